Source: an optimization exercise on an open RTL-to-GDS flow (aim: small area). Production flows keep margins and buffers that such runs may drop. In this exercise RTL edits were held to simulation tests only and were not proved equivalent to the original. Order is by start time. A run may have started before the one above it ended, and the first run may already hold edits. Some runs may be left out. An edit can pass the tests and still lose a function that they never use. The clock port is modelled as an ideal driver; clocking choices that lean on that would not hold on a real chip. Power and IR drop assume default switching activity.

==> design.v <==
module branch_predictor_sa #(
  parameter int         SET_BITS = 3,
  parameter int         WAYS     = 4,
  parameter int         TAG_W    = 30 - SET_BITS,
  parameter logic [1:0] CNT_INIT = 2'b10
) (
  input  logic        clk,
  input  logic        RESET,
  input  logic [31:0] PC_F,
  output logic        PrPCSrc_F,
  output logic [31:0] PrALUResult_F,
  input  logic        BrValid_E,
  input  logic [31:0] PC_E,
  input  logic        PCSrc_E,
  input  logic [31:0] ALUResult_E,
  input  logic        PrPCSrc_E,
  input  logic        Flush,
  output logic [31:0] BrCount,
  output logic [31:0] MispCount
);
  localparam int SETS  = 1 << SET_BITS;
  localparam int PTR_W = (WAYS > 1) ? $clog2(WAYS) : 1;
  logic [WAYS-1:0]  valid_q  [SETS];
  logic [WAYS-1:0]  valid_d  [SETS];
  logic [TAG_W-1:0] tag_q    [SETS][WAYS];
  logic [TAG_W-1:0] tag_d    [SETS][WAYS];
  logic [31:0]      target_q [SETS][WAYS];
  logic [31:0]      target_d [SETS][WAYS];
  logic [1:0]       cnt_q    [SETS][WAYS];
  logic [1:0]       cnt_d    [SETS][WAYS];
  logic [PTR_W-1:0] ptr_q    [SETS];
  logic [PTR_W-1:0] ptr_d    [SETS];
  logic [SET_BITS-1:0] f_set;
  logic [TAG_W-1:0]    f_tag;
  logic                f_hit;
  logic                f_msb;
  logic [31:0]         f_target;
  logic [SET_BITS-1:0] e_set;
  logic [TAG_W-1:0]    e_tag;
  logic                e_hit;
  logic [PTR_W-1:0]    e_hit_way;
  logic                e_any_inv;
  logic [PTR_W-1:0]    e_inv_way;
  logic [PTR_W-1:0]    e_victim;
  logic unused_pc_bits;
  assign unused_pc_bits = ^{PC_F[1:0], PC_E[1:0]};
  assign f_set = PC_F[SET_BITS+1:2];
  assign f_tag = PC_F[31:SET_BITS+2];
  assign e_set = PC_E[SET_BITS+1:2];
  assign e_tag = PC_E[31:SET_BITS+2];
  always_comb begin
    f_hit    = 1'b0;
    f_msb    = 1'b0;
    f_target = 32'd0;
    for (int w = 0; w < WAYS; w++) begin
      if (!f_hit && valid_q[f_set][w] && (tag_q[f_set][w] == f_tag)) begin
        f_hit    = 1'b1;
        f_msb    = cnt_q[f_set][w][1];
        f_target = target_q[f_set][w];
      end
    end
  end
  assign PrPCSrc_F     = f_hit & f_msb;
  assign PrALUResult_F = PrPCSrc_F ? f_target : 32'd0;
  always_comb begin
    e_hit     = 1'b0;
    e_hit_way = '0;
    e_any_inv = 1'b0;
    e_inv_way = '0;
    for (int w = 0; w < WAYS; w++) begin
      if (!e_hit && valid_q[e_set][w] && (tag_q[e_set][w] == e_tag)) begin
        e_hit     = 1'b1;
        e_hit_way = PTR_W'(w);
      end
    end
    for (int w = WAYS - 1; w >= 0; w--) begin
      if (!valid_q[e_set][w]) begin
        e_any_inv = 1'b1;
        e_inv_way = PTR_W'(w);
      end
    end
    e_victim = e_any_inv ? e_inv_way : ptr_q[e_set];
  end
  always_comb begin
    for (int s = 0; s < SETS; s++) begin
      valid_d[s] = valid_q[s];
      ptr_d[s]   = ptr_q[s];
      for (int w = 0; w < WAYS; w++) begin
        tag_d[s][w]    = tag_q[s][w];
        target_d[s][w] = target_q[s][w];
        cnt_d[s][w]    = cnt_q[s][w];
      end
    end
    if (Flush) begin
      for (int s = 0; s < SETS; s++) begin
        valid_d[s] = '0;
      end
    end else if (BrValid_E) begin
      if (e_hit) begin
        if (PCSrc_E) begin
          if (cnt_q[e_set][e_hit_way] != 2'b11) begin
            cnt_d[e_set][e_hit_way] = cnt_q[e_set][e_hit_way] + 2'b01;
          end
          target_d[e_set][e_hit_way] = ALUResult_E;
        end else if (cnt_q[e_set][e_hit_way] != 2'b00) begin
          cnt_d[e_set][e_hit_way] = cnt_q[e_set][e_hit_way] - 2'b01;
        end
      end else if (PCSrc_E) begin
        valid_d[e_set][e_victim]  = 1'b1;
        tag_d[e_set][e_victim]    = e_tag;
        target_d[e_set][e_victim] = ALUResult_E;
        cnt_d[e_set][e_victim]    = CNT_INIT;
        if (!e_any_inv) begin
          ptr_d[e_set] = ptr_q[e_set] + 1'b1;
        end
      end
    end
  end
  always_ff @(posedge clk or negedge RESET) begin
    if (!RESET) begin
      for (int s = 0; s < SETS; s++) begin
        valid_q[s] <= '0;
        for (int w = 0; w < WAYS; w++) begin
          tag_q[s][w]    <= '0;
          target_q[s][w] <= 32'd0;
          cnt_q[s][w]    <= CNT_INIT;
        end
      end
    end else begin
      for (int s = 0; s < SETS; s++) begin
        valid_q[s] <= valid_d[s];
        for (int w = 0; w < WAYS; w++) begin
          tag_q[s][w]    <= tag_d[s][w];
          target_q[s][w] <= target_d[s][w];
          cnt_q[s][w]    <= cnt_d[s][w];
        end
      end
    end
  end
  generate
    if (WAYS > 1) begin : g_ptr
      always_ff @(posedge clk or negedge RESET) begin
        if (!RESET) begin
          for (int s = 0; s < SETS; s++) begin
            ptr_q[s] <= '0;
          end
        end else begin
          for (int s = 0; s < SETS; s++) begin
            ptr_q[s] <= ptr_d[s];
          end
        end
      end
    end else begin : g_no_ptr
      always_comb begin
        for (int s = 0; s < SETS; s++) begin
          ptr_q[s] = '0;
        end
      end
    end
  endgenerate
  logic [31:0] br_count_q;
  logic [31:0] br_count_d;
  logic [31:0] misp_count_q;
  logic [31:0] misp_count_d;
  always_comb begin
    br_count_d   = br_count_q;
    misp_count_d = misp_count_q;
    if (BrValid_E) begin
      br_count_d = br_count_q + 32'd1;
      if (PrPCSrc_E != PCSrc_E) begin
        misp_count_d = misp_count_q + 32'd1;
      end
    end
  end
  always_ff @(posedge clk or negedge RESET) begin
    if (!RESET) begin
      br_count_q   <= 32'd0;
      misp_count_q <= 32'd0;
    end else begin
      br_count_q   <= br_count_d;
      misp_count_q <= misp_count_d;
    end
  end
  assign BrCount   = br_count_q;
  assign MispCount = misp_count_q;
endmodule
==> run.sh <==
#!/bin/bash
# synth_recipe.tcl (not shown) runs the flow's synth.tcl, then flattens the netlist and writes it again
# the make line also repeats each setting of config.mk as NAME=value (left out here)
make -C /OpenROAD-flow-scripts/flow DESIGN_CONFIG=/design/flow/config.mk WORK_HOME=/design/flow/orfs CLKGATE_MAP_FILE= SYNTH_SCRIPT=/design/flow/synth_recipe.tcl finish
==> config.mk <==
export PLATFORM = sky130hd
export DESIGN_NAME = branch_predictor_sa
export DESIGN_NICKNAME = branch_predictor_sa
export VERILOG_FILES = /design/flow/design.v
export SDC_FILE = /design/flow/constraint.sdc
export NUM_CORES = 4
export LEC_CHECK = 0
export CAP_MARGIN = 20
export CORE_MARGIN = 2
export CORE_UTILIZATION = 40
export SETUP_SLACK_MARGIN = 0.2
export SLEW_MARGIN = 20
==> constraint.sdc <==
create_clock -name core_clock -period 8.0 [get_ports {clk}]
set_input_delay 1.6000 -clock core_clock [delete_from_list [all_inputs] [get_ports {clk}]]
set_output_delay 1.6000 -clock core_clock [all_outputs]
set_load 0.01 [all_outputs]
==> results of run 1 <==
==> sequential cells by signal, indices dropped and copies added, names as in the netlist <==
signal	cells
target_q	1024
cnt_q	64
tag_q	864
br_count_q	32
valid_q	32
misp_count_q	32
ptr_q	16
==> layout by cell type, fill, tap and decap left out, drive strengths merged, types with 34 or more instances in the layout <==
| cell type | instances |
|---|---|
| mux2 | 1982 |
| buf | 580 |
| nor3 | 51 |
| clkbuf | 333 |
| o22ai | 89 |
| a211oi | 34 |
| clkdlybuf4s50 | 127 |
| nand2 | 377 |
| dfrtp | 2032 |
| o21ai | 248 |
| nand3 | 103 |
| mux4 | 76 |
| a21oi | 177 |
| nor2 | 305 |
| a22oi | 638 |
| inv | 51 |
| mux2i | 246 |
| nand4 | 152 |
| nor4 | 42 |
| a22o | 62 |
| xor2 | 111 |
| xnor2 | 138 |
| clkinv | 55 |
| a221oi | 150 |
==> metrics by stage <==
| stage | instance area [um^2] | setup WS (ns) |
|---|---|---|
| finish | 118400 | 0.1730 |
| global route | 118400 | 0.09958 |
| CTS | 118200 | 0.09552 |
| detailed placement | 110100 | -0.3666 |
| global placement | 110100 | -0.4050 |
| floorplan | 101200 | 0.7683 |
==> kinds of logic (layout without fill, tap and decap cells) <==
kind of cell    after synthesis  after routing  share of synthesized area, %
mux                        2304           2304                         26.18
fa+ha+maj                     2              2                       0.02473
flops                      2064           2064                         51.08
simple gates               1221           1221                         5.897
compound gates             1599           1599                         11.24
other cells                   0             10                             0
buf+inv                     838           1203                         3.424
xor+xnor                    249            249                         2.155
==> worst register-to-register path: cells and delay by family (launching register included) <==
family	cells	cell delay, ns
DFF	1	0.40
buffers and inverters	3	0.58
muxes	2	0.67
xor gates and xnor gates	1	0.29
and+or+nand+nor	4	1.06
AOI/OAI and AO/OA	7	2.60
==> layout make-up <==
class,count,share of cell area (%)
Antenna cell,10,0.02113
Clock buffer,326,5.478
Clock inverter,86,1.090
Inverter,48,0.1563
Multi-Input combinational cell,5375,39.55
Sequential cell,2064,43.64
Tap cell,3348,3.537
Timing Repair Buffer,743,6.530
==> power groups by stage <==
stage	Clock, W	Combinational, W	Sequential (W)
floorplan	0	0.00154	0.0116
global placement	0	0.00270	0.0117
detailed placement	0	0.00275	0.0117
CTS	0.0111	0.00278	0.0115
global route	0.0115	0.00298	0.0116
finish	0.0109	0.00283	0.0115
==> worst paths after layout <==
path | end | slack, ns | cells past startpoint
worst max-delay path | PrALUResult_F[26] | 0.17 | 22
worst min-delay path | br_count_q[31] | 0.47 | 1
worst max register to register | cnt_q[2][0] | 2.26 | 17
worst min register to register | br_count_q[31] | 0.47 | 1
max in group asynchronous | target_q[3][7] | 5.35 | 3
min in group asynchronous | tag_q[9][19] | 0.68 | 1
==> per-layer routing <==
metal	vias to the layer above	part of all wire, %
li1	31161	-
met1	40191	41
met2	4395	43
met3	1097	10
met4	16	5.6
met5	-	0.030
==> what timing repair did <==
item                       in CTS  in global routing
setup buffers                  12                  9
hold endpoints to repair        0                  0
gates resized for setup        48                 60
setup endpoints to repair      33                 33
cloned                          4                  1
pin swaps                       9                 10
==> results.cfg, run 1 <==
[clocking]
cts_buffers = 222
clockRootBuffer = clkbuf_16
htree_levels = 4
clockBufferDepth = 3
cts_tree = done
postCtsHoldBufs = 0
path_clk_slew_ns = 0.05
clock_latency_ns = 0.93
cts_sinks = 2064

[synthesis]
yosysMostFrequentCell = dfrtp_1
synthArstFlopShare_pct = 100.0
synth_top_cell_by_area = dfrtp_1
syn_avg_cell_area_um2 = 12.23
yosysSeqAreaShare_pct = 51.08
synth_nets = 8381
synth_area_um2 = 101200
synth_commonest_cells = 2,032 x dfrtp_1, 1,975 x mux2_2, 638 x a22oi_1
synth_edf_count = 0
netlist.area_leader.share_pct = 50.25
ys_seq_elements = 2064
synth.top_cells.by_area = dfrtp_1 50%, mux2_2 22%, a22oi_1 4.7%
synthFlopType = dfrtp_1
netlist_instances = 8277
synth_cell_types = 84
ys_warn_count = 11

[detailed_routing]
avgViaCountPerCell = 6.405
firstDrtPassIters = 6
drt-wirelength-per-cell_um = 32.15
drt-initial-drc-count = 9723
routed_wl_mm = 385.7
ant_nets = 0
drc = 0
via_count = 76860

[power]
switchingPower_w = 0.006678
powerDensity_nw_per_um2 = 213.8
total_leakage_power_nw = 54.10
netSwitchingFraction_pct = 26.37
peakVddDrop_uv = 210.1
p_clk_share_pct = 43.2
p_total_w = 0.02533
p_comb_share_pct = 11.2
intPower_w = 0.01865
seqPwrFrac_pct = 45.6

[worst_setup_path]
max_stage_delay_ns = 0.53
cp_max_fo = 13
cp_cell_sequence = buf_12 -> nand2_2 -> nor2_4 -> buf_12 -> buf_4 -> a22oi_1 -> nand4_1 -> xnor2_2 -> nand4_1 -> nor4_2 -> buf_4 -> nand3_2 -> nand4b_1 -> buf_6 -> nor3b_4 -> buf_6 -> a22oi_2 -> buf_4 -> clkbuf_16 -> a41oi_2 -> buf_6 -> dlygate4sd2_1
cp.required_ns = 6.40
cp.arrival_ns = 6.23
setup.worst_path.start = PC_F[3]
cp-start-kind = input pin
r2r_start = tag_q[15][26]
critPathKind = input pin to primary output
cp_slowest_cell = nand4b_1
worst-path-buf-inv = 10
worstSetupEndpointType = primary output
cpLargestDelayFamily = buffers and inverters

[timing]
drv_slew = 0
tightest_slew_ns = 1.218
fin_crit_ns = 7.827
hold_ws_ns = 0.4723
final.setup.tns_ns = 0
skew_ns = 0.08591
final-hold-violation-count = 0
fmax_ghz = 0.1278
fin_crit_sh_pct = 97.84
rsz0062_at_grt = yes
setup_viol = 0
relSlewSlack_pct = 18.62

[hold_path]
hold_start = br_count_q[31]
hold_class = flop to flop

[cells_and_area]
finalNonFillerCells = 12000
seqCellArea_um2 = 51690
multi_input_comb_area_um2 = 46840
drive_above_1_share_pct = 37.20
fin_nets = 8558
syn_to_final_growth_pct = 17.05
fin_util_pct = 47.11
num-fill-cells = 22432

[grt]
use_met3_pct = 7.921
grt_pass1_wl_mm = 555.5
grt_busiest_layer = met2
antenna_found_initial = 22
grt_start_max_net_pins = 186
grt_overflow = 0
met2_usage_pct = 43.65
grt_pass1_vias = 76916
met1_usage_pct = 39.45
grt_use_total_pct = 29.37

[floorplan]
dieWidth_um = 507.0
fp-row-count = 184
die-height_um = 507.0
start_util_pct = 40.25
core_um2 = 251400
dieArea_um2 = 257000
ios = 199

[outcome]
outcome = finished clean

[placed_design]
io_buffers = 194
detailed_place_hpwl_mm = 241.1
dp.cells = 11551
routabilityCongestion = 0.9831

[job]
max_cap_viol_count = 0
==> run 2: changes to the inputs <==
==> design.v (replaced) <==
module branch_predictor_sa #(
  parameter int         SET_BITS = 3,
  parameter int         WAYS     = 4,
  parameter int         TAG_W    = 30 - SET_BITS,
  parameter logic [1:0] CNT_INIT = 2'b10
) (
  input  logic        clk,
  input  logic        RESET,
  input  logic [31:0] PC_F,
  output logic        PrPCSrc_F,
  output logic [31:0] PrALUResult_F,
  input  logic        BrValid_E,
  input  logic [31:0] PC_E,
  input  logic        PCSrc_E,
  input  logic [31:0] ALUResult_E,
  input  logic        PrPCSrc_E,
  input  logic        Flush,
  output logic [31:0] BrCount,
  output logic [31:0] MispCount
);
  localparam int SETS  = 1 << SET_BITS;
  localparam int PTR_W = (WAYS > 1) ? $clog2(WAYS) : 1;
  localparam int N     = SETS * WAYS;
  logic [N-1:0]     valid_q;
  logic [TAG_W-1:0] tag_q    [N];
  logic [31:0]      target_q [N];
  logic [1:0]       cnt_q    [N];
  logic [PTR_W-1:0] ptr_q    [SETS];
  logic [SET_BITS-1:0] f_set, e_set;
  logic [TAG_W-1:0]    f_tag, e_tag;
  logic [SETS-1:0]     f_sel, e_sel;
  logic unused_pc_bits;
  assign unused_pc_bits = ^{PC_F[1:0], PC_E[1:0]};
  assign f_set = PC_F[SET_BITS+1:2];
  assign f_tag = PC_F[31:SET_BITS+2];
  assign e_set = PC_E[SET_BITS+1:2];
  assign e_tag = PC_E[31:SET_BITS+2];
  always_comb begin
    for (int s = 0; s < SETS; s++) begin
      f_sel[s] = (f_set == SET_BITS'(s));
      e_sel[s] = (e_set == SET_BITS'(s));
    end
  end
  logic [WAYS-1:0]  f_way_msb, f_hit_vec, f_take;
  logic [N-1:0]     f_ent_sel;
  for (genvar w = 0; w < WAYS; w++) begin : g_f_way
    logic [SETS*TAG_W-1:0] tags;
    logic [SETS-1:0]       vs, msbs;
    for (genvar s = 0; s < SETS; s++) begin : g_s
      assign tags[s*TAG_W +: TAG_W] = tag_q[s*WAYS+w];
      assign vs[s]   = valid_q[s*WAYS+w];
      assign msbs[s] = cnt_q[s*WAYS+w][1];
    end
    bp_way_match #(.SETS(SETS), .TAG_W(TAG_W)) u_match (
      .sel(f_sel), .tags(tags), .vs(vs), .key(f_tag), .hit(f_hit_vec[w])
    );
    bp_sel_bit #(.SETS(SETS)) u_msb (.sel(f_sel), .d(msbs), .q(f_way_msb[w]));
  end
  assign f_take = f_hit_vec & f_way_msb;
  always_comb begin
    for (int s = 0; s < SETS; s++)
      for (int w = 0; w < WAYS; w++)
        f_ent_sel[s*WAYS+w] = f_sel[s] & f_take[w];
  end
  assign PrPCSrc_F = |f_take;
  logic [N*32-1:0] target_flat;
  for (genvar e = 0; e < N; e++) begin : g_tflat
    assign target_flat[e*32 +: 32] = target_q[e];
  end
  bp_sel_word #(.N(N)) u_target_rd (.sel(f_ent_sel), .d(target_flat), .q(PrALUResult_F));
  logic [WAYS-1:0]  e_way_v, e_hit_vec, e_victim, e_way_sel;
  logic [PTR_W-1:0] e_ptr;
  logic             e_hit, e_full;
  for (genvar w = 0; w < WAYS; w++) begin : g_e_way
    logic [SETS*TAG_W-1:0] tags;
    logic [SETS-1:0]       vs;
    for (genvar s = 0; s < SETS; s++) begin : g_s
      assign tags[s*TAG_W +: TAG_W] = tag_q[s*WAYS+w];
      assign vs[s]   = valid_q[s*WAYS+w];
    end
    bp_way_match #(.SETS(SETS), .TAG_W(TAG_W)) u_match (
      .sel(e_sel), .tags(tags), .vs(vs), .key(e_tag), .hit(e_hit_vec[w])
    );
    bp_sel_bit #(.SETS(SETS)) u_v (.sel(e_sel), .d(vs), .q(e_way_v[w]));
  end
  always_comb begin
    e_ptr = '0;
    for (int s = 0; s < SETS; s++)
      e_ptr = e_ptr | ({PTR_W{e_sel[s]}} & ptr_q[s]);
    e_hit  = |e_hit_vec;
    e_full = e_way_v[WAYS-1];
    for (int w = 0; w < WAYS; w++) begin
      if (e_full)
        e_victim[w] = (e_ptr == PTR_W'(w));
      else if (w == 0)
        e_victim[w] = !e_way_v[0];
      else
        e_victim[w] = e_way_v[w-1] & !e_way_v[w];
    end
    e_way_sel = e_hit ? e_hit_vec : e_victim;
  end
  logic train, wr_tt, alloc;
  assign train = !Flush & BrValid_E;
  assign wr_tt = train & PCSrc_E;             
  assign alloc = wr_tt & !e_hit;
  logic [1:0] cnt_new [N];
  always_comb begin
    for (int e = 0; e < N; e++) begin
      if (!e_hit)
        cnt_new[e] = CNT_INIT;
      else if (PCSrc_E)
        cnt_new[e] = (cnt_q[e] == 2'b11) ? 2'b11 : cnt_q[e] + 2'b01;
      else
        cnt_new[e] = (cnt_q[e] == 2'b00) ? 2'b00 : cnt_q[e] - 2'b01;
    end
  end
  always_ff @(posedge clk) begin
    for (int s = 0; s < SETS; s++) begin
      for (int w = 0; w < WAYS; w++) begin
        if (wr_tt & e_sel[s] & e_way_sel[w]) begin
          tag_q[s*WAYS+w]    <= e_tag;
          target_q[s*WAYS+w] <= ALUResult_E;
        end
        if (train & e_sel[s] & (e_hit ? e_hit_vec[w] : (PCSrc_E & e_victim[w])))
          cnt_q[s*WAYS+w] <= cnt_new[s*WAYS+w];
      end
    end
  end
  always_ff @(posedge clk or negedge RESET) begin
    if (!RESET) begin
      valid_q <= '0;
      for (int s = 0; s < SETS; s++) ptr_q[s] <= '0;
    end else if (Flush) begin
      valid_q <= '0;
    end else begin
      for (int s = 0; s < SETS; s++) begin
        for (int w = 0; w < WAYS; w++)
          if (alloc & e_sel[s] & e_victim[w]) valid_q[s*WAYS+w] <= 1'b1;
        if (alloc & e_sel[s] & e_full) ptr_q[s] <= ptr_q[s] + 1'b1;
      end
    end
  end
  logic [31:0] br_count_q;
  logic [31:0] misp_count_q;
  always_ff @(posedge clk or negedge RESET) begin
    if (!RESET) begin
      br_count_q   <= 32'd0;
      misp_count_q <= 32'd0;
    end else if (BrValid_E) begin
      br_count_q <= br_count_q + 32'd1;
      if (PrPCSrc_E != PCSrc_E) misp_count_q <= misp_count_q + 32'd1;
    end
  end
  assign BrCount   = br_count_q;
  assign MispCount = misp_count_q;
endmodule
module bp_sel_bit #(
  parameter int SETS = 8
) (
  input  logic [SETS-1:0] sel,
  input  logic [SETS-1:0] d,
  output logic            q
);
  assign q = |(sel & d);
endmodule
module bp_way_match #(
  parameter int SETS  = 8,
  parameter int TAG_W = 27
) (
  input  logic [SETS-1:0]  sel,
  input  logic [SETS*TAG_W-1:0] tags,
  input  logic [SETS-1:0]  vs,
  input  logic [TAG_W-1:0] key,
  output logic             hit
);
  logic [TAG_W-1:0] t;
  always_comb begin
    t = '0;
    for (int s = 0; s < SETS; s++)
      t = t | ({TAG_W{sel[s]}} & tags[s*TAG_W +: TAG_W]);
  end
  assign hit = |(sel & vs) & (t == key);
endmodule
module bp_sel_word #(
  parameter int N = 32
) (
  input  logic [N-1:0]  sel,
  input  logic [N*32-1:0] d,
  output logic [31:0]   q
);
  always_comb begin
    q = '0;
    for (int e = 0; e < N; e++)
      q = q | ({32{sel[e]}} & d[e*32 +: 32]);
  end
endmodule
--- a/config.mk
+++ b/config.mk
@@ -11,2 +11,4 @@
 export SETUP_SLACK_MARGIN = 0.2
 export SLEW_MARGIN = 20
+export SYNTH_HIERARCHICAL = 1
+export SYNTH_MINIMUM_KEEP_SIZE = 0
==> run 2 against run 1 <==
  * Via count down 27%
  * Sequential cell count unchanged
  * First-iteration DRC count down 16%
  * Synthesized cell count down 37%
  * Wire length down 28%
  * Clock power down 11%
  * Power down 10%
  * Fmax up 1.1%
  * Critical path type unchanged
  * Largest cell class unchanged
  * Design area down 14%
  * Sequential share of layout area up 16 points
==> results.cfg, run 2 <==
[outcome]
outcome = finished clean

[clocking]
postCtsHoldBufs = 0
cts_tree = done
path_clk_slew_ns = 0.06
clockRootBuffer = clkbuf_16
htree_levels = 4
clock_latency_ns = 0.88
cts_buffers = 209
cts_sinks = 2064
clockBufferDepth = 3

[cells_and_area]
largest_reg_flops = 1024
syn_to_final_growth_pct = 21.99
finalNonFillerCells = 8876
top_regs = target_q x1024, tag_q x864, cnt_q x64
num-fill-cells = 17303
mostFrequentLayoutCell = edfxtp_1
fin_util_pct = 49.19
fin_nets = 6016
drive_above_1_share_pct = 19.07
final_area_um2 = 102200
largest-register = target_q
layout.cells.most_common_list = 1,952 x edfxtp_1, 1,335 x a22oi_1, 398 x nand4_1, 346 x buf_4, 235 x buf_12

[detailed_routing]
firstDrtPassIters = 6
avgViaCountPerCell = 6.317
met3WireLength_mm = 28.72
met1_length_mm = 107.0
met2_length_mm = 130.2
drt-initial-drc-count = 8196
routed_wl_mm = 277.1
via_count = 56069
drt-wirelength-per-cell_um = 31.22
drc = 0
routed.top_layer = met5
ant_nets = 0

[synthesis]
synthSimpleGateAreaFrac_pct = 5.562
synth_commonest_cells = 1,952 x edfxtp_1, 1,336 x a22oi_1, 398 x nand4_1
syn_avg_cell_area_um2 = 16.05
yosysMostFrequentCell = edfxtp_1
synth.top_cells.by_area = edfxtp_1 70%, a22oi_1 12%, dfrtp_1 3.3%
netlist.area_leader.share_pct = 69.99
synth-compound-area-share_pct = 14.90
ys_warn_count = 14
synthFlopType = edfxtp_1
synthArstFlopShare_pct = 5.426
synth_cell_types = 56
netlist_instances = 5219
synth_xor_xnor_area_share_pct = 3.043
synthMuxAreaShare_pct = 0.1016
synth_comb_area_leader = compound AO/OA/AOI/OAI gates
yosysSeqAreaShare_pct = 73.34
ys_seq_elements = 2064
synth_edf_count = 1952
synth-adder-area-share_pct = 0.02988
synth_area_um2 = 83740
synth_top_cell_by_area = edfxtp_1
synth_nets = 5323

[grt]
antenna_found_initial = 25
grt_overflow = 0
grt_pass1_vias = 54586
grt_start_max_net_pins = 80
grt_use_total_pct = 25.42
grt_pass1_wl_mm = 391.8

[timing]
fin_crit_sh_pct = 96.74
skew_ns = 0.06083
tightest_slew_ns = 1.154
drv_slew = 0
fin_crit_ns = 7.739
setup_viol = 0
final-hold-violation-count = 0
fmax_ghz = 0.1292
rsz0062_at_grt = yes
relSlewSlack_pct = 22.81

[worst_setup_path]
cpLargestDelayFamily = buffers and inverters
worstSetupEndpointType = primary output
cpMostUsedCell = buf_4
cp_slowest_cell = clkdlybuf4s50_1
cp-start-kind = input pin
critPathKind = input pin to primary output
cp.required_ns = 6.40
max_stage_delay_ns = 0.53
cp_max_fo = 17
cp_cell_sequence = clkbuf_2 -> buf_4 -> nand3b_1 -> bufinv_16 -> buf_16 -> buf_4 -> a22oi_1 -> nand4_1 -> xor2_1 -> nor4_2 -> nand3_1 -> buf_6 -> nor4_4 -> nand2_2 -> buf_4 -> bufbuf_16 -> nor2_4 -> buf_12 -> a22oi_1 -> nand4_1 -> or4_4 -> buf_12 -> clkdlybuf4s50_1
worst-path-buf-inv = 11
cp.arrival_ns = 6.14

[floorplan]
fp-row-count = 167
die-height_um = 461.6
core_um2 = 207700
ios = 199
dieArea_um2 = 213000
start_util_pct = 40.32
dieWidth_um = 461.6

[job]
max_cap_viol_count = 0

[placed_design]
place_area_um2 = 94330
io_buffers = 194
dp.cells = 8421
routabilityCongestion = 0.8873
detailed_place_hpwl_mm = 167.4

[hold_path]
hold_class = flop to flop

[power]
peakVddDrop_uv = 238.4
powerDensity_nw_per_um2 = 222.7
total_leakage_power_nw = 32.74
run 2: cell count changes after synthesis, sizes merged, moves of 75 or more:
cell and delta:
clkbuf -396, a221oi -142, nand2 -282, buf -75, nor2 -141, a22oi +787, edfxtp +1952, mux4 -75
nand4 +246, mux2 -1980, o21ai -184, mux2i -242, dfrtp -1920, a21oi -95
run 2: cell type report:
type | count | area (um^2) | area share, %
Sequential cell | 2064 | 61420 | 60.12
Timing Repair Buffer | 799 | 9634 | 9.431
Inverter | 61 | 351.6 | 0.3442
Clock buffer | 251 | 5418 | 5.303
Timing Repair inverter | 2 | 15.01 | 0.01470
Clock inverter | 126 | 1311 | 1.284
Multi-Input combinational cell | 2775 | 20500 | 20.06
Tap cell | 2788 | 3488 | 3.415
Antenna cell | 10 | 25.02 | 0.02449
run 2: routing by layer:
| layer | global-route usage, % | vias up |
|---|---|---|
| met5 | 0 | - |
| met4 | 9.713 | 10 |
| met3 | 5.321 | 660 |
| met2 | 40.77 | 3534 |
| met1 | 34.00 | 28679 |
| li1 | - | 23186 |
run 2: final timing paths:
path / startpoint / endpoint / slack (ns) / cells after the start
setup / recovery: PC_F[2] / PrALUResult_F[26] / 0.26 / 23
hold / removal: misp_count_q[31] / misp_count_q[31] / 0.47 / 1
setup reg to reg: tag_q[1][20] / target_q[23][29] / 3.79 / 13
hold reg to reg: misp_count_q[31] / misp_count_q[31] / 0.47 / 1
max in group asynchronous: RESET / valid_q[22] / 5.91 / 2
min in group asynchronous: RESET / br_count_q[8] / 0.70 / 1
run 2: kinds of logic (layout without fill, tap and decap cells):
family,Yosys count,in the layout
buffers and inverters,380,1239
other,0,10
AND/OR/NAND/NOR,827,827
adder cells (fa/ha/maj),2,2
AO/OA/AOI/OAI,1648,1648
XOR/XNOR,291,291
multiplexers,7,7
flip-flops,2064,2064
run 2: worst reg2reg max path, stage by stage (launching register included):
cell and delay [ns]:
edfxtp_1 0.38, a22oi_1 0.25, nand4_1 0.14, xor2_1 0.16, nor4_1 0.69, nand3_1 0.54
nor4_2 0.27, buf_4 0.19, nor4_2 0.08, and3_1 0.22, a311oi_2 0.38, buf_12 0.22
nor2_4 0.12, buf_12 0.23
run 2: stage by stage:
step / setup TNS, ns / total power [W] / hold slack, ns / setup slack, ns
2_1_floorplan: 0 / 0.01268 / 0.4375 / 0.4192
3_3_place_gp: -6.191 / 0.01325 / 0.4595 / -0.2942
3_5_place_dp: -6.659 / 0.01327 / 0.4686 / -0.2877
4_1_cts: 0 / 0.02285 / 0.4783 / 0.1316
5_1_grt: 0 / 0.02336 / 0.4907 / 0.08903
6_report: 0 / 0.02275 / 0.4745 / 0.2611
run 2: where the power goes:
part / internal (W) / switching [W] / total [W] / leakage [nW]
registers: 0.0119 / 0.0000481 / 0.0119 / 19.2
clock network: 0.00544 / 0.00422 / 0.00967 / 3.27
logic: 0.000431 / 0.000743 / 0.00117 / 10.2
total: 0.0177 / 0.00501 / 0.0228 / 32.7
run 2: what timing repair did:
action,CTS,global route
gates cloned,10,1
gates resized for setup,63,43
endpoints found under the setup margin,32,30
pin swaps,24,18
setup buffers,32,24
==> run 3: changes to the inputs <==
--- a/config.mk
+++ b/config.mk
@@ -8,5 +8,6 @@
 export CAP_MARGIN = 20
 export CORE_MARGIN = 2
-export CORE_UTILIZATION = 40
+export CORE_UTILIZATION = 65
+export CTS_BUF_LIST = sky130_fd_sc_hd__clkbuf_8
 export SETUP_SLACK_MARGIN = 0.2
 export SLEW_MARGIN = 20
==> run 3 against run 2 <==
  * Largest cell class unchanged
  * Sequential cell count stayed put
  * Combinational power hardly changed
  * Global-route usage is 14 points higher
  * Die area is 38% lower
  * Largest power group unchanged
  * Sequential share of layout area is 2.2 points higher
  * Wire length is 6.0% lower
  * Design area is 3.5% lower
  * Power is 7.2% lower
  * Critical path type unchanged
  * Still clean
==> results.cfg, run 3 <==
[power]
netSwitchingFraction_pct = 22.65
powerDensity_nw_per_um2 = 214.1
switchingPower_w = 0.004783
peakVddDrop_uv = 199.5
p_clk_share_pct = 38.0
intPower_w = 0.01633
seqPwrFrac_pct = 56.4
total_leakage_power_nw = 32.17
p_comb_share_pct = 5.5

[synthesis]
ys_warn_count = 14
netlist.area_leader.share_pct = 69.99
synthArstFlopShare_pct = 5.426
yosysMostFrequentCell = edfxtp_1
synth_top_cell_by_area = edfxtp_1
synthFlopType = edfxtp_1
synth_commonest_cells = 1,952 x edfxtp_1, 1,336 x a22oi_1, 398 x nand4_1
synth.top_cells.by_area = edfxtp_1 70%, a22oi_1 12%, dfrtp_1 3.3%
yosysSeqAreaShare_pct = 73.34
synth_area_um2 = 83740
synth_edf_count = 1952
synth_cell_types = 56
netlist_instances = 5219
ys_seq_elements = 2064
synth_nets = 5323
syn_avg_cell_area_um2 = 16.05

[timing]
fin_crit_ns = 7.712
fmax_ghz = 0.1297
final.setup.tns_ns = 0
skew_ns = 0.08176
final-hold-violation-count = 0
fin_crit_sh_pct = 96.39
tightest_slew_ns = 1.190
setup_viol = 0
drv_slew = 0
rsz0062_at_grt = no
relSlewSlack_pct = 20.47
hold_ws_ns = 0.4696

[clocking]
path_clk_slew_ns = 0.05
cts_sinks = 2064
clockBufferDepth = 4
clockRootBuffer = clkbuf_8
postCtsHoldBufs = 0
htree_levels = 5
cts_buffers = 338
cts_tree = done
clock_latency_ns = 1.05

[detailed_routing]
met2_length_mm = 120.6
drt-initial-drc-count = 9132
via_count = 57167
routed.top_layer = met5
routed_wl_mm = 260.4
met3WireLength_mm = 32.50
ant_nets = 0
avgViaCountPerCell = 7.257
drc = 0
firstDrtPassIters = 6
drt-wirelength-per-cell_um = 33.06
met1_length_mm = 93.66

[placed_design]
detailed_place_hpwl_mm = 156.3
io_buffers = 194
routabilityCongestion = 0.9384
dp.cells = 7226

[worst_setup_path]
setup.worst_path.start = PC_F[2]
cp_max_fo = 17
critPathKind = input pin to primary output
cp.required_ns = 6.40
worstSetupEndpointType = primary output
r2r_start = tag_q[21][17]
cp-start-kind = input pin
cp.arrival_ns = 6.11

[hold_path]
hold_class = flop to flop
hold_start = br_count_q[31]

[cells_and_area]
mostFrequentLayoutCell = edfxtp_1
largest_reg_flops = 1024
largest-register = target_q
fin_util_pct = 77.24
fin_nets = 6076
top_regs = target_q x1024, tag_q x864, cnt_q x64
num-fill-cells = 7430
drive_above_1_share_pct = 18.94
layout.cells.most_common_list = 1,952 x edfxtp_1, 1,332 x a22oi_1, 398 x nand4_1, 347 x clkbuf_8, 323 x buf_4
syn_to_final_growth_pct = 17.77
finalNonFillerCells = 7877

[floorplan]
start_util_pct = 65.59
fp-row-count = 131
core_um2 = 127700
dieWidth_um = 362.9
dieArea_um2 = 131700
ios = 199
die-height_um = 362.9

[grt]
antenna_found_initial = 18
grt_overflow = 0
grt_pass1_wl_mm = 371.3
grt_start_max_net_pins = 74
grt_use_total_pct = 39.16
grt_pass1_vias = 56010

[outcome]
outcome = finished clean

[job]
max_cap_viol_count = 0
==> run 3: through the flow <==
stage               setup WS (ns)  power, W  area [um^2]
floorplan                  0.4192   0.01268        83740
global route               0.1965   0.02169        98610
finish                     0.2884   0.02112        98620
detailed placement        -0.8611   0.01327        91910
CTS                        0.1572   0.02115        98200
global placement          -0.8984   0.01325        91840
==> run 3: cell families (layout without fill, tap and decap cells) <==
kind of cell	count (synthesis)	in the layout	synth area share, %
AOI/OAI and AO/OA	1648	1648	14.90
xor gates and xnor gates	291	291	3.043
adders and majority gates	2	2	0.02988
buffers and inverters	380	1365	3.023
DFF	2064	2064	73.34
muxes	7	7	0.1016
other	0	10	0
and+or+nand+nor	827	828	5.562
==> run 3: layer usage <==
metal | vias to the layer above | track usage (%)
li1 | 23324 | -
met1 | 28521 | 53.24
met2 | 4468 | 59.98
met3 | 846 | 8.503
met4 | 8 | 21.02
met5 | - | 0
==> run 3: worst paths after layout <==
kind	endpoint	slack, ns	cells after the start
worst max-delay path	PrALUResult_F[26]	0.29	22
worst min-delay path	br_count_q[31]	0.47	1
worst max register to register	tag_q[13][25]	3.35	13
worst min register to register	br_count_q[31]	0.47	1
max in group asynchronous	br_count_q[3]	6.07	2
min in group asynchronous	valid_q[21]	0.62	1
==> run 3: cell type report <==
| class | instances | area [um^2] | share of cell area [%] |
|---|---|---|---|
| flip-flops and latches | 2064 | 61420 | 62.28 |
| clock inverters | 226 | 949.7 | 0.9629 |
| repair buffers | 731 | 8583 | 8.703 |
| diodes | 10 | 25.02 | 0.02537 |
| well taps | 1662 | 2079 | 2.109 |
| clock buffers | 347 | 4776 | 4.843 |
| multi-input cells | 2776 | 20520 | 20.81 |
| inverters | 61 | 271.5 | 0.2753 |
==> run 3: worst max-delay path, stage by stage <==
cell and delay [ns]:
dlygate4sd2_1 0.29, or3b_4 0.44, inv_8 0.14, buf_4 0.15, buf_6 0.22, buf_4 0.20, a22oi_2 0.08, nand4_1 0.15
xor2_1 0.11, nor4_2 0.42, nand4_1 0.30, nor4_4 0.25, nand2_2 0.17, bufbuf_16 0.33, nor2_4 0.15, buf_12 0.18
buf_12 0.16, buf_4 0.12, a22oi_1 0.08, nand4_1 0.11, or4_4 0.17, clkdlybuf4s15_1 0.26
==> run 3: power groups by stage <==
| stage | logic [W] | clock network, W | registers, W |
|---|---|---|---|
| 5_1_grt | 0.00123 | 0.00854 | 0.0119 |
| 6_report | 0.00117 | 0.00803 | 0.0119 |
| 4_1_cts | 0.00114 | 0.00809 | 0.0119 |
| 2_1_floorplan | 0.000534 | 0 | 0.0121 |
| 3_5_place_dp | 0.00113 | 0 | 0.0121 |
| 3_3_place_gp | 0.00111 | 0 | 0.0121 |
==> run 3: what timing repair did <==
item                       4_1_cts  5_1_grt
setup endpoints to repair       32       31
setup buffers                   41       22
pin swaps                       13       20
gates cloned                     2        2
resized for setup               53       41
==> run 4: changes to the inputs <==
==> design.v (replaced) <==
module branch_predictor_sa #(
  parameter int         SET_BITS = 3,
  parameter int         WAYS     = 4,
  parameter int         TAG_W    = 30 - SET_BITS,
  parameter logic [1:0] CNT_INIT = 2'b10
) (
  input  logic        clk,
  input  logic        RESET,
  input  logic [31:0] PC_F,
  output logic        PrPCSrc_F,
  output logic [31:0] PrALUResult_F,
  input  logic        BrValid_E,
  input  logic [31:0] PC_E,
  input  logic        PCSrc_E,
  input  logic [31:0] ALUResult_E,
  input  logic        PrPCSrc_E,
  input  logic        Flush,
  output logic [31:0] BrCount,
  output logic [31:0] MispCount
);
  localparam int SETS  = 1 << SET_BITS;
  localparam int PTR_W = (WAYS > 1) ? $clog2(WAYS) : 1;
  localparam int N     = SETS * WAYS;
  logic [N-1:0]     valid_q;
  logic [TAG_W-1:0] tag_q    [N];
  logic [31:0]      target_q [N];
  logic [1:0]       cnt_q    [N];
  logic [PTR_W-1:0] ptr_q    [SETS];
  logic [SET_BITS-1:0] f_set, e_set;
  logic [TAG_W-1:0]    f_tag, e_tag;
  logic [SETS-1:0]     e_sel;
  logic unused_pc_bits;
  assign unused_pc_bits = ^{PC_F[1:0], PC_E[1:0]};
  assign f_set = PC_F[SET_BITS+1:2];
  assign f_tag = PC_F[31:SET_BITS+2];
  assign e_set = PC_E[SET_BITS+1:2];
  assign e_tag = PC_E[31:SET_BITS+2];
  always_comb begin
    for (int s = 0; s < SETS; s++)
      e_sel[s] = (e_set == SET_BITS'(s));
  end
  logic [WAYS-1:0] f_take;
  logic [31:0]     f_tgt [WAYS];
  for (genvar w = 0; w < WAYS; w++) begin : g_f_way
    logic [SETS*TAG_W-1:0] tags;
    logic [SETS*32-1:0]    tgts;
    logic [SETS-1:0]       vs, msbs;
    for (genvar s = 0; s < SETS; s++) begin : g_s
      assign tags[s*TAG_W +: TAG_W] = tag_q[s*WAYS+w];
      assign tgts[s*32 +: 32]       = target_q[s*WAYS+w];
      assign vs[s]                  = valid_q[s*WAYS+w];
      assign msbs[s]                = cnt_q[s*WAYS+w][1];
    end
    bp_fetch_way u_way (
      .set(f_set), .tags(tags), .vs(vs), .msbs(msbs), .tgts(tgts), .key(f_tag),
      .take(f_take[w]), .tgt(f_tgt[w])
    );
  end
  assign PrPCSrc_F = |f_take;
  for (genvar b = 0; b < 32; b++) begin : g_out
    bp_sel4 u_sel (
      .sel(f_take), .d({f_tgt[3][b], f_tgt[2][b], f_tgt[1][b], f_tgt[0][b]}),
      .q(PrALUResult_F[b])
    );
  end
  logic [WAYS-1:0]  e_way_v, e_hit_vec, e_victim, e_way_sel;
  logic [1:0]       e_way_cnt [WAYS];
  logic [PTR_W-1:0] e_ptr;
  logic             e_hit, e_full;
  logic [1:0]       e_cnt;
  for (genvar w = 0; w < WAYS; w++) begin : g_e_way
    logic [SETS*TAG_W-1:0] tags;
    logic [SETS-1:0]       vs, c0s, c1s;
    for (genvar s = 0; s < SETS; s++) begin : g_s
      assign tags[s*TAG_W +: TAG_W] = tag_q[s*WAYS+w];
      assign vs[s]                  = valid_q[s*WAYS+w];
      assign c0s[s]                 = cnt_q[s*WAYS+w][0];
      assign c1s[s]                 = cnt_q[s*WAYS+w][1];
    end
    bp_exec_way u_way (
      .set(e_set), .tags(tags), .vs(vs), .c0s(c0s), .c1s(c1s), .key(e_tag),
      .hit(e_hit_vec[w]), .v(e_way_v[w]), .cnt(e_way_cnt[w])
    );
  end
  always_comb begin
    e_ptr = '0;
    for (int s = 0; s < SETS; s++)
      e_ptr = e_ptr | ({PTR_W{e_sel[s]}} & ptr_q[s]);
    e_hit  = |e_hit_vec;
    e_full = e_way_v[WAYS-1];
    for (int w = 0; w < WAYS; w++) begin
      if (e_full)
        e_victim[w] = (e_ptr == PTR_W'(w));
      else if (w == 0)
        e_victim[w] = !e_way_v[0];
      else
        e_victim[w] = e_way_v[w-1] & !e_way_v[w];
    end
    e_way_sel = e_hit ? e_hit_vec : e_victim;
    e_cnt = '0;
    for (int w = 0; w < WAYS; w++)
      e_cnt = e_cnt | ({2{e_hit_vec[w]}} & e_way_cnt[w]);
  end
  logic train, wr_tt, wr_cnt, alloc;
  assign train  = !Flush & BrValid_E;
  assign wr_tt  = train & PCSrc_E;             
  assign wr_cnt = train & (PCSrc_E | e_hit);   
  assign alloc  = wr_tt & !e_hit;
  logic [1:0] cnt_new;
  always_comb begin
    if (!e_hit)
      cnt_new = CNT_INIT;
    else if (PCSrc_E)
      cnt_new = (e_cnt == 2'b11) ? 2'b11 : e_cnt + 2'b01;
    else
      cnt_new = (e_cnt == 2'b00) ? 2'b00 : e_cnt - 2'b01;
  end
  logic [WAYS-1:0] way_wr_tt, way_wr_cnt;
  assign way_wr_tt  = {WAYS{wr_tt}}  & e_way_sel;
  assign way_wr_cnt = {WAYS{wr_cnt}} & e_way_sel;
  always_ff @(posedge clk) begin
    for (int s = 0; s < SETS; s++) begin
      for (int w = 0; w < WAYS; w++) begin
        if (e_sel[s] & way_wr_tt[w]) begin
          tag_q[s*WAYS+w]    <= e_tag;
          target_q[s*WAYS+w] <= ALUResult_E;
        end
        if (e_sel[s] & way_wr_cnt[w])
          cnt_q[s*WAYS+w] <= cnt_new;
      end
    end
  end
  always_ff @(posedge clk or negedge RESET) begin
    if (!RESET) begin
      valid_q <= '0;
      for (int s = 0; s < SETS; s++) ptr_q[s] <= '0;
    end else if (Flush) begin
      valid_q <= '0;
    end else begin
      for (int s = 0; s < SETS; s++) begin
        for (int w = 0; w < WAYS; w++)
          if (alloc & e_sel[s] & e_victim[w]) valid_q[s*WAYS+w] <= 1'b1;
        if (alloc & e_sel[s] & e_full) ptr_q[s] <= ptr_q[s] + 1'b1;
      end
    end
  end
  logic [31:0] br_count_q;
  logic [31:0] misp_count_q;
  always_ff @(posedge clk or negedge RESET) begin
    if (!RESET) begin
      br_count_q   <= 32'd0;
      misp_count_q <= 32'd0;
    end else if (BrValid_E) begin
      br_count_q <= br_count_q + 32'd1;
      if (PrPCSrc_E != PCSrc_E) misp_count_q <= misp_count_q + 32'd1;
    end
  end
  assign BrCount   = br_count_q;
  assign MispCount = misp_count_q;
endmodule
module bp_aoi222 (
  input  logic a0, b0, a1, b1, a2, b2,
  output logic y
);
  assign y = ~((a0 & b0) | (a1 & b1) | (a2 & b2));
endmodule
module bp_ao22n3 (
  input  logic a0, b0, a1, b1, c, d,
  output logic y
);
  assign y = ~(c & d & ~((a0 & b0) | (a1 & b1)));
endmodule
module bp_xnor2 (
  input  logic a, b,
  output logic y
);
  assign y = ~(a ^ b);
endmodule
module bp_dec8 (
  input  logic [2:0] a,
  output logic [7:0] y
);
  always_comb begin
    for (int i = 0; i < 8; i++)
      y[i] = (a == 3'(i));
  end
endmodule
module bp_sel8 (
  input  logic [7:0] sel,
  input  logic [7:0] d,
  output logic       q
);
  logic y0, y1;
  bp_aoi222 u0 (.a0(sel[0]), .b0(d[0]), .a1(sel[1]), .b1(d[1]), .a2(sel[2]), .b2(d[2]), .y(y0));
  bp_aoi222 u1 (.a0(sel[3]), .b0(d[3]), .a1(sel[4]), .b1(d[4]), .a2(sel[5]), .b2(d[5]), .y(y1));
  bp_ao22n3 u2 (.a0(sel[6]), .b0(d[6]), .a1(sel[7]), .b1(d[7]), .c(y0), .d(y1), .y(q));
endmodule
module bp_sel4 (
  input  logic [3:0] sel,
  input  logic [3:0] d,
  output logic       q
);
  assign q = |(sel & d);
endmodule
module bp_fetch_way (
  input  logic [2:0]      set,
  input  logic [8*27-1:0] tags,
  input  logic [7:0]      vs,
  input  logic [7:0]      msbs,
  input  logic [8*32-1:0] tgts,
  input  logic [26:0]     key,
  output logic            take,
  output logic [31:0]     tgt
);
  logic [7:0]  sel;
  logic [26:0] t, eq;
  logic        v, msb;
  bp_dec8 u_dec (.a(set), .y(sel));
  for (genvar b = 0; b < 27; b++) begin : g_tag
    logic [7:0] col;
    for (genvar s = 0; s < 8; s++) begin : g_s
      assign col[s] = tags[s*27+b];
    end
    bp_sel8  u_sel (.sel(sel), .d(col), .q(t[b]));
    bp_xnor2 u_eq  (.a(t[b]), .b(key[b]), .y(eq[b]));
  end
  for (genvar b = 0; b < 32; b++) begin : g_tgt
    logic [7:0] col;
    for (genvar s = 0; s < 8; s++) begin : g_s
      assign col[s] = tgts[s*32+b];
    end
    bp_sel8 u_sel (.sel(sel), .d(col), .q(tgt[b]));
  end
  bp_sel8 u_v   (.sel(sel), .d(vs),   .q(v));
  bp_sel8 u_msb (.sel(sel), .d(msbs), .q(msb));
  assign take = v & msb & (&eq);
endmodule
module bp_exec_way (
  input  logic [2:0]      set,
  input  logic [8*27-1:0] tags,
  input  logic [7:0]      vs,
  input  logic [7:0]      c0s,
  input  logic [7:0]      c1s,
  input  logic [26:0]     key,
  output logic            hit,
  output logic            v,
  output logic [1:0]      cnt
);
  logic [7:0]  sel;
  logic [26:0] t, eq;
  bp_dec8 u_dec (.a(set), .y(sel));
  for (genvar b = 0; b < 27; b++) begin : g_tag
    logic [7:0] col;
    for (genvar s = 0; s < 8; s++) begin : g_s
      assign col[s] = tags[s*27+b];
    end
    bp_sel8  u_sel (.sel(sel), .d(col), .q(t[b]));
    bp_xnor2 u_eq  (.a(t[b]), .b(key[b]), .y(eq[b]));
  end
  bp_sel8 u_v  (.sel(sel), .d(vs),  .q(v));
  bp_sel8 u_c0 (.sel(sel), .d(c0s), .q(cnt[0]));
  bp_sel8 u_c1 (.sel(sel), .d(c1s), .q(cnt[1]));
  assign hit = v & (&eq);
endmodule
==> flow/run.sh (new file) <==
#!/bin/bash
# Standard ORFS layout with area-oriented knobs:
#  - clock tree from clkbuf_8 leaf clusters of up to 15 sinks, no dummy loads
#  - port buffers of the smallest buffer cell
# Each tool's full output is in orfs/logs; make's output is in standard_flow.log.
set -euo pipefail
bash standard.sh \
  "CTS_ARGS=-sink_clustering_enable -repair_clock_nets -dont_use_dummy_load -buf_list sky130_fd_sc_hd__clkbuf_8 -sink_clustering_size 15 -sink_clustering_max_diameter 45" \
  "BUFFER_PORTS_ARGS=-buffer_cell sky130_fd_sc_hd__buf_1" \
  finish > standard_flow.log 2>&1
==> standard.sh (new file) <==
#!/bin/bash
# synth_recipe.tcl (not shown) runs the flow's synth.tcl, then flattens the netlist and writes it again
# the make line also repeats each setting of config.mk as NAME=value (left out here)
make -C /OpenROAD-flow-scripts/flow DESIGN_CONFIG=/design/flow/config.mk WORK_HOME=/design/flow/orfs CLKGATE_MAP_FILE= SYNTH_SCRIPT=/design/flow/synth_recipe.tcl "${@:-finish}"
--- a/config.mk
+++ b/config.mk
@@ -9,5 +9,4 @@
 export CORE_MARGIN = 2
 export CORE_UTILIZATION = 65
-export CTS_BUF_LIST = sky130_fd_sc_hd__clkbuf_8
 export SETUP_SLACK_MARGIN = 0.2
 export SLEW_MARGIN = 20
removed: run.sh
==> run 4 against run 3 <==
  * Still clean on timing, DRC and antenna
  * Hold slack improved by 0.0022 ns
  * Count of clock-buffer cells in the layout down 161
  * Global-route usage down 0.80 points
  * Power down 12%
  * Critical endpoint is now PrALUResult_F[7]
  * Highest routed layer is now met4
==> results.cfg, run 4 <==
[placed_design]
io_buffers = 194
detailed_place_hpwl_mm = 140.2
routabilityCongestion = 0.9010
place_ws_ns = 0.5257
dp.cells = 6499
place_area_um2 = 85660

[timing]
setup_viol = 0
fin_crit_sh_pct = 92.41
fin_crit_ns = 7.392
layout_setup_ws_ns = 0.6076
rsz0062_at_grt = no
final-hold-violation-count = 0
drv_slew = 0
skew_ns = 0.08565
relSlewSlack_pct = 28.96
tightest_slew_ns = 1.066
fmax_ghz = 0.1353

[worst_setup_path]
cp.required_ns = 6.40
cp.arrival_ns = 5.79
r2r_start = tag_q[2][22]
reg2regPathDepth = 11
cp_max_fo = 33
cpLargestDelayFamily = simple AND/OR/NAND/NOR gates
critPathKind = input pin to primary output
cp_slowest_cell = or4_1
worst-path-buf-inv = 4
worstSetupEndpointType = primary output
cp-start-kind = input pin
path_depth = 13
cp_cell_sequence = clkbuf_2 -> buf_4 -> and3b_2 -> a222oi_1 -> nand3_1 -> xnor2_1 -> nand4_1 -> or4_1 -> nor4_4 -> buf_12 -> a22oi_1 -> nand2_1 -> buf_1
r2r-end = target_q[26][4]
ff2ff_setup_slack_ns = 3.08
max_stage_delay_ns = 0.57

[synthesis]
synth_top_cell_by_area = edfxtp_1
synthFlopType = edfxtp_1
synthArstFlopShare_pct = 5.426
synth_nets = 4557
synth_edf_count = 1952
synth.top_cells.by_area = edfxtp_1 74%, a222oi_1 9.1%, a22oi_1 4.1%
ys_warn_count = 18
syn_avg_cell_area_um2 = 17.90
netlist_instances = 4453
synth_area_um2 = 79730
synth_cell_types = 49
synth_commonest_cells = 1,952 x edfxtp_1, 728 x a222oi_1, 432 x a22oi_1
yosysSeqAreaShare_pct = 77.04
yosysMostFrequentCell = edfxtp_1
ys_seq_elements = 2064
netlist.area_leader.share_pct = 73.52

[clocking]
cts_resized = 0
clockRootBuffer = clkbuf_8
clock_latency_ns = 0.95
cts_sinks = 2064
postCtsHoldBufs = 0
htree_levels = 4
cts_buffers = 186
postCtsSetupBuffers = 0
cts_tree = done
clockBufferDepth = 3
path_clk_slew_ns = 0.06

[hold_path]
hold_end = ptr_q[6][1]
hold_class = flop to flop
hold_start = ptr_q[6][1]
hold-path-cell-count = 1

[detailed_routing]
ant_nets = 0
drt-initial-drc-count = 10805
routed_wl_mm = 242.4
drc = 0
via_count = 52503
drt-wirelength-per-cell_um = 36.23
avgViaCountPerCell = 7.848
firstDrtPassIters = 14

[floorplan]
core_um2 = 121700
die-height_um = 354.2
dieWidth_um = 354.2
ios = 199
fp-row-count = 128
start_util_pct = 65.50
dieArea_um2 = 125500

[power]
total_leakage_power_nw = 27.58
p_clk_share_pct = 28.5
netSwitchingFraction_pct = 22.39
switchingPower_w = 0.004140
intPower_w = 0.01435
peakVddDrop_uv = 193.8
seqPwrFrac_pct = 64.4
p_comb_share_pct = 7.1
powerDensity_nw_per_um2 = 209.5

[grt]
met1_usage_pct = 52.74
grt_pass1_vias = 51056
grt_busiest_layer = met2
use_met3_pct = 7.954
grt_start_max_net_pins = 69
grt_use_total_pct = 38.36
antenna_found_initial = 9
met2_usage_pct = 60.04
grt_overflow = 0
grt_pass1_wl_mm = 345.0

[job]
max_cap_viol_count = 0

[cells_and_area]
finalNonFillerCells = 6690
final_area_um2 = 88270
mostFrequentLayoutCell = edfxtp_1
layout.cells.most_common_list = 1,952 x edfxtp_1, 728 x a222oi_1, 432 x a22oi_1, 398 x nand3_1, 268 x xnor2_1
largest_reg_flops = 1024
top_regs = target_q x1024, tag_q x864, cnt_q x64
fin_nets = 5166
drive_above_1_share_pct = 12.19
syn_to_final_growth_pct = 10.72
largest-register = target_q

[outcome]
outcome = finished clean
## run 4: cell type report
type,count,area [um^2]
Tap cell,1625,2033
Antenna cell,5,12.51
Timing Repair Buffer,450,3397
Inverter,3,11.26
Clock buffer,186,2560
Multi-Input combinational cell,2357,18840
Fill cell,7661,33440
Sequential cell,2064,61420
## run 4: power by group through the flow
| stage | registers [W] | clock network, W | logic, W |
|---|---|---|---|
| after floorplan | 0.0122 | 0 | 0.000632 |
| after global placement | 0.0122 | 0 | 0.00125 |
| after detailed placement | 0.0122 | 0 | 0.00128 |
| after CTS | 0.0119 | 0.00530 | 0.00128 |
| after global routing | 0.0119 | 0.00567 | 0.00138 |
| final | 0.0119 | 0.00527 | 0.00132 |
## run 4: worst max path at each step
| stage | endpoint | slack (ns) | start |
|---|---|---|---|
| after floorplan | tag_q[25][0] | -0.77 | PC_E[4] |
| after global placement | target_q[26][16] | 0.46 | PC_E[3] |
| after detailed placement | target_q[26][16] | 0.53 | PC_E[3] |
| after CTS | PrALUResult_F[7] | 0.68 | PC_F[3] |
| after global routing | PrALUResult_F[7] | 0.47 | PC_F[3] |
| final | PrALUResult_F[7] | 0.61 | PC_F[3] |
## run 4: Yosys stat by module, one instance, submodules excluded, excerpt
module / area, um^2 / cells / copies in the design / flops+latches
bp_ao22n3: 12.51 / 2 / 364 / 0
bp_aoi222: 10.01 / 1 / 728 / 0
bp_dec8: 65.06 / 8 / 8 / 0
bp_exec_way: 63.81 / 9 / 4 / 0
bp_fetch_way: 76.32 / 10 / 4 / 0
bp_sel4: 18.77 / 3 / 32 / 0
bp_xnor2: 8.758 / 1 / 216 / 0
branch_predictor_sa: 64310 / 2545 / 1 / 2064
## run 4: cell families (layout without fill, tap and decap cells)
| logic type | Yosys count | in the layout | synth area share [%] |
|---|---|---|---|
| XOR/XNOR | 294 | 294 | 3.230 |
| buffers and inverters | 32 | 639 | 0.1930 |
| multiplexers | 12 | 12 | 0.1726 |
| AND/OR/NAND/NOR | 788 | 788 | 5.314 |
| AO/OA/AOI/OAI | 1261 | 1261 | 14.02 |
| other | 0 | 5 | 0 |
| flip-flops | 2064 | 2064 | 77.04 |
| adder cells (fa/ha/maj) | 2 | 2 | 0.03138 |
## run 4: routing by layer
metal,wire (um),share of wire (%)
met2,113100,47
met5,0,0
met4,11200,4.6
met1,84750,35
met3,33310,14
## run 4: per-stage QoR
step,setup TNS (ns),power (W),utilization (%),hold slack (ns)
floorplan,-736.36,0.01279,-,0.4442
global placement,0,0.01341,70.35,0.4589
detailed placement,0,0.01343,70.38,0.4627
CTS,0,0.01849,72.48,0.4725
global route,0,0.01897,72.52,0.4873
finish,0,0.01849,72.52,0.4718
==> run 5: changes to the inputs <==
==> flow/run.sh (replaced) <==
#!/bin/bash
# Standard ORFS layout with area-oriented knobs:
#  - clock tree from clkbuf_4 leaf clusters of up to 10 sinks, no dummy loads
#  - port buffers of the smallest buffer cell
# Each tool's full output is in orfs/logs; make's output is in standard_flow.log.
set -euo pipefail
bash standard.sh \
  "CTS_ARGS=-sink_clustering_enable -repair_clock_nets -dont_use_dummy_load -buf_list sky130_fd_sc_hd__clkbuf_4 -sink_clustering_size 10 -sink_clustering_max_diameter 40" \
  "BUFFER_PORTS_ARGS=-buffer_cell sky130_fd_sc_hd__buf_1" \
  finish > standard_flow.log 2>&1
--- a/config.mk
+++ b/config.mk
@@ -8,5 +8,5 @@
 export CAP_MARGIN = 20
 export CORE_MARGIN = 2
-export CORE_UTILIZATION = 65
+export CORE_UTILIZATION = 75
 export SETUP_SLACK_MARGIN = 0.2
 export SLEW_MARGIN = 20
==> run 5 against run 4 <==
  * Still clean
  * Setup slack lost 0.12 ns
  * Design area is 1.6% lower
  * Synthesized area unchanged
  * Die area is 13% lower
  * Critical path depth unchanged
  * Hold slack lost 0.064 ns
  * Non-clock buffer count fell by 25
  * Clock skew up 0.038 ns
  * Sequential power about the same
  * Largest cell class unchanged
  * Highest routed layer unchanged
==> results.cfg, run 5 <==
[synthesis]
synth.top_cells.by_area = edfxtp_1 74%, a222oi_1 9.1%, a22oi_1 4.1%
synth_cell_types = 49
synthFlopType = edfxtp_1
synthArstFlopShare_pct = 5.426
ys_warn_count = 18
yosysSeqAreaShare_pct = 77.04
synth_area_um2 = 79730
synth_nets = 4557
syn_avg_cell_area_um2 = 17.90
synth_commonest_cells = 1,952 x edfxtp_1, 728 x a222oi_1, 432 x a22oi_1
synth_top_cell_by_area = edfxtp_1
ys_seq_elements = 2064
netlist.area_leader.share_pct = 73.52
netlist_instances = 4453
yosysMostFrequentCell = edfxtp_1
synth_edf_count = 1952

[floorplan]
dieWidth_um = 330.0
start_util_pct = 75.63
core_um2 = 105400
ios = 199
fp-row-count = 119
dieArea_um2 = 108900
die-height_um = 330.0

[placed_design]
detailed_place_hpwl_mm = 132.2
place_ws_ns = 0.7250
dp.cells = 6239
routabilityCongestion = 0.9205
io_buffers = 194
place_area_um2 = 85040

[power]
total_leakage_power_nw = 27.16
intPower_w = 0.01362
p_clk_share_pct = 25.0
switchingPower_w = 0.003992
powerDensity_nw_per_um2 = 202.7
seqPwrFrac_pct = 67.6
peakVddDrop_uv = 171.4
p_comb_share_pct = 7.4
p_total_w = 0.01761
netSwitchingFraction_pct = 22.67

[worst_setup_path]
cpLargestDelayFamily = simple AND/OR/NAND/NOR gates
cp.required_ns = 6.40
cp_max_fo = 33
cp-start-kind = input pin
cpMostUsedCell = nand3_1
max_stage_delay_ns = 0.81
critPathKind = input pin to primary output
cp_cell_sequence = clkbuf_2 -> and3b_2 -> buf_4 -> a222oi_1 -> nand3_1 -> xnor2_1 -> and4_1 -> nand3_1 -> nor4_4 -> buf_12 -> a22oi_1 -> nand2_1 -> buf_1
worst-path-buf-inv = 4
cp_slowest_cell = and3b_2
worstSetupEndpointType = primary output
cp.arrival_ns = 5.92

[cells_and_area]
top_regs = target_q x1024, tag_q x864, cnt_q x64
mostFrequentLayoutCell = edfxtp_1
largest-register = target_q
final_area_um2 = 86870
drive_above_1_share_pct = 12.51
fin_nets = 5189
finalNonFillerCells = 6478
syn_to_final_growth_pct = 8.964
layout.cells.most_common_list = 1,952 x edfxtp_1, 728 x a222oi_1, 432 x a22oi_1, 398 x nand3_1, 268 x xnor2_1
largest_reg_flops = 1024

[outcome]
outcome = finished clean

[timing]
fmax_ghz = 0.1330
layout_setup_ws_ns = 0.4835
skew_ns = 0.1235
drv_slew = 0
fin_crit_sh_pct = 93.96
relSlewSlack_pct = 24.38
setup_viol = 0
fin_crit_ns = 7.516
rsz0062_at_grt = no
final-hold-violation-count = 0
final.setup.tns_ns = 0
tightest_slew_ns = 1.125

[grt]
grt_pass1_wl_mm = 335.0
antenna_found_initial = 3
grt_use_total_pct = 42.83
grt_pass1_vias = 52972
grt_overflow = 0
grt_start_max_net_pins = 79

[job]
max_cap_viol_count = 0

[clocking]
cts_sinks = 2064
postCtsHoldBufs = 0
postCtsSetupBuffers = 0
htree_levels = 4
clockBufferDepth = 3
cts_buffers = 234
cts_tree = done
path_clk_slew_ns = 0.10
cts_resized = 0
clockRootBuffer = clkbuf_4
clock_latency_ns = 1.23

[detailed_routing]
via_count = 53580
avgViaCountPerCell = 8.271
firstDrtPassIters = 22
ant_nets = 0
routed_wl_mm = 232.2
drt-initial-drc-count = 11408
drc = 0
drt-wirelength-per-cell_um = 35.84

[hold_path]
hold_class = input pin to async pin
-- run 5: cell counts after synthesis --
Identical to the previous run, type by type.
-- run 5: cell type report --
class	instances	area, um^2
clock buffers	234	1757
repair buffers	425	3134
inverters	3	11.26
well taps	1391	1740
flip-flops and latches	2064	61420
fillers	5289	18540
multi-input cells	2357	18800
diodes	4	10.01
-- run 5: power groups by stage --
stage               Clock (W)  Sequential (W)  Combinational (W)
floorplan                   0          0.0122           0.000632
global placement            0          0.0121            0.00122
detailed placement          0          0.0122            0.00125
CTS                   0.00441          0.0119            0.00125
global route          0.00480          0.0119            0.00136
finish                0.00440          0.0119            0.00130
-- run 5: stage by stage --
step           utilization, %  hold slack, ns
4_1_cts                 82.34          0.3105
5_1_grt                 82.41          0.3892
3_5_place_dp            80.67          0.4606
6_report                82.41          0.4076
2_1_floorplan               -          0.4442
3_3_place_gp            80.66          0.4580
-- run 5: worst reg2reg max path: cells and delay by family, from the launching register on --
family,cells,cell delay (ns)
simple gates,7,2.56
buf+inv,2,0.69
compound gates,2,0.66
flops,1,0.40
xor+xnor,1,0.28
-- run 5: cells by family (layout without fill, tap and decap cells) --
group	Yosys count	after routing	share of synthesized area, %
multiplexers	12	12	0.1726
other	0	4	0
buffers and inverters	32	662	0.1930
AO/OA/AOI/OAI	1261	1261	14.02
AND/OR/NAND/NOR	788	788	5.314
adder cells (fa/ha/maj)	2	2	0.03138
XOR/XNOR	294	294	3.230
flip-flops	2064	2064	77.04
-- run 5: modules after synthesis (local to each module, per instance), a selection --
| module | cell area [um^2] | flops+latches | copies in the design |
|---|---|---|---|
| branch_predictor_sa | 64310 | 2064 | 1 |
| bp_ao22n3 | 12.51 | 0 | 364 |
| bp_xnor2 | 8.758 | 0 | 216 |
| bp_sel4 | 18.77 | 0 | 32 |
| bp_aoi222 | 10.01 | 0 | 728 |
| bp_exec_way | 63.81 | 0 | 4 |
| bp_dec8 | 65.06 | 0 | 8 |
-- run 5: final timing paths --
| kind | startpoint | endpoint | slack [ns] | cells past startpoint |
|---|---|---|---|---|
| hold / removal | RESET | br_count_q[31] | 0.41 | 1 |
| setup / recovery | PC_F[2] | PrALUResult_F[16] | 0.48 | 13 |
| min in group core_clock | br_count_q[31] | br_count_q[31] | 0.48 | 1 |
| hold reg to reg | br_count_q[31] | br_count_q[31] | 0.48 | 1 |
| setup reg to reg | tag_q[2][2] | target_q[30][31] | 3.01 | 12 |
| max in group asynchronous | RESET | valid_q[21] | 6.14 | 2 |
-- run 5: per-layer routing --
layer / vias up / track usage [%] / wire length (um)
li1: 21343 / - / -
met1: 25767 / 56.18 / 71260
met2: 5427 / 66.12 / 106600
met3: 1043 / 11.54 / 39840
met4: 0 / 24.27 / 14530
met5: - / 0 / 0
==> run 6: changes to the inputs <==
--- a/design.v
+++ b/design.v
@@ -145,13 +145,19 @@
     end
   end
-  logic [31:0] br_count_q;
-  logic [31:0] misp_count_q;
+  logic [31:0] br_count_q, br_count_d;
+  logic [31:0] misp_count_q, misp_count_d;
+  bp_inc32 u_br_inc (
+    .en(BrValid_E), .q(br_count_q), .d(br_count_d)
+  );
+  bp_inc32 u_misp_inc (
+    .en(BrValid_E & (PrPCSrc_E != PCSrc_E)), .q(misp_count_q), .d(misp_count_d)
+  );
   always_ff @(posedge clk or negedge RESET) begin
     if (!RESET) begin
       br_count_q   <= 32'd0;
       misp_count_q <= 32'd0;
-    end else if (BrValid_E) begin
-      br_count_q <= br_count_q + 32'd1;
-      if (PrPCSrc_E != PCSrc_E) misp_count_q <= misp_count_q + 32'd1;
+    end else begin
+      br_count_q   <= br_count_d;
+      misp_count_q <= misp_count_d;
     end
   end
@@ -176,4 +182,22 @@
 );
   assign y = ~(a ^ b);
+endmodule
+module bp_ha (
+  input  logic a, b,
+  output logic s, c
+);
+  assign {c, s} = {1'b0, a} + {1'b0, b};
+endmodule
+module bp_inc32 (
+  input  logic        en,
+  input  logic [31:0] q,
+  output logic [31:0] d
+);
+  logic [31:0] c;
+  assign c[0] = en;
+  for (genvar i = 0; i < 31; i++) begin : g_ha
+    bp_ha u_ha (.a(q[i]), .b(c[i]), .s(d[i]), .c(c[i+1]));
+  end
+  assign d[31] = q[31] ^ c[31];
 endmodule
 module bp_dec8 (
==> flow/run.sh (replaced) <==
#!/bin/bash
# Standard ORFS layout with area-oriented knobs:
#  - clock tree from clkbuf_4 leaf clusters of up to 10 sinks, no dummy loads
#  - port buffers of the smallest buffer cell
#  - after CTS, an area-recovery step (flow/recover.tcl): downsize cells off
#    the critical paths, then repair slew/cap and setup, and legalize
# Tool output: make's in standard_*.log, each ORFS step's in orfs/logs,
# the recovery step's in recover.log.
set -euo pipefail
V=(
  "CTS_ARGS=-sink_clustering_enable -repair_clock_nets -dont_use_dummy_load -buf_list sky130_fd_sc_hd__clkbuf_4 -sink_clustering_size 10 -sink_clustering_max_diameter 40"
  "BUFFER_PORTS_ARGS=-buffer_cell sky130_fd_sc_hd__buf_1"
)
bash standard.sh "${V[@]}" cts > standard_cts.log 2>&1
RESULTS_DIR="$PWD/orfs/results/$FLOW_PLATFORM/branch_predictor_sa/base" \
LIB="$FLOW_HOME/platforms/$FLOW_PLATFORM/lib/sky130_fd_sc_hd__tt_025C_1v80.lib" \
PLATFORM_DIR="$FLOW_HOME/platforms/$FLOW_PLATFORM" \
  openroad -exit -no_splash -no_init flow/recover.tcl > recover.log 2>&1
bash standard.sh "${V[@]}" finish > standard_finish.log 2>&1
==> flow/recover.tcl (new file) <==
# Area recovery after CTS: downsize cells off the critical paths, then
# repair any slew/capacitance violations that downsizing left, re-check setup,
# and legalize.
set res $::env(RESULTS_DIR)
read_liberty $::env(LIB)
read_db $res/4_cts.odb
read_sdc $res/4_cts.sdc
source $::env(PLATFORM_DIR)/setRC.tcl
set_dont_use [get_lib_cells {*probe* *lpflow*}]
set_propagated_clock [all_clocks]
estimate_parasitics -placement
report_design_area
repair_timing -recover_power 100 -setup_margin 0.2 -verbose
estimate_parasitics -placement
repair_design -slew_margin 20 -cap_margin 20 -verbose
estimate_parasitics -placement
repair_timing -setup -setup_margin 0.2 -verbose
detailed_placement
check_placement -verbose
estimate_parasitics -placement
report_design_area
report_worst_slack -max
report_worst_slack -min
report_check_types -max_slew -max_capacitance -violators
write_db $res/4_cts.odb
--- a/config.mk
+++ b/config.mk
@@ -8,5 +8,5 @@
 export CAP_MARGIN = 20
 export CORE_MARGIN = 2
-export CORE_UTILIZATION = 75
+export CORE_UTILIZATION = 65
 export SETUP_SLACK_MARGIN = 0.2
 export SLEW_MARGIN = 20
==> run 6 against run 5 <==
  * Still clean
  * Design area rose by 1.5%
  * Via count fell by 0.98%
  * Sequential cell count did not move
  * Hold slack got worse by 0.12 ns
  * Clock power rose by 9.5%
  * Die area rose by 15%
  * Core utilization fell by 9.9 points
  * Setup slack got worse by 0.060 ns
  * Critical endpoint is now PrPCSrc_F
  * Largest cell class unchanged
==> results.cfg, run 6 <==
[timing]
hold_ws_ns = 0.2848
fin_crit_ns = 7.577
final-hold-violation-count = 0
fin_crit_sh_pct = 94.71
drv_slew = 0
setup_viol = 0
final.setup.tns_ns = 0
fmax_ghz = 0.1320
tightest_slew_ns = 1.259
relSlewSlack_pct = 15.70
skew_ns = 0.1006
rsz0062_at_grt = no

[clocking]
path_clk_slew_ns = 0.10
cts_buffers = 274
htree_levels = 5
cts_tree = done
clockRootBuffer = clkbuf_4
cts_sinks = 2064
clock_latency_ns = 1.33
postCtsSetupBuffers = 0
clockBufferDepth = 4

[worst_setup_path]
cpLargestDelayFamily = simple AND/OR/NAND/NOR gates
path_depth = 12
cp-endpoint = PrPCSrc_F
worstSetupEndpointType = primary output
ff2ff_setup_slack_ns = 1.59
cp_cell_sequence = clkbuf_2 -> nor3b_4 -> buf_4 -> a222oi_1 -> nand3_1 -> xnor2_1 -> nand4_1 -> or4_1 -> nor4_4 -> buf_12 -> or4_1 -> buf_1
cp_slowest_cell = or4_1
critPathKind = input pin to primary output
r2r-end = br_count_q[31]
cp-start-kind = input pin
r2r_start = br_count_q[0]
cpMostUsedCell = or4_1
worst-path-buf-inv = 4
reg2regPathDepth = 32
setup.worst_path.start = PC_F[2]
cp.arrival_ns = 5.98
cp_max_fo = 33
max_stage_delay_ns = 0.74
cp.required_ns = 6.40

[cells_and_area]
num-fill-cells = 7680
fin_nets = 5277
top_regs = target_q x1024, tag_q x864, cnt_q x64
drive_above_1_share_pct = 13.79
largest_reg_flops = 1024
fin_util_pct = 72.52
largest-register = target_q
syn_to_final_growth_pct = 10.88
layout.cells.most_common_list = 1,952 x edfxtp_1, 728 x a222oi_1, 432 x a22oi_1, 382 x nand3_1, 287 x clkbuf_4
final_area_um2 = 88150
mostFrequentLayoutCell = edfxtp_1

[detailed_routing]
routed_wl_mm = 253.1
drt-initial-drc-count = 10933
drc = 0
via_count = 53054
firstDrtPassIters = 14
ant_nets = 0
drt-wirelength-per-cell_um = 37.54
avgViaCountPerCell = 7.870

[synthesis]
synth_commonest_cells = 1,952 x edfxtp_1, 728 x a222oi_1, 432 x a22oi_1
synthFlopType = edfxtp_1
ys_warn_count = 18
synth_top_cell_by_area = edfxtp_1
ys_seq_elements = 2064
netlist_instances = 4355
synth_nets = 4519
synth.top_cells.by_area = edfxtp_1 74%, a222oi_1 9.2%, a22oi_1 4.1%
synthArstFlopShare_pct = 5.426
yosysMostFrequentCell = edfxtp_1
synth_edf_count = 1952
netlist.area_leader.share_pct = 73.73
yosysSeqAreaShare_pct = 77.26
syn_avg_cell_area_um2 = 18.25
synth_area_um2 = 79500
synth_cell_types = 47

[placed_design]
place_area_um2 = 86110
detailed_place_hpwl_mm = 148.6
io_buffers = 194
routabilityCongestion = 0.9421

[grt]
grt_start_max_net_pins = 60
grt_use_total_pct = 40.30
antenna_found_initial = 6
grt_overflow = 0
grt_pass1_vias = 52136
grt_pass1_wl_mm = 358.1

[power]
peakVddDrop_uv = 193.6
total_leakage_power_nw = 27.90
p_total_w = 0.01806
powerDensity_nw_per_um2 = 204.9

[outcome]
outcome = finished clean

[floorplan]
ios = 199
die-height_um = 353.7
fp-row-count = 128
start_util_pct = 65.40
core_um2 = 121600
dieWidth_um = 353.7
dieArea_um2 = 125100

[job]
max_cap_viol_count = 0

[hold_path]
hold_class = input pin to async pin
[run 6: changes by cell type in the layout (fill, tap and decap cells not counted), sizes merged, moves of 15 or more]
cell	delta
a21oi	+51
nand3	-16
ha	+60
nor2	-82
o21ai	+15
a22o	-22
clkbuf	+115
xor2	-23
xnor2	-38
nor2b	+25
nand2	-31
[run 6: stage by stage]
stage | setup slack [ns] | cells
4_1_cts | 0.5269 | 6717
6_report | 0.4232 | 6741
5_1_grt | 0.3957 | 6740
2_1_floorplan | -0.7874 | 4355
3_5_place_dp | -0.07404 | 6443
3_3_place_gp | -0.05299 | 6443
[run 6: where the power goes]
group / internal [W] / switching, W
sequential: 0.0119 / 0.0000279
combinational: 0.000439 / 0.000922
clock: 0.00159 / 0.00323
total: 0.0139 / 0.00418
[run 6: routing by layer]
layer	up-vias	global-route usage, %	part of all wire, %
li1	21334	-	-
met1	26286	53.16	33
met2	4602	61.51	46
met3	830	11.09	15
met4	2	22.21	6.0
met5	-	0.6792	0.048
[run 6: how the worst min path moves through the flow]
stage | end | from
2_1_floorplan | ptr_q[2][1] | ptr_q[2][1]
3_3_place_gp | br_count_q[31] | br_count_q[31]
3_5_place_dp | br_count_q[31] | br_count_q[31]
4_1_cts | br_count_q[24] | RESET
5_1_grt | br_count_q[25] | RESET
6_report | br_count_q[23] | RESET
[run 6: area by class of cell]
| type | count | area (um^2) | share of cell area [%] |
|---|---|---|---|
| Sequential cell | 2064 | 61420 | 69.68 |
| Timing Repair Buffer | 506 | 4103 | 4.654 |
| Multi-Input combinational cell | 2259 | 18500 | 20.98 |
| Tap cell | 1625 | 2033 | 2.307 |
| Antenna cell | 5 | 12.51 | 0.01419 |
| Inverter | 8 | 30.03 | 0.03407 |
| Clock buffer | 274 | 2057 | 2.334 |
[run 6: what timing repair did]
action,CTS,global route
gates resized for setup,0,1
setup endpoints to repair,0,2
hold buffers,0,0
[run 6: modules after synthesis (local to each module, per instance), excerpt]
module               flops+latches  cells inside
branch_predictor_sa           2064          2383
bp_exec_way                      0             9
bp_ha                            0             1
bp_sel4                          0             3
bp_fetch_way                     0            10
bp_inc32                         0             1
bp_aoi222                        0             1
bp_ao22n3                        0             2
bp_xnor2                         0             1
bp_dec8                          0             8
[run 6: cells by family after synthesis]
logic type / after synthesis / synth area share, %
AOI/OAI and AO/OA: 1301 / 14.21
xor gates and xnor gates: 233 / 2.567
adders and majority gates: 62 / 0.9758
buffers and inverters: 32 / 0.1715
DFF: 2064 / 77.26
muxes: 8 / 0.1353
and+or+nand+nor: 655 / 4.684
==> run 7: changes to the inputs <==
--- a/design.v
+++ b/design.v
@@ -195,11 +195,28 @@
 );
   logic [31:0] c;
-  assign c[0] = en;
-  for (genvar i = 0; i < 31; i++) begin : g_ha
-    bp_ha u_ha (.a(q[i]), .b(c[i]), .s(d[i]), .c(c[i+1]));
-  end
-  assign d[31] = q[31] ^ c[31];
+  logic [3:0]  seg_ones;
+  for (genvar k = 0; k < 4; k++) begin : g_seg
+    assign seg_ones[k] = &q[8*k +: 8];
+    if (k == 0) begin : g_first
+      assign c[0] = en;
+    end else begin : g_next
+      assign c[8*k] = c[8*(k-1)] & seg_ones[k-1];
+    end
+    for (genvar i = 8*k; i < 8*k+7; i++) begin : g_ha
+      bp_ha u_ha (.a(q[i]), .b(c[i]), .s(d[i]), .c(c[i+1]));
+    end
+    assign d[8*k+7] = q[8*k+7] ^ c[8*k+7];
+  end
 endmodule
 module bp_dec8 (
+  input  logic [2:0] a,
+  output logic [7:0] y
+);
+  always_comb begin
+    for (int i = 0; i < 8; i++)
+      y[i] = (a == 3'(i));
+  end
+endmodule
+module bp_dec8t (
   input  logic [2:0] a,
   output logic [7:0] y
@@ -237,8 +254,9 @@
   output logic [31:0]     tgt
 );
-  logic [7:0]  sel;
+  logic [7:0]  sel, tsel;
   logic [26:0] t, eq;
   logic        v, msb;
-  bp_dec8 u_dec (.a(set), .y(sel));
+  bp_dec8  u_dec  (.a(set), .y(sel));
+  bp_dec8t u_tdec (.a(set), .y(tsel));
   for (genvar b = 0; b < 27; b++) begin : g_tag
     logic [7:0] col;
@@ -254,5 +272,5 @@
       assign col[s] = tgts[s*32+b];
     end
-    bp_sel8 u_sel (.sel(sel), .d(col), .q(tgt[b]));
+    bp_sel8 u_sel (.sel(tsel), .d(col), .q(tgt[b]));
   end
   bp_sel8 u_v   (.sel(sel), .d(vs),   .q(v));
==> flow/run.sh (replaced) <==
#!/bin/bash
# Standard ORFS layout with area-oriented knobs:
#  - clock tree from clkbuf_4 leaf clusters of up to 10 sinks, no dummy loads
#  - port buffers of the smallest buffer cell
# Each tool's full output is in orfs/logs; make's output is in standard_flow.log.
set -euo pipefail
bash standard.sh \
  "CTS_ARGS=-sink_clustering_enable -repair_clock_nets -dont_use_dummy_load -buf_list sky130_fd_sc_hd__clkbuf_4 -sink_clustering_size 10 -sink_clustering_max_diameter 40" \
  "BUFFER_PORTS_ARGS=-buffer_cell sky130_fd_sc_hd__buf_1" \
  finish > standard_flow.log 2>&1
--- a/config.mk
+++ b/config.mk
@@ -8,5 +8,5 @@
 export CAP_MARGIN = 20
 export CORE_MARGIN = 2
-export CORE_UTILIZATION = 65
+export CORE_UTILIZATION = 70
 export SETUP_SLACK_MARGIN = 0.2
 export SLEW_MARGIN = 20
removed: flow/recover.tcl
==> run 7 against run 6 <==
  * Still clean
  * Count of clock-buffer cells in the layout did not move
  * Cell count fell by 2.4%
  * Register-to-register slack improved by 1.4 ns
==> results.cfg, run 7 <==
[timing]
rsz0062_at_grt = no
fin_crit_sh_pct = 93.22
tightest_slew_ns = 1.334
setup_viol = 0
final-hold-violation-count = 0
relSlewSlack_pct = 11.04
skew_ns = 0.1061
fin_crit_ns = 7.458
fmax_ghz = 0.1341
drv_slew = 0

[synthesis]
ys_warn_count = 19
netlist_instances = 4413
synth_cell_types = 48
synth_nets = 4571
ys_seq_elements = 2064
netlist.area_leader.share_pct = 73.36
synth_edf_count = 1952
yosysMostFrequentCell = edfxtp_1
synthFlopType = edfxtp_1
yosysSeqAreaShare_pct = 76.87
syn_avg_cell_area_um2 = 18.11
synthArstFlopShare_pct = 5.426
synth_commonest_cells = 1,952 x edfxtp_1, 728 x a222oi_1, 432 x a22oi_1
synth_top_cell_by_area = edfxtp_1
synth.top_cells.by_area = edfxtp_1 73%, a222oi_1 9.1%, a22oi_1 4.1%
synth_area_um2 = 79900

[clocking]
cts_buffers = 274
clockRootBuffer = clkbuf_4
cts_sinks = 2064
postCtsHoldBufs = 0
cts_tree = done
path_clk_slew_ns = 0.11
clockBufferDepth = 4
postCtsSetupBuffers = 0
htree_levels = 5
cts_resized = 0
clock_latency_ns = 1.30

[placed_design]
io_buffers = 194
detailed_place_hpwl_mm = 138.6
routabilityCongestion = 0.9423

[cells_and_area]
top_regs = target_q x1024, tag_q x864, cnt_q x64
seqCellArea_um2 = 61420
multi_input_comb_area_um2 = 19000
drive_above_1_share_pct = 13.99
num-fill-cells = 6467
mostFrequentLayoutCell = edfxtp_1
fin_nets = 5229
largest_reg_flops = 1024
syn_to_final_growth_pct = 9.320
largest-register = target_q
fin_util_pct = 77.43
layout.cells.most_common_list = 1,952 x edfxtp_1, 728 x a222oi_1, 432 x a22oi_1, 384 x nand3_1, 275 x clkbuf_4

[floorplan]
die-height_um = 341.9
fp-row-count = 123
start_util_pct = 70.83
ios = 199
core_um2 = 112800
dieWidth_um = 341.9
dieArea_um2 = 116900

[power]
total_leakage_power_nw = 27.54
peakVddDrop_uv = 165.6
powerDensity_nw_per_um2 = 206.1
p_total_w = 0.01801

[worst_setup_path]
cp_max_fo = 33
cp-start-kind = input pin
cpLargestDelayFamily = simple AND/OR/NAND/NOR gates
worstSetupEndpointType = primary output
cp.arrival_ns = 5.86
worst-path-buf-inv = 3
cp_cell_sequence = clkbuf_2 -> and3b_2 -> a222oi_1 -> nand3_1 -> xnor2_1 -> nand4_1 -> or4_1 -> nor4_4 -> buf_12 -> a22oi_1 -> nand2_1 -> buf_1
cp.required_ns = 6.40
max_stage_delay_ns = 0.93
critPathKind = input pin to primary output
cp_slowest_cell = and3b_2

[detailed_routing]
drc = 0
drt-wirelength-per-cell_um = 37.06
drt-initial-drc-count = 10853
ant_nets = 0
via_count = 53033
avgViaCountPerCell = 8.060
routed_wl_mm = 243.9
firstDrtPassIters = 13

[outcome]
outcome = finished clean

[grt]
grt_pass1_wl_mm = 348.4
grt_start_max_net_pins = 64
grt_overflow = 0
antenna_found_initial = 7
grt_pass1_vias = 52889
grt_use_total_pct = 41.97

[job]
max_cap_viol_count = 0

[hold_path]
hold_class = input pin to async pin
run 7: kinds of logic (layout without fill, tap and decap cells):
kind of cell	count (synthesis)	after routing	share of synthesized area, %
DFF	2064	2064	76.87
AOI/OAI and AO/OA	1301	1301	14.14
other	0	11	0
adders and majority gates	56	56	0.8769
buffers and inverters	32	688	0.1707
and+or+nand+nor	713	713	5.193
xor gates and xnor gates	239	239	2.620
muxes	8	8	0.1347
run 7: layer usage:
layer  routed length [um]  track usage, %  share of wire [%]
met1                77370           54.61                 32
met2               111200           63.76                 46
met3                38130           10.74                 16
met4                16950           27.19                7.0
met5                  179          0.9395              0.073
run 7: layout make-up:
| class | instances | share of cell area, % |
|---|---|---|
| Multi-Input combinational cell | 2317 | 21.75 |
| Clock buffer | 274 | 2.355 |
| Tap cell | 1500 | 2.149 |
| Timing Repair Buffer | 406 | 3.369 |
| Inverter | 8 | 0.03438 |
| Antenna cell | 11 | 0.03151 |
| Sequential cell | 2064 | 70.31 |
run 7: modules after synthesis, one instance, submodules excluded, a selection:
module	cell area (um^2)	flops+latches	cells
branch_predictor_sa	63290	2064	2383
bp_inc32	117.6	0	17
bp_fetch_way	76.32	0	10
bp_dec8t	65.06	0	8
bp_exec_way	63.81	0	9
bp_sel4	18.77	0	3
bp_ao22n3	12.51	0	2
bp_aoi222	10.01	0	1
bp_xnor2	8.758	0	1
run 7: worst paths after layout:
path,start,depth (start not counted),to,slack [ns]
max reg2reg,tag_q[0][15],10,target_q[20][22],3.02
min,RESET,1,br_count_q[0],0.39
min in group core_clock,br_count_q[31],1,br_count_q[31],0.47
max in group asynchronous,RESET,2,valid_q[11],6.31
min reg2reg,br_count_q[31],1,br_count_q[31],0.47
max,PC_F[3],12,PrALUResult_F[14],0.54
run 7: report_power, final:
group | leakage, nW | total (W) | internal, W | switching, W
clock | 1.26 | 0.00480 | 0.00159 | 0.00321
sequential | 19.1 | 0.0119 | 0.0119 | 0.0000396
combinational | 7.17 | 0.00131 | 0.000410 | 0.000903
run 7: per-stage QoR:
stage	setup slack (ns)	instance area (um^2)	TNS, ns	std cells	hold slack [ns]
6_report	0.5421	87350	0	6580	0.3911
5_1_grt	0.4717	87340	0	6576	0.3641
4_1_cts	0.6943	87250	0	6566	0.2918
3_5_place_dp	0.3535	85190	0	6292	0.4522
3_3_place_gp	0.4678	85130	0	6288	0.4512
2_1_floorplan	-0.7874	79910	-1355.79	4413	0.4447
==> run 8: changes to the inputs <==
--- a/config.mk
+++ b/config.mk
@@ -8,5 +8,5 @@
 export CAP_MARGIN = 20
 export CORE_MARGIN = 2
-export CORE_UTILIZATION = 70
+export CORE_UTILIZATION = 75
 export SETUP_SLACK_MARGIN = 0.2
 export SLEW_MARGIN = 20
==> run 8 against run 7 <==
  * Via count rose by 2.1%
  * Register-to-register slack gained 0.28 ns
  * Design area down 0.31%
  * Synthesized area did not move
  * Die area down 6.6%
  * Still clean on timing, DRC and antenna
  * Largest cell class unchanged
  * Power is 1.9% lower
  * Count of clock-buffer cells in the layout shrank 40
  * Sequential cell count did not move
  * Synthesized cell count unchanged
  * Clock power decreased by 7.3%
  * Clock skew increased by 0.027 ns
==> results.cfg, run 8 <==
[cells_and_area]
largest_reg_flops = 1024
syn_to_final_growth_pct = 8.979
fin_nets = 5196
top_regs = target_q x1024, tag_q x864, cnt_q x64
drive_above_1_share_pct = 13.34
num-fill-cells = 5235
mostFrequentLayoutCell = edfxtp_1
layout.cells.most_common_list = 1,952 x edfxtp_1, 728 x a222oi_1, 432 x a22oi_1, 384 x nand3_1, 235 x clkbuf_4
fin_util_pct = 82.60
largest-register = target_q

[detailed_routing]
drc = 0
drt-wirelength-per-cell_um = 37.88
drt-initial-drc-count = 11929
ant_nets = 0
avgViaCountPerCell = 8.400
firstDrtPassIters = 11
via_count = 54130
routed_wl_mm = 244.1

[clocking]
cts_buffers = 234
clockRootBuffer = clkbuf_4
clockBufferDepth = 3
cts_resized = 0
postCtsSetupBuffers = 0
cts_sinks = 2064
clock_latency_ns = 1.33
postCtsHoldBufs = 0
htree_levels = 4
path_clk_slew_ns = 0.11
cts_tree = done

[power]
p_total_w = 0.01767
intPower_w = 0.01360
switchingPower_w = 0.004071
total_leakage_power_nw = 27.40
powerDensity_nw_per_um2 = 203.0
p_clk_share_pct = 25.2
netSwitchingFraction_pct = 23.04
seqPwrFrac_pct = 67.3
peakVddDrop_uv = 213.8
p_comb_share_pct = 7.5

[outcome]
outcome = finished clean

[timing]
drv_slew = 0
skew_ns = 0.1326
rsz0062_at_grt = no
fin_crit_ns = 7.628
hold_ws_ns = 0.4738
setup_viol = 0
fin_crit_sh_pct = 95.35
relSlewSlack_pct = 15.57
layout_setup_ws_ns = 0.3716
fmax_ghz = 0.1311
final-hold-violation-count = 0
tightest_slew_ns = 1.267

[hold_path]
hold_end = br_count_q[31]
hold_class = flop to flop
hold_start = br_count_q[31]
hold-path-cell-count = 1

[synthesis]
synth_cell_types = 48
yosysMostFrequentCell = edfxtp_1
synth_edf_count = 1952
synthFlopType = edfxtp_1
netlist.area_leader.share_pct = 73.36
synth.top_cells.by_area = edfxtp_1 73%, a222oi_1 9.1%, a22oi_1 4.1%
synth_top_cell_by_area = edfxtp_1
ys_seq_elements = 2064
netlist_instances = 4413
yosysSeqAreaShare_pct = 76.87
ys_warn_count = 19
syn_avg_cell_area_um2 = 18.11
synthArstFlopShare_pct = 5.426
synth_commonest_cells = 1,952 x edfxtp_1, 728 x a222oi_1, 432 x a22oi_1
synth_area_um2 = 79900
synth_nets = 4571

[floorplan]
ios = 199
dieArea_um2 = 109200
dieWidth_um = 330.4
start_util_pct = 75.80
die-height_um = 330.4
core_um2 = 105400
fp-row-count = 119

[worst_setup_path]
cp-start-kind = input pin
r2r_start = valid_q[15]
critPathKind = input pin to primary output
ff2ff_setup_slack_ns = 3.30
cp.arrival_ns = 6.03
cp.required_ns = 6.40
cp_max_fo = 33
reg2regPathDepth = 11
r2r-end = tag_q[7][7]
worstSetupEndpointType = primary output

[grt]
grt_use_total_pct = 44.87
grt_overflow = 0
grt_pass1_wl_mm = 347.4
antenna_found_initial = 11
grt_start_max_net_pins = 60
grt_pass1_vias = 53338

[placed_design]
routabilityCongestion = 0.9745
detailed_place_hpwl_mm = 139.3
place_ws_ns = 0.6439
io_buffers = 194

[job]
max_cap_viol_count = 0
-- run 8: changes by cell type in the layout (fill, tap and decap cells not counted), moves of 2 or more --
cell and delta:
clkbuf_4 -40, buf_1 +5, buf_12 +12, buf_6 -2, diode_2 +6, buf_8 -2
clkbuf_2 -4
-- run 8: area by class of cell --
| type | instances | area (um^2) | share of cell area [%] |
|---|---|---|---|
| Inverter | 8 | 30.03 | 0.03449 |
| Antenna cell | 17 | 42.54 | 0.04885 |
| Multi-Input combinational cell | 2317 | 18990 | 21.81 |
| Clock buffer | 234 | 1757 | 2.017 |
| Sequential cell | 2064 | 61420 | 70.53 |
| Timing Repair Buffer | 413 | 3094 | 3.553 |
| Tap cell | 1391 | 1740 | 1.999 |
-- run 8: per-layer routing --
| metal | GRT usage, % | share of wire (%) |
|---|---|---|
| met1 | 58.71 | 30 |
| met2 | 66.67 | 45 |
| met3 | 13.71 | 18 |
| met4 | 28.65 | 7.4 |
| met5 | 0 | 0.0045 |
-- run 8: per-module statistics from Yosys (local to each module, per instance), excerpt --
module	cells	times used	flip-flops and latches	cell area [um^2]
bp_xnor2	1	216	0	8.758
bp_dec8t	8	4	0	65.06
branch_predictor_sa	2383	1	2064	63290
bp_ha	1	56	0	12.51
bp_sel4	3	32	0	18.77
bp_fetch_way	10	4	0	76.32
bp_exec_way	9	4	0	63.81
bp_dec8	8	8	0	65.06
bp_aoi222	1	728	0	10.01
bp_inc32	17	2	0	117.6
bp_ao22n3	2	364	0	12.51
-- run 8: worst max-delay path, stage by stage --
cell	delay, ns
clkbuf_2	0.57
buf_4	0.29
nor3b_2	0.44
buf_4	0.50
a222oi_1	0.15
nand3_1	0.22
xnor2_1	0.16
nand4_1	0.13
or4_1	0.61
nor4_4	0.22
buf_12	0.31
a22oi_1	0.38
nand2_1	0.23
buf_1	0.19
-- run 8: worst max path at each step --
stage / slack (ns) / to / startpoint / depth (start not counted)
floorplan: -0.79 / tag_q[0][0] / PC_E[4] / 13
global placement: 0.65 / PrALUResult_F[26] / PC_F[4] / 14
detailed placement: 0.64 / PrALUResult_F[14] / PC_F[2] / 12
CTS: 0.63 / PrALUResult_F[26] / PC_F[4] / 14
global route: 0.33 / PrALUResult_F[26] / PC_F[4] / 14
finish: 0.37 / PrALUResult_F[26] / PC_F[4] / 14
-- run 8: cell families after synthesis --
family,Yosys count,share of synthesized area [%]
AO/OA/AOI/OAI,1301,14.14
multiplexers,8,0.1347
buffers and inverters,32,0.1707
XOR/XNOR,239,2.620
flip-flops,2064,76.87
AND/OR/NAND/NOR,713,5.193
adder cells (fa/ha/maj),56,0.8769
-- run 8: power groups by stage --
stage | Combinational [W] | Clock [W] | Sequential [W]
2_1_floorplan | 0.000615 | 0 | 0.0122
3_3_place_gp | 0.00122 | 0 | 0.0121
3_5_place_dp | 0.00126 | 0 | 0.0121
4_1_cts | 0.00127 | 0.00442 | 0.0119
5_1_grt | 0.00137 | 0.00482 | 0.0119
6_report | 0.00133 | 0.00445 | 0.0119
-- run 8: stage by stage --
| step | setup TNS (ns) | instance area, um^2 | instances |
|---|---|---|---|
| 6_report | 0 | 87080 | 6444 |
| 5_1_grt | 0 | 87070 | 6440 |
| 4_1_cts | 0 | 86990 | 6425 |
| 3_5_place_dp | 0 | 85240 | 6191 |
| 3_3_place_gp | 0 | 85220 | 6190 |
| 2_1_floorplan | -1355.79 | 79910 | 4413 |
==> run 9: changes to the inputs <==
==> flow/run.sh (replaced) <==
#!/bin/bash
# Standard ORFS layout with area-oriented knobs:
#  - clock tree from clkbuf_4 leaf clusters of up to 10 sinks, no dummy loads
#  - port buffers of the smallest clock-buffer cell (clkbuf_1)
# Each tool's full output is in orfs/logs; make's output is in standard_flow.log.
set -euo pipefail
bash standard.sh \
  "CTS_ARGS=-sink_clustering_enable -repair_clock_nets -dont_use_dummy_load -buf_list sky130_fd_sc_hd__clkbuf_4 -sink_clustering_size 10 -sink_clustering_max_diameter 40" \
  "BUFFER_PORTS_ARGS=-buffer_cell sky130_fd_sc_hd__clkbuf_1" \
  finish > standard_flow.log 2>&1
--- a/config.mk
+++ b/config.mk
@@ -8,5 +8,5 @@
 export CAP_MARGIN = 20
 export CORE_MARGIN = 2
-export CORE_UTILIZATION = 75
+export CORE_UTILIZATION = 70
 export SETUP_SLACK_MARGIN = 0.2
 export SLEW_MARGIN = 20
==> run 9 against run 8 <==
  * Wire length decreased by 0.11%
  * Sequential power about the same
  * Core utilization fell by 5.5 points
  * Critical path type unchanged
==> results.cfg, run 9 <==
[power]
total_leakage_power_nw = 27.29
peakVddDrop_uv = 174.1
powerDensity_nw_per_um2 = 203.7

[clocking]
htree_levels = 4
clock_latency_ns = 1.25
cts_resized = 0
clockBufferDepth = 3
postCtsSetupBuffers = 0
cts_buffers = 238
cts_sinks = 2064
clockRootBuffer = clkbuf_4
cts_tree = done
path_clk_slew_ns = 0.12
postCtsHoldBufs = 0

[synthesis]
synthFlopType = edfxtp_1
synth_cell_types = 48
netlist.area_leader.share_pct = 73.36
syn_avg_cell_area_um2 = 18.11
netlist_instances = 4413
ys_seq_elements = 2064
ys_warn_count = 19
synth_nets = 4571
synth.top_cells.by_area = edfxtp_1 73%, a222oi_1 9.1%, a22oi_1 4.1%
synth_area_um2 = 79900
synth_commonest_cells = 1,952 x edfxtp_1, 728 x a222oi_1, 432 x a22oi_1
synth_top_cell_by_area = edfxtp_1
yosysMostFrequentCell = edfxtp_1
synth_edf_count = 1952
synthArstFlopShare_pct = 5.426
yosysSeqAreaShare_pct = 76.87

[timing]
skew_ns = 0.1394
drv_slew = 0
fin_crit_ns = 7.567
final.setup.tns_ns = 0
setup_viol = 0
fmax_ghz = 0.1322
final-hold-violation-count = 0
fin_crit_sh_pct = 94.58
relSlewSlack_pct = 11.02
layout_setup_ws_ns = 0.4334
rsz0062_at_grt = no
tightest_slew_ns = 1.335

[cells_and_area]
mostFrequentLayoutCell = edfxtp_1
top_regs = target_q x1024, tag_q x864, cnt_q x64
drive_above_1_share_pct = 13.12
largest-register = target_q
finalNonFillerCells = 6525
fin_nets = 5176
layout.cells.most_common_list = 1,952 x edfxtp_1, 728 x a222oi_1, 432 x a22oi_1, 384 x nand3_1, 239 x clkbuf_4
largest_reg_flops = 1024
syn_to_final_growth_pct = 8.799
num-fill-cells = 6501
final_area_um2 = 86930

[floorplan]
fp-row-count = 123
core_um2 = 112800
ios = 199
die-height_um = 341.9
dieWidth_um = 341.9
dieArea_um2 = 116900
start_util_pct = 70.83

[worst_setup_path]
reg2regPathDepth = 14
max_stage_delay_ns = 0.66
r2r_start = tag_q[3][22]
cpLargestDelayFamily = simple AND/OR/NAND/NOR gates
r2r-end = target_q[16][3]
worstSetupEndpointType = primary output
cp.arrival_ns = 5.97
critPathKind = input pin to primary output
worst-path-buf-inv = 3
ff2ff_setup_slack_ns = 3.26
cp_cell_sequence = clkbuf_2 -> and3b_2 -> a222oi_1 -> nand3_1 -> xnor2_1 -> nand4_1 -> or4_1 -> nor4_4 -> buf_4 -> a22oi_1 -> nand2_1 -> clkbuf_1
cp-start-kind = input pin
cp_slowest_cell = clkbuf_2
cp_max_fo = 32
cp.required_ns = 6.40

[placed_design]
routabilityCongestion = 0.9356
dp.cells = 6276
place_area_um2 = 85050
detailed_place_hpwl_mm = 137.5
io_buffers = 194
place_ws_ns = 0.5368

[grt]
grt_use_total_pct = 41.60
grt_pass1_wl_mm = 346.0
grt_pass1_vias = 52068
antenna_found_initial = 9
grt_overflow = 0
grt_start_max_net_pins = 62

[detailed_routing]
avgViaCountPerCell = 8.091
drt-wirelength-per-cell_um = 37.37
drc = 0
firstDrtPassIters = 11
via_count = 52794
drt-initial-drc-count = 10744
routed_wl_mm = 243.8
ant_nets = 0

[job]
max_cap_viol_count = 0

[hold_path]
hold_class = input pin to async pin

[outcome]
outcome = finished clean
## run 9: cell types whose count changed in the layout (fill, tap and decap cells not counted)
cell,delta
buf_1,-140
buf_12,-12
buf_16,+1
buf_4,-12
buf_8,+1
clkbuf_1,+134
clkbuf_2,+4
clkbuf_4,+4
diode_2,-8
## run 9: layer usage
| metal | vias up | part of all wire (%) | track usage, % | wire length (um) |
|---|---|---|---|---|
| met4 | 0 | 6.5 | 24.72 | 15930 |
| met5 | - | 0 | 0 | 0 |
| met1 | 25784 | 32 | 55.03 | 77580 |
| met2 | 4922 | 45 | 63.10 | 110700 |
| li1 | 21224 | - | - | - |
| met3 | 864 | 16 | 11.01 | 39640 |
## run 9: cell type report
cell class                 instances  area, um^2  area share (%)
inverter                           8       30.03         0.03454
tap                             1500        1877           2.159
antenna                            9       22.52         0.02591
clock buffer                     238        1787           2.055
multi-input combinational       2317       18990           21.85
timing repair buffer             389        2804           3.225
sequential                      2064       61420           70.65
## run 9: cells by family after synthesis
group / Yosys count / share of synthesized area [%]
muxes: 8 / 0.1347
DFF: 2064 / 76.87
and+or+nand+nor: 713 / 5.193
buffers and inverters: 32 / 0.1707
xor gates and xnor gates: 239 / 2.620
adders and majority gates: 56 / 0.8769
AOI/OAI and AO/OA: 1301 / 14.14
## run 9: worst register-to-register path: stages (launching register included)
cell and delay, ns:
edfxtp_1 0.41, a222oi_1 0.41, nand3_1 0.15, xnor2_1 0.18, nand4_1 0.23, or4_1 0.37, nor4_2 0.10, buf_4 0.19
or4_1 0.59, nor3_4 0.28, nand4_1 0.14, buf_4 0.27, a21oi_4 0.62, buf_16 0.25, buf_12 0.24
## run 9: metrics by stage
step,total power (W),utilization [%],hold WS [ns]
after global routing,0.01819,77.06,0.4481
final,0.01771,77.06,0.4704
after CTS,0.01768,76.97,0.3909
after floorplan,0.01277,-,0.4447
after detailed placement,0.01340,75.39,0.4655
after global placement,0.01337,75.38,0.4521
## run 9: worst max-delay path by stage
stage / cells after the start / to / slack [ns] / from
after CTS: 13 / PrALUResult_F[13] / 0.67 / PC_F[3]
after floorplan: 13 / tag_q[0][0] / -0.79 / PC_E[4]
final: 12 / PrALUResult_F[13] / 0.43 / PC_F[3]
after global placement: 15 / target_q[16][8] / 0.66 / PC_E[3]
after detailed placement: 15 / target_q[16][0] / 0.54 / PC_E[3]
after global routing: 13 / PrALUResult_F[13] / 0.43 / PC_F[3]
## run 9: Yosys stat by module (local to each module, per instance), a selection
module / flops+latches / cells / cell area, um^2 / copies in the design
bp_ao22n3: 0 / 2 / 12.51 / 364
bp_aoi222: 0 / 1 / 10.01 / 728
bp_dec8: 0 / 8 / 65.06 / 8
bp_dec8t: 0 / 8 / 65.06 / 4
bp_exec_way: 0 / 9 / 63.81 / 4
bp_fetch_way: 0 / 10 / 76.32 / 4
bp_ha: 0 / 1 / 12.51 / 56
bp_inc32: 0 / 17 / 117.6 / 2
bp_sel4: 0 / 3 / 18.77 / 32
bp_xnor2: 0 / 1 / 8.758 / 216
branch_predictor_sa: 2064 / 2383 / 63290 / 1
## run 9: power breakdown
part           internal, W  switching [W]
Sequential          0.0119      0.0000398
Combinational     0.000405       0.000901
Clock              0.00135        0.00315
Total               0.0136        0.00409

## afterwards: timing with drivers on the ports
In the flow no input, the clock included, has a driving cell. The finished layouts below were timed again as built, in two steps.
Step 1 assumes that a clkbuf_16 drives the clock port and a buf_2 every other input.
Step 2 moves the port delays by t, midway between the first and last clock arrival at a register: inputs arrive t later, outputs are due t later. That takes back most of the time a late clock gives input paths.
a / b / c = ideal ports / drivers / drivers and shift; a / b = the first two.
| run | t, ns | setup slack, ns | hold WS [ns] | clock arrival spread, ns |
|---|---|---|---|---|
| run 1 | 0.982 | 0.173 / 0.103 / -0.050 | 0.472 / 0.472 / 0.472 | 0.086 / 0.086 |
| run 2 | 0.935 | 0.261 / 0.111 / 0.111 | 0.474 / 0.474 / 0.474 | 0.061 / 0.061 |
| run 3 | 1.087 | 0.288 / 0.158 / 0.136 | 0.470 / 0.470 / 0.470 | 0.081 / 0.082 |
| run 4 | 0.988 | 0.608 / 0.582 / 0.366 | 0.472 / 0.472 / 0.472 | 0.086 / 0.085 |
| run 5 | 1.245 | 0.484 / 0.459 / 0.459 | 0.408 / 0.355 / 0.475 | 0.124 / 0.124 |
| run 6 | 1.355 | 0.423 / 0.391 / -0.109 | 0.285 / 0.234 / 0.473 | 0.100 / 0.100 |
| run 7 | 1.333 | 0.542 / 0.516 / 0.263 | 0.391 / 0.331 / 0.475 | 0.106 / 0.107 |
| run 8 | 1.335 | 0.372 / 0.347 / 0.347 | 0.474 / 0.438 / 0.474 | 0.133 / 0.132 |
| run 9 | 1.258 | 0.433 / 0.409 / 0.409 | 0.470 / 0.415 / 0.480 | 0.139 / 0.140 |
Met with ideal ports but missed after step 2: setup timing in run 1 and run 6. The setup slack of run 6, which loses most, moves by -0.032 ns with the drivers and by -0.532 ns with both steps.
